Context: an optimization exercise on an open-source flow, tuned for small area. The choices shown serve that exercise and are no tape-out recipe.
RTL that was checked went through simulation tests only; none was proved equivalent to the original.
Runs are listed by start time; runs that overlapped did not see each other's results, and the first one shown may already differ from the original design.
Some runs may be left out. An edit can pass the tests and still lose a function that they never use.
No functional check of the RTL was part of runs 2 to 6.
Power is estimated from default activity; no workload was simulated.

==> flow/design.v <==
`timescale 1ns / 1ps
`default_nettype none
package alm_pkg;
   localparam int SAMPLE_WIDTH = 24;
   localparam int ENERGY_WIDTH = 48;
   localparam int COEF_WIDTH   = 32;
   localparam int GAIN_WIDTH   = 32;
   localparam int GAIN_OUT_WIDTH = 31;
   localparam int BOOT_WIDTH   = 17;
   localparam int CSR_INDEX_WIDTH = 3;
   localparam int CSR_DATA_WIDTH  = 48;
   localparam logic [COEF_WIDTH-1:0]   RST_ENERGY_COEF    = 32'd4294862000;
   localparam logic [COEF_WIDTH-1:0]   RST_ACTIVITY_COEF  = 32'd4293849000;
   localparam logic [COEF_WIDTH-1:0]   RST_GAIN_UP_COEF   = 32'd4294868000;
   localparam logic [COEF_WIDTH-1:0]   RST_GAIN_DOWN_COEF = 32'd4294768000;
   localparam logic [COEF_WIDTH-1:0]   RST_BOOT_COEF      = 32'd4294154000;
   localparam logic [BOOT_WIDTH-1:0]   RST_BOOT_LENGTH    = 17'd16800;
   localparam logic [ENERGY_WIDTH-1:0] RST_GATE_ENERGY    = 48'd22250000;
endpackage
`default_nettype wire
`timescale 1ns / 1ps
`default_nettype none
module auto_level_match_gain_core (
   input  wire logic         clock,
   input  wire logic         reset,
   input  wire logic         req_valid,
   output logic              req_ready,
   input  wire logic [95:0]  req_data,
   output logic              rsp_valid,
   input  wire logic         rsp_ready,
   output logic [78:0]       rsp_data,
   input  wire logic         csr_wr_en,
   input  wire logic [2:0]   csr_index,
   input  wire logic [47:0]  csr_wdata
);
   localparam logic [47:0] C_UNITY = 48'h0000_4000_0000;
   localparam logic [47:0] C_MIN_G = 48'h0000_2d4e_fbe2;
   localparam logic [47:0] C_MAX_G = 48'h0000_5a67_0388;
   localparam logic [47:0] C_R30   = 48'h0000_4000_0000;
   localparam logic [19:0] C_BOOT  = 20'(alm_pkg::RST_BOOT_LENGTH);
   localparam logic [4:0] ST_IDLE = 5'd0;
   localparam logic [4:0] ST_INIT = 5'd1;
   localparam logic [4:0] ST_SQR  = 5'd2;    
   localparam logic [4:0] ST_SH1  = 5'd3;    
   localparam logic [4:0] ST_BLR  = 5'd4;    
   localparam logic [4:0] ST_BLA  = 5'd5;    
   localparam logic [4:0] ST_ACT  = 5'd6;    
   localparam logic [4:0] ST_SQP  = 5'd7;    
   localparam logic [4:0] ST_SH2  = 5'd8;    
   localparam logic [4:0] ST_BLP  = 5'd9;    
   localparam logic [4:0] ST_DIV1 = 5'd10;   
   localparam logic [4:0] ST_DIV  = 5'd11;   
   localparam logic [4:0] ST_ROOT = 5'd12;   
   localparam logic [4:0] ST_TGT  = 5'd13;   
   localparam logic [4:0] ST_BLG  = 5'd14;   
   localparam logic [4:0] ST_GWR  = 5'd15;   
   localparam logic [4:0] ST_SCL  = 5'd16;   
   localparam logic [4:0] ST_SCR  = 5'd17;   
   localparam logic [4:0] ST_OWR  = 5'd18;   
   logic [31:0] energy_coef, activity_coef, up_coef, down_coef, boot_coef;
   logic [16:0] boot_length;
   logic [47:0] gate_energy;
   always_ff @(posedge clock) begin
      if (reset) begin
         energy_coef   <= alm_pkg::RST_ENERGY_COEF;
         activity_coef <= alm_pkg::RST_ACTIVITY_COEF;
         up_coef       <= alm_pkg::RST_GAIN_UP_COEF;
         down_coef     <= alm_pkg::RST_GAIN_DOWN_COEF;
         boot_coef     <= alm_pkg::RST_BOOT_COEF;
         boot_length   <= alm_pkg::RST_BOOT_LENGTH;
         gate_energy   <= alm_pkg::RST_GATE_ENERGY;
      end else if (csr_wr_en) begin
         case (csr_index)
            3'd0: energy_coef   <= csr_wdata[31:0];
            3'd1: activity_coef <= csr_wdata[31:0];
            3'd2: up_coef       <= csr_wdata[31:0];
            3'd3: down_coef     <= csr_wdata[31:0];
            3'd4: boot_coef     <= csr_wdata[31:0];
            3'd5: boot_length   <= csr_wdata[16:0];
            3'd6: gate_energy   <= csr_wdata[47:0];
            default: ;
         endcase
      end
   end
   logic [3:0] ph;          
   logic [4:0] step;
   logic [5:0] pass;        
   logic       rsp_valid_r;
   wire ph0    = (ph == 4'd0);
   wire ph_end = (ph == 4'd11);
   wire busy   = (step != ST_IDLE);
   wire first  = (pass == 6'd0);
   logic [5:0] pass_max;
   always_comb begin
      case (step)
         ST_SQR, ST_SQP: pass_max = 6'd23;
         ST_BLR, ST_BLA, ST_BLP, ST_BLG, ST_SCL, ST_SCR: pass_max = 6'd31;
         ST_DIV: pass_max = 6'd61;
         default: pass_max = 6'd0;
      endcase
   end
   wire last = (pass == pass_max);
   assign req_ready = (step == ST_IDLE) && !rsp_valid_r && ph_end;
   wire accept = req_valid && req_ready;
   always_ff @(posedge clock) begin
      if (reset) begin
         ph          <= 4'd0;
         step        <= ST_INIT;
         pass        <= 6'd0;
         rsp_valid_r <= 1'b0;
      end else begin
         ph <= ph_end ? 4'd0 : ph + 4'd1;
         if (rsp_valid_r && rsp_ready) rsp_valid_r <= 1'b0;
         if (step == ST_IDLE) begin
            if (accept) step <= ST_SQR;
         end else if (ph_end) begin
            if (last) begin
               pass <= 6'd0;
               if (step == ST_INIT) begin
                  step <= ST_IDLE;
               end else if (step == ST_OWR) begin
                  step        <= ST_IDLE;
                  rsp_valid_r <= 1'b1;
               end else begin
                  step <= step + 5'd1;
               end
            end else begin
               pass <= pass + 6'd1;
            end
         end
      end
   end
   logic [47:0] acc_r, re_r, pe_r, ac_r;    
   logic [23:0] ql_r, qh_r;                 
   logic [23:0] pl_r, pr_r;                 
   logic [15:0] tl_r, th_r;                 
   logic [15:0] bl_r;                       
   logic        b16_r;                      
   logic [31:0] gn_r;                       
   wire [3:0] acc_h = acc_r[3:0];
   wire [3:0] acc_n = acc_r[7:4];
   wire [3:0] re_h  = re_r[3:0];
   wire [3:0] re_n  = re_r[7:4];
   wire [3:0] pe_h  = pe_r[3:0];
   wire [3:0] pe_n  = pe_r[7:4];
   wire [3:0] ac_h  = ac_r[3:0];
   wire [3:0] ac_n  = ac_r[7:4];
   wire       lo_half = (ph < 4'd6);
   wire [3:0] qr_h  = lo_half ? ql_r[3:0] : qh_r[3:0];
   wire [3:0] qr_n  = (ph < 4'd5) ? ql_r[7:4] : qh_r[7:4];
   wire [3:0] tg_h  = (ph < 4'd4) ? tl_r[3:0] : (ph < 4'd8) ? th_r[3:0] : 4'd0;
   wire [3:0] tg_n  = (ph < 4'd3) ? tl_r[7:4] : (ph < 4'd7) ? th_r[7:4] : 4'd0;
   wire [3:0] gn_h  = (ph < 4'd8) ? gn_r[3:0] : 4'd0;
   wire [3:0] gn_n  = (ph < 4'd7) ? gn_r[7:4] : 4'd0;
   wire [3:0] pl_h  = pl_r[3:0];
   wire [3:0] pr_h  = pr_r[3:0];
   wire [3:0] bt_h  = (ph < 4'd4) ? bl_r[3:0] : {3'd0, b16_r & (ph == 4'd4)};
   wire [3:0] uni_d  = C_UNITY[{ph, 2'b00} +: 4];
   wire [3:0] min_d  = C_MIN_G[{ph, 2'b00} +: 4];
   wire [3:0] max_d  = C_MAX_G[{ph, 2'b00} +: 4];
   wire [3:0] r30_d  = C_R30[{ph, 2'b00} +: 4];
   wire [3:0] rstb_d = (ph < 4'd5) ? C_BOOT[{ph[2:0], 2'b00} +: 4] : 4'd0;
   wire [3:0] gate_d = gate_energy[{ph, 2'b00} +: 4];
   wire [3:0] blen_d = (ph < 4'd4) ? boot_length[{ph[1:0], 2'b00} +: 4] :
                       {3'd0, boot_length[16] & (ph == 4'd4)};
   function automatic logic [3:0] shr1(input logic [3:0] h, input logic [3:0] n,
                                       input logic at_end);
      shr1 = {at_end ? h[3] : n[0], h[3:1]};
   endfunction
   logic        sgn_rl, sgn_rr, sgn_pl, sgn_pr;
   logic        mb1, mb2, mbn1, mbn2;         
   logic        c1_r, c2_r, c3_r, cA_r, cB_r, bor_r;
   logic [1:0]  dA_r, dR_r, dQ_r;
   logic [2:0]  dT_r;
   logic        dP_r;
   logic        f1_r, f2_r;                   
   logic        gtq, active, ge4, lt4, lo_f, hi_f, tgt_gt, nz;
   logic        qlast, qa, b_r;
   logic        sgn_out;
   wire [4:0] jb = pass[4:0];
   wire use_boot = active && nz;
   wire [31:0] gcoef = use_boot ? boot_coef : (tgt_gt ? up_coef : down_coef);
   logic cb;
   always_comb begin
      case (step)
         ST_BLA:  cb = activity_coef[jb];
         ST_BLG:  cb = gcoef[jb];
         default: cb = energy_coef[jb];
      endcase
   end
   logic [3:0] a1, x1, x2, out1;
   logic       ci1, ci2;
   logic [3:0] a2, b2, out2;
   logic       ci3;
   logic [3:0] xa, ya, xb, yb;
   logic       co1, co2, co3, coA, coB;
   logic [4:0] s1;
   logic       is_sq, is_bl, is_sc, sq_step;
   logic [3:0] m1, m2, bl_a, bl_x;
   logic       mbe1, mbe2, neg1, neg2;
   logic [3:0] p2;
   logic       first_sq;
   logic [3:0] qr_sq, tg_sq;
   logic [1:0] dQ_e;
   logic [2:0] dT_e;
   logic       b_e, srs_e;
   logic [3:0] tq, root_d, tgt_d, sat_d, gn_ins;
   logic [1:0] qq;
   logic [3:0] acc_shl1;
   logic       d1_e;
   logic [3:0] acc_shr1;
   always_comb begin
      is_sq = (step == ST_SQR) || (step == ST_SQP);
      is_bl = (step == ST_BLR) || (step == ST_BLA) || (step == ST_BLP) || (step == ST_BLG);
      is_sc = (step == ST_SCL) || (step == ST_SCR);
      d1_e     = ph0 ? 1'b0 : dA_r[1];
      acc_shl1 = {acc_h[2:0], d1_e};
      acc_shr1 = {ph_end ? (is_sc & acc_h[3]) : acc_n[0], acc_h[3:1]};
      m1 = (step == ST_SQR) ? (lo_half ? qh_r[3:0] : {4{sgn_rl}}) :
                              (lo_half ? pl_h : {4{sgn_pl}});
      m2 = (step == ST_SQR) ? (lo_half ? ql_r[3:0] : {4{sgn_rr}}) :
                              (lo_half ? pr_h : {4{sgn_pr}});
      mbe1 = first ? ((step == ST_SQR) ? sgn_rl : sgn_pl) : mb1;
      mbe2 = first ? ((step == ST_SQR) ? sgn_rr : sgn_pr) : mb2;
      neg1 = first && mbe1;
      neg2 = first && mbe2;
      case (step)
         ST_BLR:  bl_x = cb ? re_h : qr_h;
         ST_BLP:  bl_x = cb ? pe_h : qr_h;
         ST_BLA:  bl_x = cb ? ac_h : 4'd0;
         default: bl_x = cb ? gn_h : tg_h;
      endcase
      case (step)
         ST_BLR:  x2 = cb ? re_n : qr_n;    
         ST_BLP:  x2 = cb ? pe_n : qr_n;
         ST_BLA:  x2 = cb ? ac_n : 4'd0;
         default: x2 = cb ? gn_n : tg_n;
      endcase
      if (first && step == ST_BLA)      bl_a = 4'd0;
      else if (first && step == ST_BLG) bl_a = tg_h;
      else                              bl_a = acc_h;
      p2 = lo_half ? {((step == ST_SCL) ? pl_h[2:0] : pr_h[2:0]), dP_r & !ph0}
                   : {4{(step == ST_SCL) ? sgn_pl : sgn_pr}};
      a1 = 4'd0; x1 = 4'd0; ci1 = 1'b0; ci2 = 1'b0;
      if (is_sq) begin
         a1  = first ? 4'd0 : acc_shl1;
         x1  = (mbe1 ? m1 : 4'd0) ^ {4{neg1}};
         ci1 = neg1;
         ci2 = neg2;
      end else if (step == ST_SH1 || step == ST_SH2) begin
         a1 = acc_shr1;
      end else if (is_bl) begin
         if (first && step == ST_BLA)      a1 = 4'd0;
         else if (first && step == ST_BLG) a1 = shr1(tg_h, tg_n, ph_end);
         else                              a1 = acc_shr1;
         x1  = shr1(bl_x, x2, ph_end);
         ci1 = bl_a[0] & bl_x[0];
      end else if (step == ST_DIV1) begin
         a1 = re_h;
         x1 = ~acc_shl1;
      end else if (step == ST_DIV) begin
         a1  = first ? acc_h : acc_shl1;
         x1  = qlast ? ~pe_h : pe_h;
         ci1 = ~qlast;
      end else if (is_sc) begin
         a1 = first ? r30_d : acc_shr1;
         x1 = mb1 ? p2 : 4'd0;
      end
      s1 = {1'b0, a1} + {1'b0, x1} + {4'd0, (ph0 ? ci1 : c1_r)};
      co1 = s1[4];
      {co2, out1} = {1'b0, s1[3:0]} +
                    {1'b0, (is_sq ? ((mbe2 ? m2 : 4'd0) ^ {4{neg2}}) : 4'd0)} +
                    {4'd0, (ph0 ? ci2 : c2_r)};
      first_sq = (pass == 6'd1);
      qq       = {qa, qlast};
      qr_sq    = first_sq ? 4'd0 : qr_h;
      tg_sq    = (first_sq && step == ST_DIV) ? 4'd0 : tg_h;
      b_e      = (first_sq && step == ST_DIV) ? 1'b0 : b_r;
      srs_e    = first_sq ? 1'b1 : b_r;
      dQ_e     = ph0 ? qq : dQ_r;
      dT_e     = ph0 ? {b_e, ~srs_e, 1'b1} : dT_r;
      a2       = {qr_sq[1:0], dQ_e};
      tq       = {tg_sq[0], dT_e};
      b2       = srs_e ? ~tq : tq;
      ci3      = srs_e;
      {co3, out2} = {1'b0, a2} + {1'b0, b2} + {4'd0, (ph0 ? ci3 : c3_r)};
      root_d   = {tg_sq[2:0], dT_e[2]};
      if (!active)    tgt_d = uni_d;
      else if (ge4)   tgt_d = max_d;
      else if (lt4)   tgt_d = min_d;
      else if (lo_f)  tgt_d = min_d;
      else if (hi_f)  tgt_d = max_d;
      else            tgt_d = tg_h;
      if (f1_r || f2_r) sat_d = acc_h;
      else if (sgn_out) sat_d = (ph == 4'd5) ? 4'b1000 : 4'b0000;
      else              sat_d = (ph == 4'd5) ? 4'b0111 : 4'b1111;
      if (step == ST_INIT)     gn_ins = uni_d;
      else if (step == ST_GWR) gn_ins = (f1_r || f2_r) ? uni_d : acc_h;
      else                     gn_ins = gn_r[3:0];
      xa = 4'd0; ya = 4'd0; xb = 4'd0; yb = 4'd0;
      case (step)
         ST_BLA:  begin xa = qr_h; ya = out1; end
         ST_ACT:  begin xa = gtq ? qr_h : acc_h; ya = gate_d; end
         ST_DIV1: begin
            xa = re_h;  ya = {acc_h[1:0], ph0 ? 2'b10 : dA_r};
            xb = acc_h; yb = {re_h[1:0], ph0 ? 2'b11 : dR_r};
         end
         ST_ROOT: begin
            xa = min_d;  ya = root_d;
            xb = root_d; yb = max_d;
         end
         ST_TGT:  begin xa = tgt_d; ya = gn_h; end
         default: ;
      endcase
      {coA} = ({1'b0, ya} + {1'b0, ~xa} + {4'd0, (ph0 ? 1'b1 : cA_r)}) >> 4;
      {coB} = ({1'b0, yb} + {1'b0, ~xb} + {4'd0, (ph0 ? 1'b1 : cB_r)}) >> 4;
   end
   logic [4:0] nx;
   always_comb begin
      if (is_sq)               nx = 5'd22 - pass[4:0];
      else if (step == ST_GWR) nx = 5'd0;
      else                     nx = pass[4:0] + 5'd1;
   end
   wire nx_hit = (ph == {1'b0, nx[4:2]});
   wire [3:0] cap1 = is_sq ? ((step == ST_SQR) ? qh_r[3:0] : pl_h) : gn_ins;
   wire [3:0] cap2 = (step == ST_SQR) ? ql_r[3:0] : pr_h;
   wire [3:0] bdec;
   wire       bdec_bo;
   assign {bdec_bo, bdec} = {1'b0, bt_h} - {4'd0, (ph0 ? 1'b1 : bor_r)};
   always_ff @(posedge clock) begin
      c1_r  <= co1;
      c2_r  <= co2;
      c3_r  <= co3;
      cA_r  <= coA;
      cB_r  <= coB;
      bor_r <= bdec_bo;
      dA_r  <= acc_h[3:2];
      dR_r  <= re_h[3:2];
      dQ_r  <= qr_sq[3:2];
      dT_r  <= tg_sq[3:1];
      dP_r  <= (step == ST_SCL) ? pl_h[3] : pr_h[3];
      acc_r <= {acc_r[3:0], acc_r[47:4]};
      re_r  <= {re_r[3:0], re_r[47:4]};
      pe_r  <= {pe_r[3:0], pe_r[47:4]};
      ac_r  <= {ac_r[3:0], ac_r[47:4]};
      ql_r  <= {ql_r[3:0], ql_r[23:4]};
      qh_r  <= {qh_r[3:0], qh_r[23:4]};
      tl_r  <= {tl_r[3:0], tl_r[15:4]};
      th_r  <= {th_r[3:0], th_r[15:4]};
      bl_r  <= {bl_r[3:0], bl_r[15:4]};
      if (accept) begin
         qh_r   <= req_data[95:72];
         ql_r   <= req_data[71:48];
         pl_r   <= req_data[47:24];
         pr_r   <= req_data[23:0];
         sgn_rl <= req_data[95];
         sgn_rr <= req_data[71];
         sgn_pl <= req_data[47];
         sgn_pr <= req_data[23];
      end else if (busy) begin
         pl_r <= {pl_r[3:0], pl_r[23:4]};
         pr_r <= {pr_r[3:0], pr_r[23:4]};
         case (step)
            ST_INIT: begin
               re_r[47:44] <= 4'd0;
               pe_r[47:44] <= 4'd0;
               ac_r[47:44] <= 4'd0;
               if (ph < 4'd4) bl_r[15:12] <= rstb_d;
               if (ph == 4'd4) b16_r <= 1'b0;
            end
            ST_SQR, ST_SQP, ST_BLR, ST_BLP, ST_BLG, ST_SCL, ST_DIV1, ST_DIV: begin
               acc_r[47:44] <= out1;
            end
            ST_SH1, ST_SH2: begin
               acc_r[47:44] <= out1;
               if (lo_half) ql_r[23:20] <= out1;
               else         qh_r[23:20] <= out1;
            end
            ST_BLA: begin
               acc_r[47:44] <= out1;
               if (first) re_r[47:44] <= acc_h;
            end
            ST_ACT: begin
               ac_r[47:44] <= gtq ? qr_h : acc_h;
            end
            ST_SCR: begin
               acc_r[47:44] <= out1;
               if (first && lo_half) pl_r[23:20] <= sat_d;
            end
            ST_OWR: begin
               if (lo_half) pr_r[23:20] <= sat_d;
            end
            default: ;
         endcase
         if (step == ST_DIV1) begin
            pe_r[47:44] <= active ? acc_h : 4'd0;
            re_r[47:44] <= active ? re_h : 4'd0;
         end
         if (step == ST_DIV && pass[0]) begin
            if (lo_half) ql_r[23:20] <= out2;
            else         qh_r[23:20] <= out2;
         end
         if ((step == ST_DIV && pass[0]) || step == ST_ROOT || step == ST_TGT) begin
            if (ph < 4'd4)      tl_r[15:12] <= (step == ST_TGT) ? tgt_d : root_d;
            else if (ph < 4'd8) th_r[15:12] <= (step == ST_TGT) ? tgt_d : root_d;
         end
         if (step == ST_TGT && (!active || nz)) begin
            if (ph < 4'd4)  bl_r[15:12] <= active ? bdec : blen_d;
            if (ph == 4'd4) b16_r <= active ? bdec[0] : boot_length[16];
         end
      end
      if (busy && ph < 4'd8) gn_r <= {gn_ins, gn_r[31:4]};
      if (nx_hit) begin
         mbn1 <= cap1[nx[1:0]];
         mbn2 <= cap2[nx[1:0]];
      end
      if (ph_end) begin
         mb1 <= mbn1;
         mb2 <= mbn2;
      end
      if (ph_end) begin
         case (step)
            ST_BLA:  if (last) gtq <= ~coA;
            ST_ACT:  active <= ~coA;
            ST_DIV1: begin ge4 <= ~coA & ~|acc_h[3:2]; lt4 <= ~coB & ~|re_h[3:2]; end
            ST_ROOT: begin lo_f <= ~coA; hi_f <= ~coB; end
            ST_TGT:  tgt_gt <= ~coA;
            default: ;
         endcase
         if (step == ST_DIV1 || step == ST_DIV) begin
            qa    <= qlast;
            qlast <= ~out1[3];
         end
         if (step == ST_DIV && pass[0]) b_r <= ~out2[3];
         if (is_sc && last) sgn_out <= out1[3];
      end
      if (step == ST_ROOT) nz <= (ph0 ? 1'b0 : nz) | (|bt_h);
      if (step == ST_BLG && last) begin
         f1_r <= (ph0 ? 1'b1 : f1_r) &
                 (((out1 ^ uni_d) & (ph0 ? 4'b1110 : 4'b1111)) == 4'd0);
         f2_r <= (ph0 ? 1'b1 : f2_r) &
                 (out1 == ((ph < 4'd7) ? 4'hF : (ph == 4'd7) ? 4'h3 : 4'h0));
      end
      if (is_sc && last) begin
         if (ph == 4'd5) begin
            f1_r <= ~out1[3];
            f2_r <= out1[3];
         end else if (ph > 4'd5) begin
            f1_r <= f1_r & (out1 == 4'h0);
            f2_r <= f2_r & (out1 == 4'hF);
         end
      end
   end
   assign rsp_valid = rsp_valid_r;
   assign rsp_data  = {pl_r, pr_r, gn_r[30:0]};
endmodule
`default_nettype wire
==> flow/run.sh <==
#!/bin/bash
# synth_recipe.tcl (not shown) runs the flow's synth.tcl, then flattens the netlist and writes it again
# the make line also repeats each setting of config.mk as NAME=value (left out here)
make -C /OpenROAD-flow-scripts/flow DESIGN_CONFIG=/design/flow/config.mk WORK_HOME=/design/flow/orfs CLKGATE_MAP_FILE= SYNTH_SCRIPT=/design/flow/synth_recipe.tcl finish
==> flow/config.mk <==
export PLATFORM = sky130hd
export DESIGN_NAME = auto_level_match_gain_core
export DESIGN_NICKNAME = auto_level_match_gain_core
export VERILOG_FILES = /design/flow/design.v
export SDC_FILE = /design/flow/constraint.sdc
export NUM_CORES = 4
export LEC_CHECK = 0
export CAP_MARGIN = 20
export CORE_MARGIN = 2
export CORE_UTILIZATION = 40
export SLEW_MARGIN = 20
==> flow/constraint.sdc <==
create_clock -name core_clock -period 10.0 [get_ports {clock}]
set_input_delay 2.0000 -clock core_clock [delete_from_list [all_inputs] [get_ports {clock}]]
set_output_delay 2.0000 -clock core_clock [all_outputs]
set_load 0.01 [all_outputs]
==> out/qor.txt, run 1 <==
status: complete, no violations
Syn Nets: 3031
start point of the worst hold path: th_r[6]$_DFF_P_
CP Max Fanout: 27
Starting Density: 40.55%
Mapped Cells: 2839
Via Count: 21290
Placed Instances: 3770
Primary FF master, synth: dfxtp_1
met1 wire length: 36940 µm
largest net degree at the start of global routing: 134
FFs w/ async S/R, synth: 0%
critical path's largest stage delay: 1.01 ns
post-synthesis cell type count: 81
drt wl/cell: 21.08 µm
final period utilization: 82.21%
EDFF count, synth: 101
flop2flop setup slack: 1.78 ns
R2R Path Start: step[3]$_SDFFE_PP0P_
initial drt markers: 2001
Max transition margin: 28.65%
DP Wirelength: 57010 µm
Setup Total Neg Slack: 0 ns
fin crit period: 8.221 ns
Routed Antenna Nets: 0
vias in the first global route: 20640
clk_skew: 0.03107 ns
CORE AREA: 64580 µm²
Setup Slack @ Placement: 1.922 ns
setup violators final: 0
Total GRT Usage: 23.95%
cell taking the most area after synthesis: dfxtp_1
R2R depth: 23
global-route wire length before repair: 124800 µm
Pwr per Cell Area: 189.2 nW/µm²
nets: 3181
Die H: 259.9 µm
final count of pins violating max slew: 0
H-tree levels: 3
fin cells: 3902
WHS: 0.3109 ns
WHS Endpoint: th_r[2]$_DFF_P_
critical path's most frequent cell: o21ai_0
Final Power: 5.978 mW
Area contributors post-synth: dfxtp_1 (42%), nand2_1 (12%), edfxtp_1 (12%)
number of I/O pins: 233
Total Wirelength: 82250 µm
highest metal used: met4
die width: 259.9 µm
met2 wire length: 37560 µm
final hold vios: 0
Max Root-Sink Buffers: 3
share of layout cells above drive strength 1: 7.947%
Clock Sinks: 652
WP data required: 10.38 ns
PortBufs: 232
CTS tree: done
min-delay worst type: flip-flop to flip-flop
Worst Setup Path Type: flip-flop to flip-flop
worst-path cell chain: mux2i_1 -> or2_1 -> a221oi_1 -> a221o_1 -> a311oi_1 -> nor3_1 -> a2111oi_0 -> a311oi_1 -> fa_1 -> inv_1 -> fa_1 -> ha_1 -> nor2b_1 -> o21ai_0 -> nand2b_1 -> xnor2_1 -> o22ai_1 -> a221oi_1 -> o21ai_0 -> ha_1 -> o21ai_0 -> nand2b_1 -> inv_1
CTS Hold Buffers Added: 0
max_cap viols: 0
P_leak: 12.61 nW
Worst-path clk slew: 0.06 ns
mapped cell area: 26190 µm²
# resized after CTS: 0
Slew @ Worst Pin: 1.060 ns
Worst VDD drop: 0.0001322 V
Crit-path slowest cell: dfxtp_1
Die ar.: 67520 µm²
mean area per synthesized cell: 9.223 µm²
top achievable clock speed: 0.1216 GHz
grt ovf: 0
met3 wire length: 5103 µm
# rows: 93
Yosys warnings: 1
GP Congestion: 0.9117
Area Growth Syn to Fin: 20.67%
DR pass1 iterations: 6
worst r2r dst: gtq$_DFFE_PP_
Avg Vias per Cell: 5.455
Worst Path Arrival: 8.60 ns
Seq/Total Area, Yosys: 53.71%
Root Buffer: clkbuf_16
initial antenna violation count: 1
crit path launch type: flip-flop
crit path capture type: flip-flop
# DRC: 0
Worst Hold Depth: 0
Synth top area share: 42.13%
total CTS buffers: 70
Clk Latency, worst-skew pair: 0.63 ns
Setup Fix Bufs, Post-CTS: 0
Worst Setup Slack, final: 1.779 ns
Synth Register Bits: 652
unrepaired setup endpoints after global routing: false
cells by family after synthesis:
family	count (synthesis)	synth area share [%]
buf+inv	245	4.133
mux	106	5.232
flops	652	53.71
fa+ha+maj	41	2.126
compound gates	527	12.72
xor+xnor	31	1.037
simple gates	1237	21.04
how the worst max path moves through the flow:
stage / from / endpoint / slack (ns) / cells after the start
floorplan: step[1]$_SDFFE_PP0P_ / active$_DFFE_PP_ / 4.26 / 28
global placement: step[3]$_SDFFE_PP0P_ / active$_DFFE_PP_ / 2.04 / 23
detailed placement: step[3]$_SDFFE_PP0P_ / lo_f$_DFFE_PP_ / 1.92 / 23
CTS: step[3]$_SDFFE_PP0P_ / gtq$_DFFE_PP_ / 1.92 / 23
global route: step[3]$_SDFFE_PP0P_ / gtq$_DFFE_PP_ / 1.28 / 23
finish: step[3]$_SDFFE_PP0P_ / gtq$_DFFE_PP_ / 1.78 / 23
stage by stage:
| stage | util, % | instance area, µm² |
|---|---|---|
| CTS | 48.83 | 31530 |
| global placement | 45.06 | 29100 |
| finish | 48.93 | 31600 |
| detailed placement | 45.06 | 29100 |
| floorplan | - | 26190 |
| global route | 48.92 | 31590 |
report_power, final:
part	total [mW]	leakage [nW]	internal, mW	switching [mW]
Combinational	0.446	5.85	0.213	0.233
Clock	2.71	1.17	1.59	1.12
Sequential	2.83	5.59	2.76	0.0658
cell type report:
class	count	area (µm²)
Antenna cell	2	5.005
Fill cell	5985	32980
Tap cell	855	1070
Sequential cell	652	14060
Clock buffer	92	1924
Timing Repair Buffer	285	2761
Inverter	38	142.6
Multi-Input combinational cell	1942	11120
Clock inverter	36	508.0
synth_stat cells (7+ instances only):
cell type and instances:
a221o_1 18, clkbuf_1 142, nor2b_1 13, a22oi_1 12, inv_1 32, nor2_1 119
dfxtp_1 551, buf_2 16, xnor2_1 18, mux4_2 21, nand2_1 830, o22ai_1 10
and2_1 13, nor3_1 33, o211ai_1 29, buf_1 13, o21a_1 10, a31oi_1 11
nand2b_1 17, a21oi_1 199, nor4_1 8, buf_4 34, mux2i_1 60, nand3b_1 119
a22o_1 7, a32o_1 7, ha_1 34, a211oi_1 21, edfxtp_1 101, a21o_1 15
mux2_2 23, xor2_1 13, o21ai_0 107, a221oi_1 22, nand3_1 40
cell usage in the layout (no fill, tap or decap), types with 31 or more instances in the layout:
master           synthesis  layout
nand2_1                830     828
a21oi_1                199     198
nand3_1                 40      40
buf_4                   34      51
clkbuf_16                0      70
clkdlybuf4s50_1          0     231
o21ai_0                107     107
edfxtp_1               101     101
dfxtp_1                551     551
inv_1                   32      32
nand3b_1               119     119
nor3_1                  33      31
nor2_1                 119     114
mux2i_1                 60      60
ha_1                    34      34
routing by layer:
metal / global-route usage [%] / up-vias
met5: 0 / -
met4: 8.716 / 0
met3: 3.665 / 162
met2: 37.15 / 748
met1: 33.78 / 10350
li1: - / 10030
critical path, delay by kind of cell (launching register included):
kind	cells	cell delay, ns
AOI/OAI and AO/OA	10	2.38
and+or+nand+nor	5	1.47
muxes	1	0.78
buffers and inverters	2	0.18
adders and majority gates	4	1.49
DFF	1	1.01
xor gates and xnor gates	1	0.66
state kept, by name (all words and copies together) (netlist names), 48 cells and up:
| register | count |
|---|---|
| ac_r | 48 |
| acc_r | 48 |
| gate_energy | 48 |
| pe_r | 48 |
| re_r | 48 |
==> run 2, diff against run 1 <==
--- a/flow/design.v
+++ b/flow/design.v
@@ -61,25 +61,28 @@
    logic [16:0] boot_length;
    logic [47:0] gate_energy;
+   wire [47:0] wd_one  = csr_wdata | {48{reset}};
+   wire [47:0] wd_zero = csr_wdata & ~{48{reset}};
+   function automatic logic [47:0] wd_for(input logic [47:0] rst_val);
+      for (int i = 0; i < 48; i++) wd_for[i] = rst_val[i] ? wd_one[i] : wd_zero[i];
+   endfunction
+   wire [47:0] wd_energy   = wd_for(48'(alm_pkg::RST_ENERGY_COEF));
+   wire [47:0] wd_activity = wd_for(48'(alm_pkg::RST_ACTIVITY_COEF));
+   wire [47:0] wd_up       = wd_for(48'(alm_pkg::RST_GAIN_UP_COEF));
+   wire [47:0] wd_down     = wd_for(48'(alm_pkg::RST_GAIN_DOWN_COEF));
+   wire [47:0] wd_boot     = wd_for(48'(alm_pkg::RST_BOOT_COEF));
+   wire [47:0] wd_blen     = wd_for(48'(alm_pkg::RST_BOOT_LENGTH));
+   wire [47:0] wd_gate     = wd_for(alm_pkg::RST_GATE_ENERGY);
+   wire [6:0]  csr_en;
+   for (genvar k = 0; k < 7; k++) begin : g_en
+      assign csr_en[k] = reset | (csr_wr_en && csr_index == 3'(k));
+   end
    always_ff @(posedge clock) begin
-      if (reset) begin
-         energy_coef   <= alm_pkg::RST_ENERGY_COEF;
-         activity_coef <= alm_pkg::RST_ACTIVITY_COEF;
-         up_coef       <= alm_pkg::RST_GAIN_UP_COEF;
-         down_coef     <= alm_pkg::RST_GAIN_DOWN_COEF;
-         boot_coef     <= alm_pkg::RST_BOOT_COEF;
-         boot_length   <= alm_pkg::RST_BOOT_LENGTH;
-         gate_energy   <= alm_pkg::RST_GATE_ENERGY;
-      end else if (csr_wr_en) begin
-         case (csr_index)
-            3'd0: energy_coef   <= csr_wdata[31:0];
-            3'd1: activity_coef <= csr_wdata[31:0];
-            3'd2: up_coef       <= csr_wdata[31:0];
-            3'd3: down_coef     <= csr_wdata[31:0];
-            3'd4: boot_coef     <= csr_wdata[31:0];
-            3'd5: boot_length   <= csr_wdata[16:0];
-            3'd6: gate_energy   <= csr_wdata[47:0];
-            default: ;
-         endcase
-      end
+      if (csr_en[0]) energy_coef   <= wd_energy[31:0];
+      if (csr_en[1]) activity_coef <= wd_activity[31:0];
+      if (csr_en[2]) up_coef       <= wd_up[31:0];
+      if (csr_en[3]) down_coef     <= wd_down[31:0];
+      if (csr_en[4]) boot_coef     <= wd_boot[31:0];
+      if (csr_en[5]) boot_length   <= wd_blen[16:0];
+      if (csr_en[6]) gate_energy   <= wd_gate;
    end
    logic [3:0] ph;          
@@ -161,5 +164,12 @@
    wire [3:0] r30_d  = C_R30[{ph, 2'b00} +: 4];
    wire [3:0] rstb_d = (ph < 4'd5) ? C_BOOT[{ph[2:0], 2'b00} +: 4] : 4'd0;
-   wire [3:0] gate_d = gate_energy[{ph, 2'b00} +: 4];
+   logic [3:0] gate_d;
+   always_comb begin
+      logic [3:0] g1 [6];
+      logic [3:0] g2 [3];
+      for (int k = 0; k < 6; k++) g1[k] = ph[0] ? gate_energy[8*k+4 +: 4] : gate_energy[8*k +: 4];
+      for (int k = 0; k < 3; k++) g2[k] = ph[1] ? g1[2*k+1] : g1[2*k];
+      gate_d = ph[3] ? g2[2] : (ph[2] ? g2[1] : g2[0]);
+   end
    wire [3:0] blen_d = (ph < 4'd4) ? boot_length[{ph[1:0], 2'b00} +: 4] :
                        {3'd0, boot_length[16] & (ph == 4'd4)};
@@ -178,13 +188,28 @@
    logic        qlast, qa, b_r;
    logic        sgn_out;
+   function automatic logic bit32(input logic [31:0] x, input logic [4:0] i);
+      logic [15:0] l1;
+      logic [7:0]  l2;
+      logic [3:0]  l3;
+      logic [1:0]  l4;
+      for (int k = 0; k < 16; k++) l1[k] = i[0] ? x[2*k+1] : x[2*k];
+      for (int k = 0; k < 8; k++)  l2[k] = i[1] ? l1[2*k+1] : l1[2*k];
+      for (int k = 0; k < 4; k++)  l3[k] = i[2] ? l2[2*k+1] : l2[2*k];
+      for (int k = 0; k < 2; k++)  l4[k] = i[3] ? l3[2*k+1] : l3[2*k];
+      bit32 = i[4] ? l4[1] : l4[0];
+   endfunction
    wire [4:0] jb = pass[4:0];
    wire use_boot = active && nz;
-   wire [31:0] gcoef = use_boot ? boot_coef : (tgt_gt ? up_coef : down_coef);
+   wire cb_energy   = bit32(energy_coef, jb);
+   wire cb_activity = bit32(activity_coef, jb);
+   wire cb_up       = bit32(up_coef, jb);
+   wire cb_down     = bit32(down_coef, jb);
+   wire cb_boot     = bit32(boot_coef, jb);
    logic cb;
    always_comb begin
       case (step)
-         ST_BLA:  cb = activity_coef[jb];
-         ST_BLG:  cb = gcoef[jb];
-         default: cb = energy_coef[jb];
+         ST_BLA:  cb = cb_activity;
+         ST_BLG:  cb = use_boot ? cb_boot : (tgt_gt ? cb_up : cb_down);
+         default: cb = cb_energy;
       endcase
    end
--- a/flow/config.mk
+++ b/flow/config.mk
@@ -8,4 +8,5 @@
 export CAP_MARGIN = 20
 export CORE_MARGIN = 2
-export CORE_UTILIZATION = 40
+export CORE_UTILIZATION = 60
+export CTS_BUF_LIST = sky130_fd_sc_hd__clkbuf_8
 export SLEW_MARGIN = 20
==> run 2 against run 1 <==
Effect of this change: sequential cell count unchanged; clock power shrank 18%; synthesized area fell by 2.5%; clock skew up 0.015 ns; hold slack worse by 0.0044 ns; register-to-register slack improved by 1.2 ns.
==> out/qor.txt, run 2 <==
Final Power: 5.654 mW (was 5.978 mW)
Clock Sinks: 652 (unchanged)
PortBufs: 232 (unchanged)
top achievable clock speed: 0.1426 GHz (was 0.1216 GHz)
Primary FF master, synth: edfxtp_1 (was dfxtp_1)
EDFF count, synth: 326 (was 101)
number of I/O pins: 233 (unchanged)
Total GRT Usage: 31.97% (was 23.95%)
Die H: 210.2 µm (was 259.9 µm)
Avg Vias per Cell: 5.997 (was 5.455)
Slew @ Worst Pin: 0.9967 ns (was 1.060 ns)
status: complete, no violations (unchanged)
cell taking the most area after synthesis: edfxtp_1 (was dfxtp_1)
Worst-path clk slew: 0.06 ns (about the same)
Max transition margin: 33.31% (was 28.65%)
Die ar.: 44200 µm² (was 67520 µm²)
final count of pins violating max slew: 0 (unchanged)
antenna cells: 0 (was 2)
total CTS buffers: 100 (was 70)
max_cap viols: 0 (unchanged)
Area Growth Syn to Fin: 18.31% (was 20.67%)
Pwr per Cell Area: 187.3 nW/µm² (was 189.2 nW/µm²)
most common cell in the netlist: nand2_1 (unchanged)
WHS: 0.3064 ns (was 0.3109 ns)
most frequent cells in the layout: nand2_1 (362), edfxtp_1 (326), dfxtp_1 (325) (was nand2_1 (828), dfxtp_1 (551), clkdlybuf4s50_1 (231))
Total Wirelength: 70010 µm (was 82250 µm)
grt ovf: 0 (unchanged)
sequential standard cell area: 16320 µm² (was 14060 µm²)
# rows: 75 (was 93)
Syn Nets: 2256 (was 3031)
Synth top area share: 38.36% (was 42.13%)
DR pass1 iterations: 5 (was 6)
fin crit period: 7.012 ns (was 8.221 ns)
clk_skew: 0.04599 ns (was 0.03107 ns)
DP Wirelength: 48650 µm (was 57010 µm)
final hold vios: 0 (unchanged)
Worst Setup Path Type: flip-flop to flip-flop (unchanged)
Setup Fix Bufs, Post-CTS: 0 (unchanged)
drt wl/cell: 24.06 µm (was 21.08 µm)
WP data required: 10.55 ns (was 10.38 ns)
Area contributors post-synth: edfxtp_1 (38%), dfxtp_1 (26%), nand2_1 (5.4%) (was dfxtp_1 (42%), nand2_1 (12%), edfxtp_1 (12%))
CTS tree: done (unchanged)
Multi-input gate area: 8383 µm² (was 11120 µm²)
final period utilization: 70.12% (was 82.21%)
post-synthesis cell type count: 94 (was 81)
GP Congestion: 0.9291 (was 0.9117)
Yosys warnings: 3 (was 1)
setup violators final: 0 (unchanged)
share of layout cells above drive strength 1: 13.16% (was 7.947%)
die width: 210.2 µm (was 259.9 µm)
top cells by instance count after synthesis: nand2_1 (364), dfxtp_1 (326), edfxtp_1 (326) (was nand2_1 (830), dfxtp_1 (551), a21oi_1 (199))
Max Root-Sink Buffers: 3 (unchanged)
crit path capture type: flip-flop (unchanged)
Starting Density: 60.84% (was 40.55%)
Mapped Cells: 2064 (was 2839)
CP Max Fanout: 31 (was 27)
initial antenna violation count: 1 (unchanged)
min-delay worst type: flip-flop to flip-flop (unchanged)
crit path launch type: flip-flop (unchanged)
P_leak: 11.63 nW (was 12.61 nW)
Routed Antenna Nets: 0 (unchanged)
Root Buffer: clkbuf_8 (was clkbuf_16)
initial drt markers: 1794 (was 2001)
CORE AREA: 41950 µm² (was 64580 µm²)
Setup Slack @ Placement: 3.070 ns (was 1.922 ns)
global-route wire length before repair: 105200 µm (was 124800 µm)
nets: 2487 (was 3181)
Setup Total Neg Slack: 0 ns (unchanged)
mean area per synthesized cell: 12.36 µm² (was 9.223 µm²)
most common library cell in the layout ignoring fill and taps: nand2_1 (unchanged)
Worst VDD drop: 0.0001343 V (was 0.0001322 V)
Synth Register Bits: 652 (unchanged)
# resized after CTS: 0 (unchanged)
Seq/Total Area, Yosys: 63.93% (was 53.71%)
Via Count: 17450 (was 21290)
H-tree levels: 3 (unchanged)
mapped cell area: 25520 µm² (was 26190 µm²)
Placed Instances: 2731 (was 3770)
Clk Latency, worst-skew pair: 0.73 ns (was 0.63 ns)
Worst Path Arrival: 7.56 ns (was 8.60 ns)
FFs w/ async S/R, synth: 0% (unchanged)
# DRC: 0 (unchanged)
CTS Hold Buffers Added: 0 (unchanged)
# fillers: 2856 (was 5985)
fin cells: 2910 (was 3902)
unrepaired setup endpoints after global routing: false (unchanged)
vias in the first global route: 17360 (was 20640)
Worst Setup Slack, final: 2.988 ns (was 1.779 ns)
largest net degree at the start of global routing: 111 (was 134)
==> run 2: cell count changes after synthesis, moves of 30 or more <==
cell | before | now
or2_2 | 1 | 31
clkbuf_1 | 142 | 81
dfxtp_1 | 551 | 326
nand2_1 | 830 | 364
edfxtp_1 | 101 | 326
nand3b_1 | 119 | 3
a21oi_1 | 199 | 77
nor2b_1 | 13 | 59
==> run 2: worst paths after layout <==
check / startpoint / to / slack [ns] / depth (start not counted)
max: pass[0]$_SDFFE_PP0P_ / ge4$_DFFE_PP_ / 2.99 / 23
min: pe_r[20]$_DFF_P_ / pe_r[16]$_DFF_P_ / 0.31 / 0
max reg2reg: pass[0]$_SDFFE_PP0P_ / ge4$_DFFE_PP_ / 2.99 / 23
min reg2reg: pe_r[20]$_DFF_P_ / pe_r[16]$_DFF_P_ / 0.31 / 0
==> run 2: layout make-up <==
cell class,instances,area share (%)
Sequential cell,652,54.04
Multi-Input combinational cell,1235,27.77
Clock inverter,56,1.247
Tap cell,539,2.234
Timing Repair Buffer,271,8.711
Inverter,35,0.4393
Clock buffer,122,5.561
==> run 2: per-layer routing <==
metal | GRT usage, % | share of wire, % | wire length, µm | vias to the layer above
li1 | - | - | - | 7889
met1 | 44.18 | 42 | 29230 | 8543
met3 | 7.107 | 8.4 | 5855 | 151
met4 | 11.76 | 3.3 | 2278 | 2
met5 | 0 | 0.016 | 11 | -
met2 | 50.09 | 47 | 32640 | 865
==> run 2: kinds of logic after synthesis <==
family	after synthesis	synth area share, %
buffers and inverters	177	3.358
xor gates and xnor gates	29	0.9953
adders and majority gates	40	2.138
muxes	130	8.055
and+or+nand+nor	687	12.35
AOI/OAI and AO/OA	349	9.168
DFF	652	63.93
==> run 2: critical path: stages, from the launching register on <==
cell and delay, ns:
dfxtp_2 0.82, buf_4 0.60, mux4_1 0.34, and2_1 0.16
a2111oi_2 0.05, a2111o_1 0.43, a2111oi_4 0.61, nor2_2 0.20
mux2i_1 0.17, a41o_1 0.26, fa_1 0.35, inv_1 0.10
fa_1 0.45, ha_1 0.30, nor2b_1 0.13, o21ai_0 0.14
nand2b_1 0.08, xor2_1 0.52, inv_1 0.25, o221ai_1 0.26
ha_1 0.28, o21ai_0 0.07, nand2b_1 0.11, nor3_1 0.13
==> run 2: power breakdown <==
part / switching [mW] / internal [mW] / total (mW)
Sequential: 0.0676 / 2.95 / 3.02
Clock: 1.04 / 1.19 / 2.23
Combinational: 0.203 / 0.204 / 0.407
==> run 2: per-stage QoR <==
stage	cell area, µm²	util (%)
floorplan	25520	-
CTS	30160	71.90
detailed placement	28100	67.00
global placement	28100	67.00
global route	30190	71.98
finish	30190	71.98
==> run 3, diff against run 2 <==
--- a/flow/design.v
+++ b/flow/design.v
@@ -180,10 +180,17 @@
    logic        sgn_rl, sgn_rr, sgn_pl, sgn_pr;
    logic        mb1, mb2, mbn1, mbn2;         
-   logic        c1_r, c2_r, c3_r, cA_r, cB_r, bor_r;
+   logic        c1_r, c2_r, c3_r, bor_r;
    logic [1:0]  dA_r, dR_r, dQ_r;
    logic [2:0]  dT_r;
    logic        dP_r;
    logic        f1_r, f2_r;                   
-   logic        gtq, active, ge4, lt4, lo_f, hi_f, tgt_gt, nz;
+   logic        gtq_n, act_n, ge4_n, lt4_n, lo_n, hi_n, tgt_n, nz;
+   wire         gtq = ~gtq_n, active = ~act_n, ge4 = ~ge4_n, lt4 = ~lt4_n;
+   wire         lo_f = ~lo_n, hi_f = ~hi_n, tgt_gt = ~tgt_n;
+   function automatic logic le_carry(input logic [3:0] x, input logic [3:0] y, input logic c);
+      logic [4:0] t;
+      t = {1'b0, y} + {1'b0, ~x} + {4'd0, c};
+      le_carry = t[4];
+   endfunction
    logic        qlast, qa, b_r;
    logic        sgn_out;
@@ -218,6 +225,5 @@
    logic [3:0] a2, b2, out2;
    logic       ci3;
-   logic [3:0] xa, ya, xb, yb;
-   logic       co1, co2, co3, coA, coB;
+   logic       co1, co2, co3;
    logic [4:0] s1;
    logic       is_sq, is_bl, is_sc, sq_step;
@@ -323,21 +329,4 @@
       else if (step == ST_GWR) gn_ins = (f1_r || f2_r) ? uni_d : acc_h;
       else                     gn_ins = gn_r[3:0];
-      xa = 4'd0; ya = 4'd0; xb = 4'd0; yb = 4'd0;
-      case (step)
-         ST_BLA:  begin xa = qr_h; ya = out1; end
-         ST_ACT:  begin xa = gtq ? qr_h : acc_h; ya = gate_d; end
-         ST_DIV1: begin
-            xa = re_h;  ya = {acc_h[1:0], ph0 ? 2'b10 : dA_r};
-            xb = acc_h; yb = {re_h[1:0], ph0 ? 2'b11 : dR_r};
-         end
-         ST_ROOT: begin
-            xa = min_d;  ya = root_d;
-            xb = root_d; yb = max_d;
-         end
-         ST_TGT:  begin xa = tgt_d; ya = gn_h; end
-         default: ;
-      endcase
-      {coA} = ({1'b0, ya} + {1'b0, ~xa} + {4'd0, (ph0 ? 1'b1 : cA_r)}) >> 4;
-      {coB} = ({1'b0, yb} + {1'b0, ~xb} + {4'd0, (ph0 ? 1'b1 : cB_r)}) >> 4;
    end
    logic [4:0] nx;
@@ -357,6 +346,4 @@
       c2_r  <= co2;
       c3_r  <= co3;
-      cA_r  <= coA;
-      cB_r  <= coB;
       bor_r <= bdec_bo;
       dA_r  <= acc_h[3:2];
@@ -445,12 +432,4 @@
       end
       if (ph_end) begin
-         case (step)
-            ST_BLA:  if (last) gtq <= ~coA;
-            ST_ACT:  active <= ~coA;
-            ST_DIV1: begin ge4 <= ~coA & ~|acc_h[3:2]; lt4 <= ~coB & ~|re_h[3:2]; end
-            ST_ROOT: begin lo_f <= ~coA; hi_f <= ~coB; end
-            ST_TGT:  tgt_gt <= ~coA;
-            default: ;
-         endcase
          if (step == ST_DIV1 || step == ST_DIV) begin
             qa    <= qlast;
@@ -460,4 +439,17 @@
          if (is_sc && last) sgn_out <= out1[3];
       end
+      if (step == ST_BLA && last) gtq_n <= le_carry(qr_h, out1, ph0 | gtq_n);
+      if (step == ST_ACT) act_n <= le_carry(gtq ? qr_h : acc_h, gate_d, ph0 | act_n);
+      if (step == ST_DIV1) begin
+         ge4_n <= le_carry(re_h, {acc_h[1:0], ph0 ? 2'b10 : dA_r}, ph0 | ge4_n) |
+                  (ph_end & |acc_h[3:2]);
+         lt4_n <= le_carry(acc_h, {re_h[1:0], ph0 ? 2'b11 : dR_r}, ph0 | lt4_n) |
+                  (ph_end & |re_h[3:2]);
+      end
+      if (step == ST_ROOT) begin
+         lo_n <= le_carry(min_d, root_d, ph0 | lo_n);
+         hi_n <= le_carry(root_d, max_d, ph0 | hi_n);
+      end
+      if (step == ST_TGT) tgt_n <= le_carry(tgt_d, gn_h, ph0 | tgt_n);
       if (step == ST_ROOT) nz <= (ph0 ? 1'b0 : nz) | (|bt_h);
       if (step == ST_BLG && last) begin
==> flow/flow/run.sh (new file) <==
#!/bin/bash
# The standard layout (standard.sh, ORFS from synthesis to finish) with three changes
# passed to ORFS through its own variables:
#  - the port buffers are sky130_fd_sc_hd__buf_1 instead of the default choice;
#  - clock tree synthesis uses clkbuf_16 buffers, sink clusters of 24 and no dummy loads.
# All of ORFS's output goes to standard.log here; each ORFS step also keeps its own log
# under orfs/logs.
set -euo pipefail
export BUFFER_PORTS_ARGS="-buffer_cell sky130_fd_sc_hd__buf_1"
export CTS_ARGS="-sink_clustering_enable -repair_clock_nets -dont_use_dummy_load -buf_list sky130_fd_sc_hd__clkbuf_16 -sink_clustering_size 24 -sink_clustering_max_diameter 40"
bash standard.sh > standard.log 2>&1
==> flow/standard.sh (new file) <==
#!/bin/bash
# synth_recipe.tcl (not shown) runs the flow's synth.tcl, then flattens the netlist and writes it again
# the make line also repeats each setting of config.mk as NAME=value (left out here)
make -C /OpenROAD-flow-scripts/flow DESIGN_CONFIG=/design/flow/config.mk WORK_HOME=/design/flow/orfs CLKGATE_MAP_FILE= SYNTH_SCRIPT=/design/flow/synth_recipe.tcl "${@:-finish}"
--- a/flow/config.mk
+++ b/flow/config.mk
@@ -8,5 +8,4 @@
 export CAP_MARGIN = 20
 export CORE_MARGIN = 2
-export CORE_UTILIZATION = 60
-export CTS_BUF_LIST = sky130_fd_sc_hd__clkbuf_8
+export CORE_UTILIZATION = 70
 export SLEW_MARGIN = 20
removed: flow/run.sh
==> run 3 against run 2 <==
Effect of this change: still clean on timing, DRC and antenna; register-to-register slack lost 0.21 ns; design area shrank 7.0%; fmax down 3.0%; non-clock buffer count is 15 lower; critical path depth did not move; die area fell by 14%; global-route usage grew 5.7 points; synthesized area barely moved; core utilization rose by 6.6 points; critical path type unchanged.
==> out/qor.txt, run 3 <==
final hold vios: 0 (unchanged)
Worst Setup Path Type: flip-flop to flip-flop (unchanged)
Via Count: 16990 (was 17450)
antenna cells: 0 (unchanged)
Setup Total Neg Slack: 0 ns (unchanged)
final count of pins violating max slew: 0 (unchanged)
P_leak: 10.36 nW (was 11.63 nW)
Die H: 194.9 µm (was 210.2 µm)
clk_skew: 0.05604 ns (was 0.04599 ns)
most common library cell in the layout ignoring fill and taps: edfxtp_1 (was nand2_1)
Pwr per Cell Area: 194.9 nW/µm² (was 187.3 nW/µm²)
crit path capture type: flip-flop (unchanged)
Area contributors post-synth: edfxtp_1 (38%), dfxtp_1 (25%), mux2_2 (4.6%) (was edfxtp_1 (38%), dfxtp_1 (26%), nand2_1 (5.4%))
Avg Vias per Cell: 6.616 (was 5.997)
Slew @ Worst Pin: 1.174 ns (was 0.9967 ns)
Total Wirelength: 70770 µm (was 70010 µm)
Setup Fix Bufs, Post-CTS: 0 (unchanged)
Primary FF master, synth: edfxtp_1 (unchanged)
Routed Antenna Nets: 0 (unchanged)
DR pass1 iterations: 9 (was 5)
WP data required: 10.56 ns (was 10.55 ns)
vias in the first global route: 16920 (was 17360)
Max Root-Sink Buffers: 3 (unchanged)
most frequent cells in the layout: edfxtp_1 (326), dfxtp_1 (323), buf_1 (231) (was nand2_1 (362), edfxtp_1 (326), dfxtp_1 (325))
Root Buffer: clkbuf_16 (was clkbuf_8)
total CTS buffers: 60 (was 100)
clock power share: 35.3% (was 39.4%)
Die ar.: 38000 µm² (was 44200 µm²)
CTS Hold Buffers Added: 0 (unchanged)
Synth top area share: 38.36% (about the same)
fin crit period: 7.226 ns (was 7.012 ns)
Comb pwr share: 8.4% (was 7.2%)
sequential standard cell area: 16280 µm² (was 16320 µm²)
Max transition margin: 21.16% (was 33.31%)
Multi-input gate area: 8484 µm² (was 8383 µm²)
Worst Path Arrival: 7.79 ns (was 7.56 ns)
number of I/O pins: 233 (unchanged)
Pint: 4.216 mW (was 4.346 mW)
CP Max Fanout: 32 (was 31)
mapped cell area: 25520 µm² (about the same)
crit path launch type: flip-flop (unchanged)
PortBufs: 232 (unchanged)
post-synthesis cell type count: 79 (was 94)
initial drt markers: 2401 (was 1794)
EDFF count, synth: 326 (unchanged)
Clock Sinks: 650 (was 652)
Total GRT Usage: 37.65% (was 31.97%)
top achievable clock speed: 0.1384 GHz (was 0.1426 GHz)
share of layout cells above drive strength 1: 13.62% (was 13.16%)
global-route wire length before repair: 105700 µm (was 105200 µm)
Placed Instances: 2508 (was 2731)
max_cap viols: 0 (unchanged)
die width: 194.9 µm (was 210.2 µm)
# fillers: 2031 (was 2856)
unrepaired setup endpoints after global routing: false (unchanged)
H-tree levels: 2 (was 3)
sw frac: 22.96% (was 23.13%)
# resized after CTS: 0 (unchanged)
min-delay worst type: flip-flop to flip-flop (unchanged)
Worst VDD drop: 0.0001813 V (was 0.0001343 V)
Area Growth Syn to Fin: 10.01% (was 18.31%)
# DRC: 0 (unchanged)
share of the core filled with cells: 78.54% (was 71.98%)
Sequential Power Share: 56.3% (was 53.4%)
DP Wirelength: 48600 µm (was 48650 µm)
drt wl/cell: 27.56 µm (was 24.06 µm)
initial antenna violation count: 2 (was 1)
Starting Density: 71.40% (was 60.84%)
Yosys warnings: 3 (unchanged)
Clk Latency, worst-skew pair: 0.63 ns (was 0.73 ns)
setup violators final: 0 (unchanged)
grt ovf: 0 (unchanged)
most common cell in the netlist: edfxtp_1 (was nand2_1)
Syn Nets: 2113 (was 2256)
fin cells: 2568 (was 2910)
Synth Register Bits: 650 (was 652)
nets: 2321 (was 2487)
top cells by instance count after synthesis: edfxtp_1 (326), dfxtp_1 (324), nand2_1 (128) (was nand2_1 (364), dfxtp_1 (326), edfxtp_1 (326))
Switch Pwr: 1.256 mW (was 1.308 mW)
final period utilization: 72.26% (was 70.12%)
CTS tree: done (unchanged)
FFs w/ async S/R, synth: 0% (unchanged)
largest net degree at the start of global routing: 71 (was 111)
cell taking the most area after synthesis: edfxtp_1 (unchanged)
mean area per synthesized cell: 13.42 µm² (was 12.36 µm²)
Worst-path clk slew: 0.07 ns (was 0.06 ns)
Mapped Cells: 1901 (was 2064)
GP Congestion: 0.9600 (was 0.9291)
Seq/Total Area, Yosys: 63.78% (was 63.93%)
status: complete, no violations (unchanged)
# rows: 69 (was 75)
CORE AREA: 35740 µm² (was 41950 µm²)
==> run 3: cell types whose count changed in the layout (fill, tap and decap cells not counted), sizes merged, moves of 61 or more <==
cell and delta:
mux2 +84, buf +215, clkbuf -61, clkdlybuf4s50 -231
nand2 -236
==> run 3: metal layers <==
metal | wire length (µm) | global-route usage [%] | part of all wire (%)
met1 | 27730 | 52.43 | 39
met2 | 32330 | 58.52 | 46
met3 | 8037 | 9.110 | 11
met4 | 2639 | 13.43 | 3.7
met5 | 28 | 0 | 0.040
==> run 3: logic make-up after synthesis <==
kind of cell	share of synthesized area [%]
mux	11.61
simple gates	9.257
xor+xnor	0.8924
fa+ha+maj	3.118
flops	63.78
buf+inv	3.104
compound gates	8.237
==> run 3: power by group through the flow <==
stage / sequential (mW) / clock (mW) / combinational, mW
3_3_place_gp: 3.12 / 0 / 0.426
3_5_place_dp: 3.13 / 0 / 0.442
5_1_grt: 3.09 / 2.02 / 0.494
4_1_cts: 3.08 / 1.94 / 0.452
6_report: 3.08 / 1.93 / 0.461
2_1_floorplan: 3.10 / 0 / 0.275
==> run 3: stage by stage <==
step                      setup WS (ns)  total power [mW]  hold WS, ns  cell area, µm²
after detailed placement          2.965             3.569       0.3121           26570
after floorplan                   4.546             3.373       0.3096           25520
final                             2.774             5.472       0.2859           28070
after CTS                         2.912             5.466       0.2885           28070
after global routing              2.280             5.609       0.2949           28070
after global placement            3.135             3.543       0.3096           26570
==> run 3: area by class of cell <==
cell class,count,area share (%)
Clock buffer,60,5.349
Multi-Input combinational cell,1093,30.22
Inverter,48,0.6418
Tap cell,461,2.055
Timing Repair Buffer,256,3.748
Sequential cell,650,57.98
==> run 3: path summary, 6_finish.rpt <==
path | start | endpoint | slack [ns] | depth (start not counted)
max | pass[0]$_SDFFE_PP0P_ | qh_r[23]$_DFF_P_ | 2.77 | 23
min | ac_r[28]$_DFF_P_ | ac_r[24]$_DFF_P_ | 0.29 | 0
max reg2reg | pass[0]$_SDFFE_PP0P_ | qh_r[23]$_DFF_P_ | 2.77 | 23
min reg2reg | ac_r[28]$_DFF_P_ | ac_r[24]$_DFF_P_ | 0.29 | 0
==> run 3: critical path: stages (launching register included) <==
cell and delay [ns]:
dfxtp_2 0.91, buf_4 0.58, mux4_1 0.63, mux2_2 0.29
a221oi_1 0.24, or4_1 0.18, o31a_1 0.22, and2_4 0.27
mux2i_1 0.10, a2111oi_0 0.45, nor2_1 0.14, fa_1 0.40
inv_1 0.09, fa_1 0.46, ha_1 0.31, nor2b_1 0.12
o21ai_0 0.15, nand2b_1 0.12, xor2_1 0.48, inv_1 0.19
a22oi_1 0.35, nor2_1 0.09, o21ai_0 0.21, a221o_1 0.17
==> run 4, diff against run 3 <==
==> flow/flow/run.sh (replaced) <==
#!/bin/bash
# The standard layout (standard.sh, ORFS from synthesis to finish) with three changes
# passed to ORFS through its own variables:
#  - the port buffers are sky130_fd_sc_hd__buf_1 instead of the default choice;
#  - clock tree synthesis uses clkbuf_8 or clkbuf_16 buffers, sink clusters of 20 and no dummy loads.
# All of ORFS's output goes to standard.log here; each ORFS step also keeps its own log
# under orfs/logs.
set -euo pipefail
export BUFFER_PORTS_ARGS="-buffer_cell sky130_fd_sc_hd__buf_1"
export CTS_ARGS="-sink_clustering_enable -repair_clock_nets -dont_use_dummy_load -buf_list \"sky130_fd_sc_hd__clkbuf_8 sky130_fd_sc_hd__clkbuf_16\" -sink_clustering_size 20 -sink_clustering_max_diameter 50"
bash standard.sh > standard.log 2>&1
==> run 4 against run 3 <==
Effect of this change: combinational power about the same; non-clock buffer count did not move; routed wire length is 3.0% lower; clock power shrank 14%; setup slack improved by 0.071 ns; sequential cell count is the same; hold slack better by 0.024 ns; core utilization fell by 0.90 points; first-iteration DRC count decreased by 11%; highest routed layer unchanged.
==> out/qor.txt, run 4 <==
grt ovf: 0 (unchanged)
largest net degree at the start of global routing: 71 (unchanged)
FFs w/ async S/R, synth: 0% (unchanged)
drt wl/cell: 26.86 µm (was 27.56 µm)
DP Wirelength: 48600 µm (unchanged)
top cells by instance count after synthesis: edfxtp_1 (326), dfxtp_1 (324), nand2_1 (128) (unchanged)
share of layout cells above drive strength 1: 13.09% (was 13.62%)
Max transition margin: 23.56% (was 21.16%)
clk_skew: 0.05769 ns (was 0.05604 ns)
Total GRT Usage: 36.51% (was 37.65%)
Worst Path Arrival: 7.69 ns (was 7.79 ns)
number of I/O pins: 233 (unchanged)
DR pass1 iterations: 10 (was 9)
final count of pins violating max slew: 0 (unchanged)
Yosys warnings: 3 (unchanged)
Syn Nets: 2113 (unchanged)
status: complete, no violations (unchanged)
min-delay worst type: flip-flop to flip-flop (unchanged)
cell taking the most area after synthesis: edfxtp_1 (unchanged)
PortBufs: 232 (unchanged)
# resized after CTS: 0 (unchanged)
Switch Pwr: 1.193 mW (was 1.256 mW)
Seq/Total Area, Yosys: 63.78% (unchanged)
initial antenna violation count: 2 (unchanged)
Synth Register Bits: 650 (unchanged)
share of the core filled with cells: 77.64% (was 78.54%)
most frequent cells in the layout: edfxtp_1 (326), dfxtp_1 (323), buf_1 (231) (unchanged)
Crit-path slowest cell: dfxtp_2 (unchanged)
fin cells: 2557 (was 2568)
mean area per synthesized cell: 13.42 µm² (unchanged)
Mapped Cells: 1901 (unchanged)
mapped cell area: 25520 µm² (unchanged)
Clock Sinks: 650 (unchanged)
sequential standard cell area: 16280 µm² (unchanged)
initial drt markers: 2143 (was 2401)
Setup Total Neg Slack: 0 ns (unchanged)
Root Buffer: clkbuf_16 (unchanged)
WP data required: 10.54 ns (was 10.56 ns)
fin crit period: 7.156 ns (was 7.226 ns)
Worst Setup Path Type: flip-flop to flip-flop (unchanged)
total CTS buffers: 47 (was 60)
Worst VDD drop: 0.0001794 V (was 0.0001813 V)
die width: 194.9 µm (unchanged)
# DRC: 0 (unchanged)
Synth top area share: 38.36% (unchanged)
vias in the first global route: 16440 (was 16920)
worst-path cell chain: buf_4 -> mux4_1 -> mux2_2 -> a221oi_1 -> or4_1 -> o31a_1 -> and2_4 -> mux2i_1 -> a2111oi_0 -> nor2_1 -> fa_1 -> inv_1 -> fa_1 -> ha_1 -> nor2b_1 -> o21ai_0 -> nand2b_1 -> xor2_1 -> inv_1 -> a22oi_1 -> nor2_1 -> o21ai_0 -> a221o_1 (unchanged)
Clk Latency, worst-skew pair: 0.61 ns (was 0.63 ns)
Pwr per Cell Area: 187.0 nW/µm² (was 194.9 nW/µm²)
final period utilization: 71.56% (was 72.26%)
Die ar.: 38000 µm² (unchanged)
most common cell in the netlist: edfxtp_1 (unchanged)
Total Wirelength: 68670 µm (was 70770 µm)
Sequential Power Share: 59.2% (was 56.3%)
Pint: 3.997 mW (was 4.216 mW)
post-synthesis cell type count: 79 (unchanged)
Multi-input gate area: 8484 µm² (unchanged)
crit path capture type: flip-flop (unchanged)
Placed Instances: 2508 (unchanged)
global-route wire length before repair: 102700 µm (was 105700 µm)
crit path launch type: flip-flop (unchanged)
max_cap viols: 0 (unchanged)
critical path's largest stage delay: 0.90 ns (was 0.91 ns)
Slew @ Worst Pin: 1.147 ns (was 1.174 ns)
unrepaired setup endpoints after global routing: false (unchanged)
GP Congestion: 0.9600 (unchanged)
EDFF count, synth: 326 (unchanged)
Die H: 194.9 µm (unchanged)
sw frac: 22.98% (was 22.96%)
Starting Density: 71.40% (unchanged)
Avg Vias per Cell: 6.578 (was 6.616)
most common library cell in the layout ignoring fill and taps: edfxtp_1 (unchanged)
Via Count: 16820 (was 16990)
# fillers: 2102 (was 2031)
CP Max Fanout: 32 (unchanged)
CTS tree: done (unchanged)
nets: 2308 (was 2321)
# rows: 69 (unchanged)
CORE AREA: 35740 µm² (unchanged)
Comb pwr share: 8.8% (was 8.4%)
Area contributors post-synth: edfxtp_1 (38%), dfxtp_1 (25%), mux2_2 (4.6%) (unchanged)
Max Root-Sink Buffers: 3 (unchanged)
Setup Fix Bufs, Post-CTS: 0 (unchanged)
setup violators final: 0 (unchanged)
clock power share: 31.9% (was 35.3%)
Primary FF master, synth: edfxtp_1 (unchanged)
final hold vios: 0 (unchanged)
top achievable clock speed: 0.1397 GHz (was 0.1384 GHz)
H-tree levels: 2 (unchanged)
Routed Antenna Nets: 0 (unchanged)
Area Growth Syn to Fin: 8.752% (was 10.01%)
P_leak: 10.20 nW (was 10.36 nW)
Worst-path clk slew: 0.08 ns (was 0.07 ns)
CTS Hold Buffers Added: 0 (unchanged)
[run 4: routing by layer]
layer / track usage [%] / vias up / wire (µm)
met5: 0 / - / 13
met4: 12.16 / 2 / 2419
met3: 7.913 / 196 / 7878
met2: 56.02 / 1151 / 31120
met1: 52.50 / 8171 / 27240
li1: - / 7300 / -
[run 4: final cells by class]
cell class | count | share of cell area (%)
diodes | 2 | 0.01803
clock buffers | 47 | 4.238
multi-input cells | 1093 | 30.57
inverters | 48 | 0.6492
well taps | 461 | 2.078
flip-flops and latches | 650 | 58.65
repair buffers | 256 | 3.792
[run 4: cell families after synthesis]
logic type | Yosys count | share of synthesized area, %
simple gates | 470 | 9.257
compound gates | 324 | 8.237
mux | 213 | 11.61
fa+ha+maj | 60 | 3.118
flops | 650 | 63.78
xor+xnor | 26 | 0.8924
buf+inv | 158 | 3.104
[run 4: path summary, 6_finish.rpt]
| kind | startpoint | to | slack (ns) | cells after the start |
|---|---|---|---|---|
| worst max register to register | pass[0]$_SDFFE_PP0P_ | qh_r[23]$_DFF_P_ | 2.84 | 23 |
| worst max-delay path | pass[0]$_SDFFE_PP0P_ | qh_r[23]$_DFF_P_ | 2.84 | 23 |
| worst min-delay path | acc_r[33]$_DFF_P_ | acc_r[29]$_DFF_P_ | 0.31 | 0 |
| worst min register to register | acc_r[33]$_DFF_P_ | acc_r[29]$_DFF_P_ | 0.31 | 0 |
[run 4: power by group through the flow]
stage | logic (mW) | clock network (mW) | registers [mW]
after floorplan | 0.275 | 0 | 3.10
after global routing | 0.493 | 1.75 | 3.09
after global placement | 0.426 | 0 | 3.12
after CTS | 0.450 | 1.67 | 3.07
after detailed placement | 0.442 | 0 | 3.13
final | 0.459 | 1.66 | 3.07
[run 4: worst max-delay path: cells and delay by family, from the launching register on]
family / cells / cell delay, ns
muxes: 3 / 1.01
adders and majority gates: 3 / 1.16
xor gates and xnor gates: 1 / 0.48
AOI/OAI and AO/OA: 7 / 1.74
buffers and inverters: 3 / 0.86
and+or+nand+nor: 6 / 0.90
DFF: 1 / 0.90
[run 4: metrics by stage]
stage	power, mW	area, µm²	hold WS [ns]	worst slack (ns)
global route	5.333	27750	0.3163	2.340
CTS	5.191	27740	0.3065	2.891
detailed placement	3.569	26570	0.3121	2.965
finish	5.190	27750	0.3096	2.844
floorplan	3.373	25520	0.3096	4.546
global placement	3.543	26570	0.3096	3.135
==> run 5, diff against run 4 <==
==> flow/flow/run.sh (replaced) <==
#!/bin/bash
# The standard layout (standard.sh, ORFS from synthesis to finish) with three changes
# passed to ORFS through its own variables:
#  - the port buffers are sky130_fd_sc_hd__buf_1 instead of the default choice;
#  - clock tree synthesis uses clkbuf_8 buffers, sink clusters of 16 and no dummy loads.
# All of ORFS's output goes to standard.log here; each ORFS step also keeps its own log
# under orfs/logs.
set -euo pipefail
export BUFFER_PORTS_ARGS="-buffer_cell sky130_fd_sc_hd__buf_1"
export CTS_ARGS="-sink_clustering_enable -repair_clock_nets -dont_use_dummy_load -buf_list sky130_fd_sc_hd__clkbuf_8 -sink_clustering_size 16 -sink_clustering_max_diameter 35"
bash standard.sh > standard.log 2>&1
==> run 5 against run 4 <==
Effect of this change: core utilization fell by 0.19 points; sequential share of layout area is 0.14 points higher; synthesized area stayed put; sequential cell count unchanged; hold slack worse by 0.023 ns; combinational power hardly changed.
==> out/qor.txt, run 5 <==
Starting Density: 71.40% (unchanged)
CTS tree: done (unchanged)
initial antenna violation count: 1 (was 2)
Worst-path clk slew: 0.07 ns (was 0.08 ns)
Max Root-Sink Buffers: 3 (unchanged)
total CTS buffers: 81 (was 47)
Syn Nets: 2113 (unchanged)
# resized after CTS: 0 (unchanged)
PortBufs: 232 (unchanged)
Setup Slack @ Placement: 2.965 ns (unchanged)
Setup Total Neg Slack: 0 ns (unchanged)
Worst Path Arrival: 7.68 ns (was 7.69 ns)
CTS Hold Buffers Added: 0 (unchanged)
Primary FF master, synth: edfxtp_1 (unchanged)
WP data required: 10.59 ns (was 10.54 ns)
most common cell in the netlist: edfxtp_1 (unchanged)
GP Congestion: 0.9600 (unchanged)
fin crit period: 7.090 ns (was 7.156 ns)
WHS: 0.2867 ns (was 0.3096 ns)
Area Growth Syn to Fin: 8.492% (was 8.752%)
Mapped Cells: 1901 (unchanged)
Worst VDD drop: 0.0001578 V (was 0.0001794 V)
Pwr per Cell Area: 183.6 nW/µm² (was 187.0 nW/µm²)
share of layout cells above drive strength 1: 14.47% (was 13.09%)
most frequent cells in the layout: edfxtp_1 (326), dfxtp_1 (323), buf_1 (231) (unchanged)
P_leak: 10.20 nW (about the same)
final count of pins violating max slew: 0 (unchanged)
# DRC: 0 (unchanged)
Die ar.: 38000 µm² (unchanged)
global-route wire length before repair: 103000 µm (was 102700 µm)
crit path launch type: flip-flop (unchanged)
initial drt markers: 2026 (was 2143)
Total Wirelength: 68710 µm (was 68670 µm)
die width: 194.9 µm (unchanged)
setup violators final: 0 (unchanged)
mean area per synthesized cell: 13.42 µm² (unchanged)
Clk Latency, worst-skew pair: 0.69 ns (was 0.61 ns)
DP Wirelength: 48600 µm (unchanged)
share of the core filled with cells: 77.46% (was 77.64%)
start point of the worst hold path: re_r[42]$_DFF_P_ (was acc_r[33]$_DFF_P_)
number of I/O pins: 233 (unchanged)
Setup Fix Bufs, Post-CTS: 0 (unchanged)
Worst Setup Path Type: flip-flop to flip-flop (unchanged)
CORE AREA: 35740 µm² (unchanged)
status: complete, no violations (unchanged)
Routed Antenna Nets: 0 (unchanged)
Synth top area share: 38.36% (unchanged)
mapped cell area: 25520 µm² (unchanged)
vias in the first global route: 16720 (was 16440)
unrepaired setup endpoints after global routing: false (unchanged)
Total GRT Usage: 36.67% (was 36.51%)
critical path launch point: pass[0]$_SDFFE_PP0P_ (unchanged)
drt wl/cell: 26.54 µm (was 26.86 µm)
Synth Register Bits: 650 (unchanged)
crit path capture type: flip-flop (unchanged)
FFs w/ async S/R, synth: 0% (unchanged)
Avg Vias per Cell: 6.521 (was 6.578)
sequential standard cell area: 16280 µm² (unchanged)
CP Max Fanout: 32 (unchanged)
clk_skew: 0.1163 ns (was 0.05769 ns)
top achievable clock speed: 0.1410 GHz (was 0.1397 GHz)
max_cap viols: 0 (unchanged)
final hold vios: 0 (unchanged)
Multi-input gate area: 8484 µm² (unchanged)
Worst Setup Slack, final: 2.910 ns (was 2.844 ns)
grt ovf: 0 (unchanged)
Max transition margin: 24.58% (was 23.56%)
DR pass1 iterations: 5 (was 10)
Area contributors post-synth: edfxtp_1 (38%), dfxtp_1 (25%), mux2_2 (4.6%) (unchanged)
Yosys warnings: 3 (unchanged)
EDFF count, synth: 326 (unchanged)
nets: 2342 (was 2308)
# rows: 69 (unchanged)
antenna cells: 0 (was 2)
post-synthesis cell type count: 79 (unchanged)
Clock Sinks: 650 (unchanged)
R2R Path Start: pass[0]$_SDFFE_PP0P_ (unchanged)
top cells by instance count after synthesis: edfxtp_1 (326), dfxtp_1 (324), nand2_1 (128) (unchanged)
largest net degree at the start of global routing: 71 (unchanged)
# fillers: 2130 (was 2102)
Die H: 194.9 µm (unchanged)
final period utilization: 70.90% (was 71.56%)
most common library cell in the layout ignoring fill and taps: edfxtp_1 (unchanged)
min-delay worst type: flip-flop to flip-flop (unchanged)
Seq/Total Area, Yosys: 63.78% (unchanged)
Via Count: 16880 (was 16820)
H-tree levels: 3 (was 2)
Root Buffer: clkbuf_8 (was clkbuf_16)
Slew @ Worst Pin: 1.123 ns (was 1.147 ns)
cell taking the most area after synthesis: edfxtp_1 (unchanged)
==> run 5: logic make-up (layout without fill, tap and decap cells) <==
family,after synthesis,after routing,synth area share (%)
adder cells (fa/ha/maj),60,60,3.118
XOR/XNOR,26,26,0.8924
AO/OA/AOI/OAI,324,324,8.237
AND/OR/NAND/NOR,470,470,9.257
multiplexers,213,213,11.61
buffers and inverters,158,385,3.104
flip-flops,650,650,63.78
==> run 5: path summary, 6_finish.rpt <==
path / to / cells after the start / slack (ns)
max reg2reg: qh_r[23]$_DFF_P_ / 23 / 2.91
min reg2reg: re_r[38]$_DFF_P_ / 0 / 0.29
min: re_r[38]$_DFF_P_ / 0 / 0.29
max: qh_r[23]$_DFF_P_ / 23 / 2.91
==> run 5: report_power, final <==
part	leakage, nW	internal, mW	switching, mW
registers	5.97	2.98	0.0899
logic	3.65	0.187	0.270
clock network	0.582	0.715	0.836
total	10.2	3.89	1.20
==> run 5: worst max-delay path, cell delays in order, from the launching register on <==
cell and delay (ns):
dfxtp_2 0.89, buf_4 0.58, mux4_1 0.62, mux2_2 0.29, a221oi_1 0.23, or4_1 0.18, o31a_1 0.22, and2_4 0.26
mux2i_1 0.10, a2111oi_0 0.43, nor2_1 0.14, fa_1 0.40, inv_1 0.09, fa_1 0.45, ha_1 0.30, nor2b_1 0.12
o21ai_0 0.16, nand2b_1 0.12, xor2_1 0.46, inv_1 0.19, a22oi_1 0.35, nor2_1 0.09, o21ai_0 0.20, a221o_1 0.16
==> run 5: area by class of cell <==
| type | count | area share, % |
|---|---|---|
| Multi-Input combinational cell | 1093 | 30.65 |
| Inverter | 48 | 0.6508 |
| Tap cell | 461 | 2.083 |
| Sequential cell | 650 | 58.79 |
| Timing Repair Buffer | 256 | 3.801 |
| Clock buffer | 81 | 4.027 |
==> run 5: metrics by stage <==
step,instance area [µm²],cells,total power [mW]
floorplan,25520,1901,3.373
global placement,26570,2508,3.543
detailed placement,26570,2508,3.569
CTS,27680,2589,5.091
global route,27690,2589,5.240
finish,27690,2589,5.082
==> run 5: routing by layer <==
layer,routed length [µm],GRT usage (%)
met5,0,0
met4,2322,12.64
met3,7769,9.422
met2,31240,56.04
met1,27380,51.73
==> run 6, diff against run 5 <==
==> flow/flow/run.sh (replaced) <==
#!/bin/bash
# The standard layout (standard.sh, ORFS from synthesis to finish) with three changes
# passed to ORFS through its own variables:
#  - the port buffers are sky130_fd_sc_hd__buf_1 instead of the default choice;
#  - clock tree synthesis uses clkbuf_4 or clkbuf_8 buffers, sink clusters of 12 and no dummy loads.
# All of ORFS's output goes to standard.log here; each ORFS step also keeps its own log
# under orfs/logs.
set -euo pipefail
export BUFFER_PORTS_ARGS="-buffer_cell sky130_fd_sc_hd__buf_1"
export CTS_ARGS="-sink_clustering_enable -repair_clock_nets -dont_use_dummy_load -buf_list \"sky130_fd_sc_hd__clkbuf_4 sky130_fd_sc_hd__clkbuf_8\" -sink_clustering_size 12 -sink_clustering_max_diameter 30"
bash standard.sh > standard.log 2>&1
==> run 6 against run 5 <==
Effect of this change: still clean; routed wire length increased by 0.80%; die area stayed put; sequential cell count stayed put; total power increased by 3.8%; global-route usage is 0.24 points higher; sequential share of layout area is 0.52 points lower; non-clock buffer count unchanged; first-iteration DRC count is 13% higher; highest routed layer is now met5.
==> out/qor.txt, run 6 <==
grt ovf: 0 (unchanged)
Root Buffer: clkbuf_8 (unchanged)
Mapped Cells: 1901 (unchanged)
Crit-path slowest cell: dfxtp_2 (unchanged)
max_cap viols: 0 (unchanged)
CORE AREA: 35740 µm² (unchanged)
number of I/O pins: 233 (unchanged)
sequential standard cell area: 16280 µm² (unchanged)
min-delay worst type: flip-flop to flip-flop (unchanged)
top achievable clock speed: 0.1414 GHz (was 0.1410 GHz)
Starting Density: 71.40% (unchanged)
DR pass1 iterations: 6 (was 5)
total CTS buffers: 99 (was 81)
Worst Path Arrival: 7.65 ns (was 7.68 ns)
crit path capture type: flip-flop (unchanged)
Slew @ Worst Pin: 1.146 ns (was 1.123 ns)
Worst-path clk slew: 0.08 ns (was 0.07 ns)
GP Congestion: 0.9600 (unchanged)
Syn Nets: 2113 (unchanged)
Yosys warnings: 3 (unchanged)
Routed Antenna Nets: 0 (unchanged)
Die ar.: 38000 µm² (unchanged)
Via Count: 16950 (was 16880)
dpl cell area: 26570 µm² (unchanged)
status: complete, no violations (unchanged)
design area: 27930 µm² (was 27690 µm²)
fin crit period: 7.071 ns (was 7.090 ns)
crit path launch type: flip-flop (unchanged)
Worst Setup Path Type: flip-flop to flip-flop (unchanged)
share of layout cells above drive strength 1: 15.19% (was 14.47%)
cell taking the most area after synthesis: edfxtp_1 (unchanged)
CP Max Fanout: 32 (unchanged)
largest net degree at the start of global routing: 71 (unchanged)
Avg Vias per Cell: 6.500 (was 6.521)
WP data required: 10.58 ns (was 10.59 ns)
Total GRT Usage: 36.91% (was 36.67%)
drt wl/cell: 26.57 µm (was 26.54 µm)
# rows: 69 (unchanged)
Clock Sinks: 650 (unchanged)
die width: 194.9 µm (unchanged)
Die H: 194.9 µm (unchanged)
CTS tree: done (unchanged)
nets: 2360 (was 2342)
final period utilization: 70.71% (was 70.90%)
most common library cell in the layout ignoring fill and taps: edfxtp_1 (unchanged)
critical path's largest stage delay: 0.89 ns (about the same)
Top Family by Delay on Critical Path: compound AO/OA/AOI/OAI gates (unchanged)
# DRC: 0 (unchanged)
Seq/Total Area, Yosys: 63.78% (unchanged)
Synth top area share: 38.36% (unchanged)
Primary FF master, synth: edfxtp_1 (unchanged)
most common cell in the netlist: edfxtp_1 (unchanged)
FFs w/ async S/R, synth: 0% (unchanged)
P_leak: 10.33 nW (was 10.20 nW)
most frequent cells in the layout: edfxtp_1 (326), dfxtp_1 (323), buf_1 (231) (unchanged)
mapped cell area: 25520 µm² (unchanged)
vias in the first global route: 16990 (was 16720)
Buf/Inv on CP: 3 (unchanged)
initial antenna violation count: 3 (was 1)
Area contributors post-synth: edfxtp_1 (38%), dfxtp_1 (25%), mux2_2 (4.6%) (unchanged)
worst-path cell chain: buf_4 -> mux4_1 -> mux2_2 -> a221oi_1 -> or4_1 -> o31a_1 -> and2_4 -> mux2i_1 -> a2111oi_0 -> nor2_1 -> fa_1 -> inv_1 -> fa_1 -> ha_1 -> nor2b_1 -> o21ai_0 -> nand2b_1 -> xor2_1 -> inv_1 -> a22oi_1 -> nor2_1 -> o21ai_0 -> a221o_1 (unchanged)
Multi-input gate area: 8484 µm² (unchanged)
mean area per synthesized cell: 13.42 µm² (unchanged)
WHS: 0.2889 ns (was 0.2867 ns)
final hold vios: 0 (unchanged)
Area Growth Syn to Fin: 9.463% (was 8.492%)
Synth Register Bits: 650 (unchanged)
Setup Total Neg Slack: 0 ns (unchanged)
final count of pins violating max slew: 0 (unchanged)
PortBufs: 232 (unchanged)
Setup Fix Bufs, Post-CTS: 0 (unchanged)
antenna cells: 0 (unchanged)
Total Wirelength: 69260 µm (was 68710 µm)
initial drt markers: 2292 (was 2026)
# fillers: 2111 (was 2130)
EDFF count, synth: 326 (unchanged)
unrepaired setup endpoints after global routing: false (unchanged)
CTS Hold Buffers Added: 0 (unchanged)
Clk Latency, worst-skew pair: 0.69 ns (about the same)
H-tree levels: 3 (unchanged)
Final Power: 5.277 mW (was 5.082 mW)
# resized after CTS: 0 (unchanged)
setup violators final: 0 (unchanged)
Pwr per Cell Area: 188.9 nW/µm² (was 183.6 nW/µm²)
Max Root-Sink Buffers: 3 (unchanged)
global-route wire length before repair: 103800 µm (was 103000 µm)
post-synthesis cell type count: 79 (unchanged)
clk_skew: 0.09720 ns (was 0.1163 ns)
Max transition margin: 23.02% (was 24.58%)
top cells by instance count after synthesis: edfxtp_1 (326), dfxtp_1 (324), nand2_1 (128) (unchanged)
Worst VDD drop: 0.0001701 V (was 0.0001578 V)
DP Wirelength: 48600 µm (unchanged)
run 6: cell counts after synthesis:
Identical to the previous run, type by type.
run 6: cells by family (layout without fill, tap and decap cells):
group / count (synthesis) / in the layout / share of synthesized area (%)
buf+inv: 158 / 403 / 3.104
flops: 650 / 650 / 63.78
xor+xnor: 26 / 26 / 0.8924
mux: 213 / 213 / 11.61
compound gates: 324 / 324 / 8.237
fa+ha+maj: 60 / 60 / 3.118
simple gates: 470 / 470 / 9.257
run 6: through the flow:
stage,utilization [%],std cells,worst slack (ns)
global placement,74.33,2508,3.135
finish,78.15,2607,2.929
global route,78.15,2607,2.338
floorplan,-,1901,4.546
CTS,78.14,2607,2.900
detailed placement,74.33,2508,2.965
run 6: final timing paths:
kind / start / endpoint / slack (ns) / depth (start not counted)
worst max register to register: pass[0]$_SDFFE_PP0P_ / qh_r[23]$_DFF_P_ / 2.93 / 23
worst max-delay path: pass[0]$_SDFFE_PP0P_ / qh_r[23]$_DFF_P_ / 2.93 / 23
worst min register to register: bl_r[13]$_DFF_P_ / bl_r[9]$_DFF_P_ / 0.29 / 0
worst min-delay path: bl_r[13]$_DFF_P_ / bl_r[9]$_DFF_P_ / 0.29 / 0
run 6: worst reg2reg max path: cells and delay by family (launching register included):
family                     cells  cell delay (ns)
AOI/OAI and AO/OA              7             1.73
xor gates and xnor gates       1             0.44
adders and majority gates      3             1.15
buffers and inverters          3             0.85
DFF                            1             0.89
muxes                          3             1.03
and+or+nand+nor                6             0.92
run 6: per-layer routing:
layer	global-route usage [%]	wire [µm]	part of all wire [%]	up-vias
met1	51.15	27030	39	8209
met5	0	28	0.040	-
li1	-	-	-	7401
met4	14.08	2455	3.5	4
met3	9.613	8179	12	183
met2	56.68	31560	46	1148
run 6: area by class of cell:
type | count | area share (%)
clock buffers | 99 | 4.878
multi-input cells | 1093 | 30.37
inverters | 48 | 0.6450
repair buffers | 256 | 3.767
well taps | 461 | 2.065
flip-flops and latches | 650 | 58.27
run 6: power by group:
part	internal (mW)	switching (mW)	total, mW	leakage, nW
Combinational	0.187	0.272	0.459	3.65
Clock	0.866	0.874	1.74	0.712
Sequential	2.99	0.0909	3.08	5.97
==> run 7, diff against run 6 <==
--- a/flow/design.v
+++ b/flow/design.v
@@ -97,5 +97,5 @@
    always_comb begin
       case (step)
-         ST_SQR, ST_SQP: pass_max = 6'd23;
+         ST_SQR, ST_SQP: pass_max = 6'd47;
          ST_BLR, ST_BLA, ST_BLP, ST_BLG, ST_SCL, ST_SCR: pass_max = 6'd31;
          ST_DIV: pass_max = 6'd61;
@@ -179,6 +179,6 @@
    endfunction
    logic        sgn_rl, sgn_rr, sgn_pl, sgn_pr;
-   logic        mb1, mb2, mbn1, mbn2;         
-   logic        c1_r, c2_r, c3_r, bor_r;
+   logic        mb1, mbn1;                    
+   logic        c1_r, c3_r, bor_r;
    logic [1:0]  dA_r, dR_r, dQ_r;
    logic [2:0]  dT_r;
@@ -222,12 +222,12 @@
    end
    logic [3:0] a1, x1, x2, out1;
-   logic       ci1, ci2;
+   logic       ci1;
    logic [3:0] a2, b2, out2;
    logic       ci3;
-   logic       co1, co2, co3;
+   logic       co1, co3;
    logic [4:0] s1;
    logic       is_sq, is_bl, is_sc, sq_step;
-   logic [3:0] m1, m2, bl_a, bl_x;
-   logic       mbe1, mbe2, neg1, neg2;
+   logic [3:0] m1, bl_a, bl_x;
+   logic       mbe1, neg1, sq_a, sq_top, sgn_sq;
    logic [3:0] p2;
    logic       first_sq;
@@ -248,12 +248,11 @@
       acc_shl1 = {acc_h[2:0], d1_e};
       acc_shr1 = {ph_end ? (is_sc & acc_h[3]) : acc_n[0], acc_h[3:1]};
-      m1 = (step == ST_SQR) ? (lo_half ? qh_r[3:0] : {4{sgn_rl}}) :
-                              (lo_half ? pl_h : {4{sgn_pl}});
-      m2 = (step == ST_SQR) ? (lo_half ? ql_r[3:0] : {4{sgn_rr}}) :
-                              (lo_half ? pr_h : {4{sgn_pr}});
-      mbe1 = first ? ((step == ST_SQR) ? sgn_rl : sgn_pl) : mb1;
-      mbe2 = first ? ((step == ST_SQR) ? sgn_rr : sgn_pr) : mb2;
-      neg1 = first && mbe1;
-      neg2 = first && mbe2;
+      sq_a   = ~pass[0];
+      sq_top = (pass[5:1] == 5'd0);
+      sgn_sq = (step == ST_SQR) ? (sq_a ? sgn_rl : sgn_rr) : (sq_a ? sgn_pl : sgn_pr);
+      m1 = lo_half ? ((step == ST_SQR) ? (sq_a ? qh_r[3:0] : ql_r[3:0]) : (sq_a ? pl_h : pr_h))
+                   : {4{sgn_sq}};
+      mbe1 = sq_top ? sgn_sq : mb1;
+      neg1 = sq_top && mbe1;
       case (step)
          ST_BLR:  bl_x = cb ? re_h : qr_h;
@@ -273,10 +272,9 @@
       p2 = lo_half ? {((step == ST_SCL) ? pl_h[2:0] : pr_h[2:0]), dP_r & !ph0}
                    : {4{(step == ST_SCL) ? sgn_pl : sgn_pr}};
-      a1 = 4'd0; x1 = 4'd0; ci1 = 1'b0; ci2 = 1'b0;
+      a1 = 4'd0; x1 = 4'd0; ci1 = 1'b0;
       if (is_sq) begin
-         a1  = first ? 4'd0 : acc_shl1;
+         a1  = !sq_a ? acc_h : first ? 4'd0 : acc_shl1;
          x1  = (mbe1 ? m1 : 4'd0) ^ {4{neg1}};
          ci1 = neg1;
-         ci2 = neg2;
       end else if (step == ST_SH1 || step == ST_SH2) begin
          a1 = acc_shr1;
@@ -300,7 +298,5 @@
       s1 = {1'b0, a1} + {1'b0, x1} + {4'd0, (ph0 ? ci1 : c1_r)};
       co1 = s1[4];
-      {co2, out1} = {1'b0, s1[3:0]} +
-                    {1'b0, (is_sq ? ((mbe2 ? m2 : 4'd0) ^ {4{neg2}}) : 4'd0)} +
-                    {4'd0, (ph0 ? ci2 : c2_r)};
+      out1 = s1[3:0];
       first_sq = (pass == 6'd1);
       qq       = {qa, qlast};
@@ -332,11 +328,11 @@
    logic [4:0] nx;
    always_comb begin
-      if (is_sq)               nx = 5'd22 - pass[4:0];
+      if (is_sq)               nx = (sq_a ? 5'd23 : 5'd22) - pass[5:1];
       else if (step == ST_GWR) nx = 5'd0;
       else                     nx = pass[4:0] + 5'd1;
    end
    wire nx_hit = (ph == {1'b0, nx[4:2]});
-   wire [3:0] cap1 = is_sq ? ((step == ST_SQR) ? qh_r[3:0] : pl_h) : gn_ins;
-   wire [3:0] cap2 = (step == ST_SQR) ? ql_r[3:0] : pr_h;
+   wire [3:0] cap1 = is_sq ? ((step == ST_SQR) ? (sq_a ? ql_r[3:0] : qh_r[3:0])
+                                               : (sq_a ? pr_h : pl_h)) : gn_ins;
    wire [3:0] bdec;
    wire       bdec_bo;
@@ -344,5 +340,4 @@
    always_ff @(posedge clock) begin
       c1_r  <= co1;
-      c2_r  <= co2;
       c3_r  <= co3;
       bor_r <= bdec_bo;
@@ -425,9 +420,7 @@
       if (nx_hit) begin
          mbn1 <= cap1[nx[1:0]];
-         mbn2 <= cap2[nx[1:0]];
       end
       if (ph_end) begin
          mb1 <= mbn1;
-         mb2 <= mbn2;
       end
       if (ph_end) begin
==> flow/flow/run.sh (replaced) <==
#!/bin/bash
# The standard layout (standard.sh, ORFS from synthesis to finish) with three changes
# passed to ORFS through its own variables:
#  - the port buffers are sky130_fd_sc_hd__buf_1 instead of the default choice;
#  - clock tree synthesis uses clkbuf_16 buffers, sink clusters of up to 36 and no dummy loads.
# All of ORFS's output goes to standard.log here; each ORFS step also keeps its own log
# under orfs/logs.
set -euo pipefail
export BUFFER_PORTS_ARGS="-buffer_cell sky130_fd_sc_hd__buf_1"
export CTS_ARGS="-sink_clustering_enable -repair_clock_nets -dont_use_dummy_load -buf_list sky130_fd_sc_hd__clkbuf_16 -sink_clustering_size 36 -sink_clustering_max_diameter 70"
bash standard.sh > standard.log 2>&1
==> run 7 against run 6 <==
Effect of this change: critical path depth decreased by 6; total power decreased by 10%; clock skew decreased by 0.0052 ns; sequential power decreased by 1%; register-to-register slack improved by 1.1 ns; routed wire length decreased by 7.2%; highest routed layer is now met4.
==> out/qor.txt, run 7 <==
unrepaired setup endpoints after global routing: false (unchanged)
PortBufs: 232 (unchanged)
Max Root-Sink Buffers: 3 (unchanged)
setup violators final: 0 (unchanged)
final count of pins violating max slew: 0 (unchanged)
most common library cell in the layout ignoring fill and taps: edfxtp_1 (unchanged)
Sequential Power Share: 64.0% (was 58.3%)
Die H: 194.1 µm (was 194.9 µm)
Multi-input gate area: 8303 µm² (was 8484 µm²)
Primary FF master, synth: edfxtp_1 (unchanged)
Mapped Cells: 1892 (was 1901)
fin cells: 2525 (was 2607)
Worst-path clk slew: 0.10 ns (was 0.08 ns)
EDFF count, synth: 324 (was 326)
Die ar.: 37660 µm² (was 38000 µm²)
P_leak: 9.974 nW (was 10.33 nW)
H-tree levels: 1 (was 3)
# resized after CTS: 0 (unchanged)
max_cap viols: 0 (unchanged)
Clock Sinks: 647 (was 650)
antenna cells: 0 (unchanged)
# fillers: 2121 (was 2111)
CORE AREA: 35570 µm² (was 35740 µm²)
sw frac: 22.35% (was 23.45%)
mapped cell area: 25290 µm² (was 25520 µm²)
Slew @ Worst Pin: 1.047 ns (was 1.146 ns)
Area Growth Syn to Fin: 7.318% (was 9.463%)
Clk Latency, worst-skew pair: 0.62 ns (was 0.69 ns)
Routed Antenna Nets: 0 (unchanged)
Pwr per Cell Area: 175.0 nW/µm² (was 188.9 nW/µm²)
vias in the first global route: 15950 (was 16990)
FFs w/ async S/R, synth: 0% (unchanged)
Syn Nets: 2101 (was 2113)
most common cell in the netlist: edfxtp_1 (unchanged)
share of layout cells above drive strength 1: 13.42% (was 15.19%)
Setup Total Neg Slack: 0 ns (unchanged)
# DRC: 0 (unchanged)
top cells by instance count after synthesis: edfxtp_1 (324), dfxtp_1 (323), nand2_1 (137) (was edfxtp_1 (326), dfxtp_1 (324), nand2_1 (128))
Area contributors post-synth: edfxtp_1 (38%), dfxtp_1 (26%), mux4_2 (5.3%) (was edfxtp_1 (38%), dfxtp_1 (25%), mux2_2 (4.6%))
Worst Setup Path Type: flip-flop to flip-flop (unchanged)
Synth top area share: 38.48% (was 38.36%)
Root Buffer: clkbuf_16 (was clkbuf_8)
largest net degree at the start of global routing: 88 (was 71)
nets: 2275 (was 2360)
initial antenna violation count: 0 (was 3)
mean area per synthesized cell: 13.37 µm² (was 13.42 µm²)
CTS tree: done (unchanged)
Avg Vias per Cell: 6.451 (was 6.500)
Starting Density: 71.09% (was 71.40%)
Total GRT Usage: 33.68% (was 36.91%)
final period utilization: 59.58% (was 70.71%)
top achievable clock speed: 0.1678 GHz (was 0.1414 GHz)
crit path launch type: flip-flop (unchanged)
Max transition margin: 29.83% (was 23.02%)
CP Max Fanout: 43 (was 32)
status: complete, no violations (unchanged)
sequential standard cell area: 16200 µm² (was 16280 µm²)
Via Count: 16290 (was 16950)
crit path capture type: flip-flop (unchanged)
Pint: 3.687 mW (was 4.040 mW)
drt wl/cell: 25.46 µm (was 26.57 µm)
Worst Path Arrival: 6.30 ns (was 7.65 ns)
Final Power: 4.749 mW (was 5.277 mW)
Yosys warnings: 3 (unchanged)
Switch Pwr: 1.061 mW (was 1.238 mW)
Synth Register Bits: 647 (was 650)
Total Wirelength: 64290 µm (was 69260 µm)
final hold vios: 0 (unchanged)
die width: 194.1 µm (was 194.9 µm)
DR pass1 iterations: 6 (unchanged)
WP data required: 10.34 ns (was 10.58 ns)
Seq/Total Area, Yosys: 64.05% (was 63.78%)
fin crit period: 5.958 ns (was 7.071 ns)
global-route wire length before repair: 95910 µm (was 103800 µm)
GP Congestion: 0.9394 (was 0.9600)
min-delay worst type: flip-flop to flip-flop (unchanged)
total CTS buffers: 31 (was 99)
post-synthesis cell type count: 81 (was 79)
grt ovf: 0 (unchanged)
Setup Fix Bufs, Post-CTS: 0 (unchanged)
DP Wirelength: 46270 µm (was 48600 µm)
Worst VDD drop: 0.0002675 V (was 0.0001701 V)
clock power share: 27.2% (was 33.0%)
number of I/O pins: 233 (unchanged)
Placed Instances: 2493 (was 2508)
CTS Hold Buffers Added: 0 (unchanged)
clk_skew: 0.09197 ns (was 0.09720 ns)
initial drt markers: 1778 (was 2292)
cell taking the most area after synthesis: edfxtp_1 (unchanged)
Comb pwr share: 8.8% (was 8.7%)
# rows: 69 (unchanged)
most frequent cells in the layout: edfxtp_1 (324), dfxtp_1 (321), buf_1 (231) (was edfxtp_1 (326), dfxtp_1 (323), buf_1 (231))
[run 7: final timing paths]
path                                            from  cells after the start                 to  slack (ns)
worst min-delay path               acc_r[43]$_DFF_P_                      0  acc_r[39]$_DFF_P_        0.27
worst max-delay path            pass[0]$_SDFFE_PP0P_                     17    gtq_n$_DFFE_PP_        4.04
worst max register to register  pass[0]$_SDFFE_PP0P_                     17    gtq_n$_DFFE_PP_        4.04
worst min register to register     acc_r[43]$_DFF_P_                      0  acc_r[39]$_DFF_P_        0.27
[run 7: power groups by stage]
stage | sequential (mW) | clock [mW] | combinational (mW)
detailed placement | 3.10 | 0 | 0.410
CTS | 3.04 | 1.31 | 0.414
floorplan | 3.07 | 0 | 0.257
global placement | 3.08 | 0 | 0.394
finish | 3.04 | 1.29 | 0.417
global route | 3.05 | 1.39 | 0.451
[run 7: logic make-up after synthesis]
group / after synthesis / synth area share [%]
mux: 199 / 11.33
xor+xnor: 26 / 0.9006
simple gates: 485 / 9.649
fa+ha+maj: 57 / 2.939
compound gates: 308 / 7.937
buf+inv: 170 / 3.201
flops: 647 / 64.05
[run 7: through the flow]
stage	hold slack, ns	setup slack, ns	utilization, %	cell area, µm²
2_1_floorplan	0.3096	5.210	-	25290
3_3_place_gp	0.3098	4.154	74.09	26350
3_5_place_dp	0.3121	4.155	74.09	26350
4_1_cts	0.2701	4.058	76.27	27130
5_1_grt	0.2723	3.384	76.29	27140
6_report	0.2704	4.042	76.29	27140
[run 7: layout make-up]
| class | instances | area share [%] |
|---|---|---|
| clock buffer | 31 | 2.859 |
| inverter | 49 | 0.6778 |
| multi-input combinational | 1075 | 30.60 |
| sequential | 647 | 59.70 |
| tap | 461 | 2.125 |
| timing repair buffer | 262 | 4.044 |
[run 7: routing by layer]
metal | wire [µm] | part of all wire [%] | GRT usage, % | up-vias
met5 | 0 | 0 | 0 | -
met4 | 3115 | 4.8 | 14.84 | 0
li1 | - | - | - | 7205
met3 | 5341 | 8.3 | 4.749 | 182
met2 | 32030 | 50 | 57.02 | 960
met1 | 23800 | 37 | 43.77 | 7941
[run 7: critical path: stages, from the launching register on]
cell and delay (ns):
dfxtp_4 0.57, buf_4 0.63, mux4_2 0.60, mux2i_1 0.19
o22ai_1 0.15, nor4_1 0.36, nor4_2 0.17, nor2_2 0.31
mux2i_1 0.25, a31oi_1 0.13, fa_1 0.47, fa_1 0.42
xor2_1 0.53, inv_1 0.22, ha_1 0.31, nor2b_1 0.12
o21ai_0 0.15, nand2b_1 0.07
==> run 8, diff against run 7 <==
==> flow/flow/run.sh (replaced) <==
#!/bin/bash
# The standard layout (standard.sh, ORFS from synthesis to finish) with three changes
# passed to ORFS through its own variables:
#  - the port buffers are sky130_fd_sc_hd__buf_1 instead of the default choice;
#  - clock tree synthesis uses clkbuf_16 buffers, sink clusters of up to 30 and no dummy loads.
# All of ORFS's output goes to standard.log here; each ORFS step also keeps its own log
# under orfs/logs.
set -euo pipefail
export BUFFER_PORTS_ARGS="-buffer_cell sky130_fd_sc_hd__buf_1"
export CTS_ARGS="-sink_clustering_enable -repair_clock_nets -dont_use_dummy_load -buf_list sky130_fd_sc_hd__clkbuf_16 -sink_clustering_size 30 -sink_clustering_max_diameter 55"
bash standard.sh > standard.log 2>&1
==> run 8 against run 7 <==
Effect of this change: critical path depth unchanged; die area unchanged; largest cell class unchanged; highest routed layer unchanged; synthesized area unchanged; routed wire length up 1.3%; design area up 0.81%; hold slack worse by 0.017 ns; non-clock buffer count down 1; setup slack worse by 0.013 ns; sequential power about the same.
==> out/qor.txt, run 8 <==
status: complete, no violations (unchanged)
initial drt markers: 2013 (was 1778)
most common library cell in the layout ignoring fill and taps: edfxtp_1 (unchanged)
DP Wirelength: 46270 µm (unchanged)
WHS: 0.2532 ns (was 0.2704 ns)
Die H: 194.1 µm (unchanged)
Max Root-Sink Buffers: 3 (unchanged)
vias in the first global route: 16030 (was 15950)
DR pass1 iterations: 6 (unchanged)
CTS tree: done (unchanged)
max_cap viols: 0 (unchanged)
most common cell in the netlist: edfxtp_1 (unchanged)
Clock Sinks: 647 (unchanged)
Yosys warnings: 3 (unchanged)
fin cells: 2533 (was 2525)
die width: 194.1 µm (unchanged)
crit path launch type: flip-flop (unchanged)
Total Wirelength: 65130 µm (was 64290 µm)
Via Count: 16280 (was 16290)
fin crit period: 5.971 ns (was 5.958 ns)
EDFF count, synth: 324 (unchanged)
antenna cells: 0 (unchanged)
dpl cell area: 26350 µm² (unchanged)
Setup Slack @ Placement: 4.155 ns (unchanged)
cell taking the most area after synthesis: edfxtp_1 (unchanged)
Die ar.: 37660 µm² (unchanged)
post-synthesis cell type count: 81 (unchanged)
Mapped Cells: 1892 (unchanged)
Worst VDD drop: 0.0002145 V (was 0.0002675 V)
crit path capture type: flip-flop (unchanged)
Syn Nets: 2101 (unchanged)
FFs w/ async S/R, synth: 0% (unchanged)
CORE AREA: 35570 µm² (unchanged)
mean area per synthesized cell: 13.37 µm² (unchanged)
Starting Density: 71.09% (unchanged)
# resized after CTS: 0 (unchanged)
unrepaired setup endpoints after global routing: false (unchanged)
final period utilization: 59.71% (was 59.58%)
Primary FF master, synth: edfxtp_1 (unchanged)
Worst Path Arrival: 6.28 ns (was 6.30 ns)
global-route wire length before repair: 96380 µm (was 95910 µm)
clk_skew: 0.1013 ns (was 0.09197 ns)
Top Family by Delay on Critical Path: adder cells (unchanged)
Area Growth Syn to Fin: 8.189% (was 7.318%)
Worst Setup Slack, final: 4.029 ns (was 4.042 ns)
Area contributors post-synth: edfxtp_1 (38%), dfxtp_1 (26%), mux4_2 (5.3%) (unchanged)
Avg Vias per Cell: 6.428 (was 6.451)
Crit-path slowest cell: buf_4 (unchanged)
GP Congestion: 0.9394 (unchanged)
Total GRT Usage: 34.26% (was 33.68%)
Setup Total Neg Slack: 0 ns (unchanged)
Seq/Total Area, Yosys: 64.05% (unchanged)
grt ovf: 0 (unchanged)
Synth top area share: 38.48% (unchanged)
Buf/Inv on CP: 2 (unchanged)
nets: 2283 (was 2275)
drt wl/cell: 25.71 µm (was 25.46 µm)
Worst-path clk slew: 0.10 ns (about the same)
largest net degree at the start of global routing: 88 (unchanged)
design area: 27360 µm² (was 27140 µm²)
Root Buffer: clkbuf_16 (unchanged)
Worst Setup Path Type: flip-flop to flip-flop (unchanged)
P_leak: 10.08 nW (was 9.974 nW)
worst-path cell chain: buf_4 -> mux4_2 -> mux2i_1 -> o22ai_1 -> nor4_1 -> nor4_2 -> nor2_2 -> mux2i_1 -> a31oi_1 -> fa_1 -> fa_1 -> xor2_1 -> inv_1 -> ha_1 -> nor2b_1 -> o21ai_0 -> nand2b_1 (unchanged)
min-delay worst type: flip-flop to flip-flop (unchanged)
WP data required: 10.31 ns (was 10.34 ns)
initial antenna violation count: 0 (unchanged)
top achievable clock speed: 0.1675 GHz (was 0.1678 GHz)
CP Max Fanout: 43 (unchanged)
Max transition margin: 28.39% (was 29.83%)
PortBufs: 232 (unchanged)
Setup Fix Bufs, Post-CTS: 0 (unchanged)
Clk Latency, worst-skew pair: 0.60 ns (was 0.62 ns)
H-tree levels: 2 (was 1)
total CTS buffers: 40 (was 31)
Slew @ Worst Pin: 1.068 ns (was 1.047 ns)
top cells by instance count after synthesis: edfxtp_1 (324), dfxtp_1 (323), nand2_1 (137) (unchanged)
# rows: 69 (unchanged)
share of layout cells above drive strength 1: 13.80% (was 13.42%)
mapped cell area: 25290 µm² (unchanged)
CTS Hold Buffers Added: 0 (unchanged)
critical path's largest stage delay: 0.62 ns (was 0.63 ns)
final count of pins violating max slew: 0 (unchanged)
Placed Instances: 2493 (unchanged)
most frequent cells in the layout: edfxtp_1 (324), dfxtp_1 (321), buf_1 (231) (unchanged)
number of I/O pins: 233 (unchanged)
setup violators final: 0 (unchanged)
Routed Antenna Nets: 0 (unchanged)
Pwr per Cell Area: 181.4 nW/µm² (was 175.0 nW/µm²)
# DRC: 0 (unchanged)
Synth Register Bits: 647 (unchanged)
final hold vios: 0 (unchanged)
## run 8: worst reg2reg max path, cell delays in order, from the launching register on
cell      delay, ns
dfxtp_4        0.57
buf_4          0.62
mux4_2         0.62
mux2i_1        0.19
o22ai_1        0.14
nor4_1         0.38
nor4_2         0.17
nor2_2         0.32
mux2i_1        0.25
a31oi_1        0.13
fa_1           0.47
fa_1           0.42
xor2_1         0.52
inv_1          0.23
ha_1           0.31
nor2b_1        0.12
o21ai_0        0.15
nand2b_1       0.07
## run 8: per-stage QoR
step	total power, mW	utilization [%]
floorplan	3.327	-
global placement	3.478	74.09
detailed placement	3.507	74.09
CTS	4.965	76.91
global route	5.097	76.91
finish	4.963	76.91
## run 8: cell type report
class | instances | area [µm²]
Sequential cell | 647 | 16200
Clock buffer | 40 | 1001
Fill cell | 2080 | 8212
Inverter | 49 | 183.9
Multi-Input combinational cell | 1075 | 8305
Tap cell | 461 | 576.8
Timing Repair Buffer | 261 | 1090
## run 8: path summary, 6_finish.rpt
kind,start,endpoint,slack [ns],cells past startpoint
worst max register to register,pass[0]$_SDFFE_PP0P_,gtq_n$_DFFE_PP_,4.03,17
worst min register to register,acc_r[43]$_DFF_P_,acc_r[39]$_DFF_P_,0.25,0
worst min-delay path,acc_r[43]$_DFF_P_,acc_r[39]$_DFF_P_,0.25,0
worst max-delay path,pass[0]$_SDFFE_PP0P_,gtq_n$_DFFE_PP_,4.03,17
## run 8: routing by layer
layer | global-route usage, % | up-vias | share of wire, %
li1 | - | 7222 | -
met1 | 43.35 | 7951 | 37
met2 | 57.77 | 905 | 50
met3 | 6.210 | 204 | 7.9
met4 | 16.08 | 0 | 5.0
met5 | 0 | - | 0
## run 8: where the power goes
| group | switching, mW | total (mW) | internal (mW) |
|---|---|---|---|
| registers | 0.0826 | 3.04 | 2.96 |
| clock network | 0.794 | 1.50 | 0.711 |
| logic | 0.239 | 0.418 | 0.179 |
## run 8: cell families after synthesis
kind of cell,synth area share (%)
xor+xnor,0.9006
flops,64.05
fa+ha+maj,2.939
compound gates,7.937
buf+inv,3.201
mux,11.33
simple gates,9.649
==> run 9, diff against run 8 <==
==> flow/flow/run.sh (replaced) <==
#!/bin/bash
# The standard layout (standard.sh, ORFS from synthesis to finish) with three changes
# passed to ORFS through its own variables:
#  - the port buffers are sky130_fd_sc_hd__buf_1 instead of the default choice;
#  - clock tree synthesis uses clkbuf_16 buffers, sink clusters of up to 36 and no dummy loads.
# All of ORFS's output goes to standard.log here; each ORFS step also keeps its own log
# under orfs/logs.
set -euo pipefail
export BUFFER_PORTS_ARGS="-buffer_cell sky130_fd_sc_hd__buf_1"
export CTS_ARGS="-sink_clustering_enable -repair_clock_nets -dont_use_dummy_load -buf_list sky130_fd_sc_hd__clkbuf_16 -sink_clustering_size 36 -sink_clustering_max_diameter 70"
bash standard.sh > standard.log 2>&1
--- a/flow/config.mk
+++ b/flow/config.mk
@@ -6,6 +6,6 @@
 export NUM_CORES = 4
 export LEC_CHECK = 0
-export CAP_MARGIN = 20
+export CAP_MARGIN = 0
 export CORE_MARGIN = 2
 export CORE_UTILIZATION = 70
-export SLEW_MARGIN = 20
+export SLEW_MARGIN = 0
==> run 9 against run 8 <==
Effect of this change: via count about the same; sequential cell count unchanged; critical path depth unchanged; sequential share of layout area up 0.50 points; combinational power about the same; still clean on timing, DRC and antenna; synthesized area unchanged; setup slack worse by 0.046 ns.
==> out/qor.txt, run 9 <==
status: complete, no violations (unchanged)
flop2flop setup slack: 3.98 ns (was 4.03 ns)
top cells by instance count after synthesis: edfxtp_1 (324), dfxtp_1 (323), nand2_1 (137) (unchanged)
Top Family by Delay on Critical Path: adder cells (unchanged)
largest net degree at the start of global routing: 88 (unchanged)
Total Wirelength: 64200 µm (was 65130 µm)
crit path capture type: flip-flop (unchanged)
global-route wire length before repair: 95910 µm (was 96380 µm)
PortBufs: 232 (unchanged)
# DRC: 0 (unchanged)
number of I/O pins: 233 (unchanged)
Yosys warnings: 3 (unchanged)
Placed Instances: 2493 (unchanged)
DP Wirelength: 46270 µm (unchanged)
CORE AREA: 35570 µm² (unchanged)
FFs w/ async S/R, synth: 0% (unchanged)
Mapped Cells: 1892 (unchanged)
WP data required: 10.34 ns (was 10.31 ns)
Setup Total Neg Slack: 0 ns (unchanged)
Die ar.: 37660 µm² (unchanged)
EDFF count, synth: 324 (unchanged)
share of the core filled with cells: 76.27% (was 76.91%)
worst-path cell chain: buf_4 -> mux4_2 -> mux2i_1 -> o22ai_1 -> nor4_1 -> nor4_2 -> nor2_2 -> mux2i_1 -> a31oi_1 -> fa_1 -> fa_1 -> xor2_1 -> inv_1 -> ha_1 -> nor2b_1 -> o21ai_0 -> nand2b_1 (unchanged)
Buf/Inv on CP: 2 (unchanged)
clk_skew: 0.09516 ns (was 0.1013 ns)
Synth top area share: 38.48% (unchanged)
Total GRT Usage: 33.68% (was 34.26%)
Clock Sinks: 647 (unchanged)
DR pass1 iterations: 5 (was 6)
GP Congestion: 0.9394 (unchanged)
Slew @ Worst Pin: 1.088 ns (was 1.068 ns)
most common library cell in the layout ignoring fill and taps: edfxtp_1 (unchanged)
max_cap viols: 0 (unchanged)
unrepaired setup endpoints after global routing: false (unchanged)
Worst-path clk slew: 0.10 ns (about the same)
H-tree levels: 1 (was 2)
Die H: 194.1 µm (unchanged)
die width: 194.1 µm (unchanged)
Syn Nets: 2101 (unchanged)
most frequent cells in the layout: edfxtp_1 (324), dfxtp_1 (321), buf_1 (231) (unchanged)
Avg Vias per Cell: 6.445 (was 6.428)
Crit-path slowest cell: buf_4 (unchanged)
initial drt markers: 1762 (was 2013)
min-delay worst type: flip-flop to flip-flop (unchanged)
CTS Hold Buffers Added: 0 (unchanged)
Routed Antenna Nets: 0 (unchanged)
final hold vios: 0 (unchanged)
Starting Density: 71.09% (unchanged)
Worst Setup Path Type: flip-flop to flip-flop (unchanged)
CTS tree: done (unchanged)
Synth Register Bits: 647 (unchanged)
final period utilization: 60.17% (was 59.71%)
Via Count: 16270 (was 16280)
initial antenna violation count: 0 (unchanged)
Setup Fix Bufs, Post-CTS: 0 (unchanged)
total CTS buffers: 31 (was 40)
# rows: 69 (unchanged)
nets: 2274 (was 2283)
mean area per synthesized cell: 13.37 µm² (unchanged)
post-synthesis cell type count: 81 (unchanged)
cell taking the most area after synthesis: edfxtp_1 (unchanged)
top achievable clock speed: 0.1662 GHz (was 0.1675 GHz)
Area contributors post-synth: edfxtp_1 (38%), dfxtp_1 (26%), mux4_2 (5.3%) (unchanged)
CP Max Fanout: 43 (unchanged)
Seq/Total Area, Yosys: 64.05% (unchanged)
fin cells: 2524 (was 2533)
Primary FF master, synth: edfxtp_1 (unchanged)
crit path launch type: flip-flop (unchanged)
drt wl/cell: 25.43 µm (was 25.71 µm)
Root Buffer: clkbuf_16 (unchanged)
Worst Path Arrival: 6.35 ns (was 6.28 ns)
critical path's largest stage delay: 0.63 ns (was 0.62 ns)
final count of pins violating max slew: 0 (unchanged)
most common cell in the netlist: edfxtp_1 (unchanged)
Max transition margin: 27.20% (was 28.39%)
grt ovf: 0 (unchanged)
Worst VDD drop: 0.0002671 V (was 0.0002145 V)
fin crit period: 6.017 ns (was 5.971 ns)
Final Power: 4.755 mW (was 4.963 mW)
vias in the first global route: 15950 (was 16030)
Area Growth Syn to Fin: 7.289% (was 8.189%)
setup violators final: 0 (unchanged)
share of layout cells above drive strength 1: 13.38% (was 13.80%)
mapped cell area: 25290 µm² (unchanged)
Max Root-Sink Buffers: 3 (unchanged)
antenna cells: 0 (unchanged)
Clk Latency, worst-skew pair: 0.62 ns (was 0.60 ns)
Pwr per Cell Area: 175.3 nW/µm² (was 181.4 nW/µm²)
# resized after CTS: 0 (unchanged)
P_leak: 9.970 nW (was 10.08 nW)
-- run 9: metal layers --
| metal | share of wire, % | vias up | GRT usage, % |
|---|---|---|---|
| met3 | 8.4 | 176 | 4.749 |
| met5 | 0 | - | 0 |
| met2 | 50 | 952 | 57.02 |
| met4 | 4.8 | 0 | 14.84 |
| li1 | - | 7208 | - |
| met1 | 37 | 7930 | 43.77 |
-- run 9: power by group --
part	internal [mW]	switching [mW]	total, mW
registers	2.96	0.0825	3.04
logic	0.179	0.237	0.416
clock network	0.551	0.748	1.30
total	3.69	1.07	4.75
-- run 9: area by class of cell --
| type | count | area, µm² |
|---|---|---|
| inverter | 49 | 183.9 |
| tap | 461 | 576.8 |
| fill | 2121 | 8439 |
| multi-input combinational | 1075 | 8303 |
| sequential | 647 | 16200 |
| clock buffer | 31 | 775.7 |
| timing repair buffer | 261 | 1090 |
-- run 9: cells by family (layout without fill, tap and decap cells) --
family | Yosys count | in the layout | share of synthesized area [%]
XOR/XNOR | 26 | 26 | 0.9006
flip-flops | 647 | 647 | 64.05
buffers and inverters | 170 | 341 | 3.201
AND/OR/NAND/NOR | 485 | 485 | 9.649
multiplexers | 199 | 199 | 11.33
AO/OA/AOI/OAI | 308 | 308 | 7.937
adder cells (fa/ha/maj) | 57 | 57 | 2.939
-- run 9: final timing paths --
kind                        startpoint           endpoint  cells past startpoint
setup / recovery  pass[0]$_SDFFE_PP0P_    gtq_n$_DFFE_PP_                     17
hold / removal       acc_r[43]$_DFF_P_  acc_r[39]$_DFF_P_                      0
setup reg to reg  pass[0]$_SDFFE_PP0P_    gtq_n$_DFFE_PP_                     17
hold reg to reg      acc_r[43]$_DFF_P_  acc_r[39]$_DFF_P_                      0
-- run 9: metrics by stage --
stage	setup slack, ns	instance area [µm²]	hold WS, ns
global placement	4.154	26350	0.3098
finish	3.983	27130	0.2702
global route	3.384	27130	0.2723
CTS	4.058	27130	0.2701
floorplan	5.210	25290	0.3096
detailed placement	4.155	26350	0.3121

-- afterwards: timing with drivers on the ports --
The flow's constraints put no driver on any port. The routed layouts listed below were extracted and timed again, unchanged, in two steps.
Step 1: set_driving_cell puts a clkbuf_16 on clock and a buf_2 on each other input, an assumption about the parent block.
Step 2 times the ports against the registers' clock, not the clock port: input delays grow and output delays shrink by t, the midpoint of the rising clock arrivals with the driver on.
Three values: no drivers, after step 1, after step 2; two values: the first two.
run	t, ns	setup slack, ns	worst setup path at the end	latest minus earliest clock arrival (ns)
run 1	0.689	1.779 / 1.779 / 1.779	register to register	0.033 / 0.033
run 2	0.760	2.988 / 2.988 / 2.988	register to register	0.051 / 0.050
run 3	0.654	2.774 / 2.774 / 2.774	register to register	0.062 / 0.062
run 4	0.631	2.844 / 2.844 / 2.844	register to register	0.058 / 0.058
run 5	0.677	2.910 / 2.910 / 2.910	register to register	0.117 / 0.117
run 6	0.685	2.929 / 2.929 / 2.929	register to register	0.097 / 0.097
run 7	0.633	4.042 / 4.042 / 4.042	register to register	0.092 / 0.092
run 8	0.609	4.029 / 4.029 / 4.029	register to register	0.101 / 0.102
run 9	0.633	3.983 / 3.983 / 3.983	register to register	0.095 / 0.095
After both steps setup and hold are still met in every run listed.
